This design comes from an exercise in tuning for small area, a short achievable clock period and few clock cycles per item on the open sky130 flow, not from production work. Function was checked by simulation only, so behaviour that the tests miss may differ from the original. Runs are listed by start time; runs that overlapped did not see each other's results, and the first one shown may already differ from the original design. Some runs may be left out. An edit can pass the tests and still lose a function that they never use.

### flow/design.v
package phc_pkg;
  localparam int unsigned TABLE_ENTRIES = 32;
  localparam int unsigned IDX_W         = $clog2(TABLE_ENTRIES);
  localparam int unsigned CNT_W         = $clog2(TABLE_ENTRIES + 1);
  localparam int unsigned MAC_W  = 48;
  localparam int unsigned IP_W   = 32;
  localparam int unsigned PORT_W = 16;
  localparam int unsigned MS_W   = 32;
  localparam int unsigned KEY_W  = MAC_W + IP_W + PORT_W;
  localparam int unsigned HOLDOFF_RESET_SEC = 2;
  localparam logic [MS_W-1:0] HOLDOFF_RESET = MS_W'(HOLDOFF_RESET_SEC * 1000);
  typedef enum logic [1:0] {
    OUT_CONNECT  = 2'd0,
    OUT_SUPPRESS = 2'd1,
    OUT_FULL     = 2'd2
  } outcome_e;
  typedef struct packed {
    logic [MAC_W-1:0]  mac;
    logic [IP_W-1:0]   ip;
    logic [PORT_W-1:0] port;
  } peer_key_t;
  typedef struct packed {
    logic             key_we;
    logic             stamp_we;
    logic [IDX_W-1:0] addr;
    peer_key_t        key;
    logic [MS_W-1:0]  stamp;
  } store_wr_t;
endpackage
module phc_store (
  input  logic                          clk_i,
  input  phc_pkg::store_wr_t            wr_i,
  input  logic [phc_pkg::IDX_W-1:0]     rd_addr_i,
  output phc_pkg::peer_key_t            rd_key_o,
  output logic [phc_pkg::MS_W-1:0]      rd_stamp_o
);
  logic [phc_pkg::KEY_W-1:0] key_mem   [0:phc_pkg::TABLE_ENTRIES-1];
  logic [phc_pkg::MS_W-1:0]  stamp_mem [0:phc_pkg::TABLE_ENTRIES-1];
  always_ff @(posedge clk_i) begin
    if (wr_i.key_we) begin
      key_mem[wr_i.addr] <= wr_i.key;
    end
    rd_key_o <= key_mem[rd_addr_i];
  end
  always_ff @(posedge clk_i) begin
    if (wr_i.stamp_we) begin
      stamp_mem[wr_i.addr] <= wr_i.stamp;
    end
    rd_stamp_o <= stamp_mem[rd_addr_i];
  end
endmodule
module peer_connect_holdoff_table_unit (
  input  logic                       clk_i,
  input  logic                       rst_ni,
  input  logic                       req_valid_i,
  output logic                       req_ready_o,
  input  logic [phc_pkg::MAC_W-1:0]  req_peer_mac_i,
  input  logic [phc_pkg::IP_W-1:0]   req_peer_ip_i,
  input  logic [phc_pkg::PORT_W-1:0] req_peer_port_i,
  input  logic [phc_pkg::MS_W-1:0]   req_now_ms_i,
  output logic                       rsp_valid_o,
  input  logic                       rsp_ready_i,
  output logic [1:0]                 rsp_outcome_o,
  output logic                       rsp_was_known_o,
  input  logic                       cfg_valid_i,
  output logic                       cfg_ready_o,
  input  logic [phc_pkg::MS_W-1:0]   cfg_holdoff_ms_i
);
  typedef enum logic [1:0] {
    ST_IDLE,
    ST_SCAN,
    ST_MISS,
    ST_FINISH
  } state_e;
  state_e                           state_q, state_d;
  logic [phc_pkg::IDX_W-1:0]        idx_q, idx_d;
  logic [phc_pkg::CNT_W-1:0]        count_q, count_d;
  logic [phc_pkg::MS_W-1:0]         holdoff_q;
  phc_pkg::peer_key_t               key_q;
  logic [phc_pkg::MS_W-1:0]         now_q;
  logic [1:0]                       res_outcome_q, res_outcome_d;
  logic                             res_known_q, res_known_d;
  logic                             out_valid_q;
  logic [1:0]                       out_outcome_q;
  logic                             out_known_q;
  phc_pkg::store_wr_t               wr;
  logic [phc_pkg::IDX_W-1:0]        rd_addr;
  phc_pkg::peer_key_t               rd_key;
  logic [phc_pkg::MS_W-1:0]         rd_stamp;
  logic [phc_pkg::MS_W-1:0]         elapsed;
  logic                             hit;
  logic                             last;
  logic                             req_fire;
  logic                             out_free;
  phc_store u_store (
    .clk_i      (clk_i),
    .wr_i       (wr),
    .rd_addr_i  (rd_addr),
    .rd_key_o   (rd_key),
    .rd_stamp_o (rd_stamp)
  );
  assign req_ready_o = (state_q == ST_IDLE);
  assign req_fire    = req_valid_i && req_ready_o;
  assign cfg_ready_o = 1'b1;
  assign rsp_valid_o     = out_valid_q;
  assign rsp_outcome_o   = out_outcome_q;
  assign rsp_was_known_o = out_known_q;
  assign out_free        = !out_valid_q || rsp_ready_i;
  assign rd_addr = (state_q == ST_SCAN) ? idx_q + 1'b1 : '0;
  assign hit     = (rd_key == key_q);
  assign last    = (({1'b0, idx_q} + phc_pkg::CNT_W'(1)) == count_q);
  assign elapsed = now_q - rd_stamp;
  always_comb begin
    state_d       = state_q;
    idx_d         = idx_q;
    count_d       = count_q;
    res_outcome_d = res_outcome_q;
    res_known_d   = res_known_q;
    wr            = '0;
    wr.key        = key_q;
    wr.stamp      = now_q;
    unique case (state_q)
      ST_IDLE: begin
        if (req_fire) begin
          idx_d   = '0;
          state_d = (count_q == '0) ? ST_MISS : ST_SCAN;
        end
      end
      ST_SCAN: begin
        if (hit) begin
          res_known_d = 1'b1;
          if (elapsed > holdoff_q) begin
            wr.stamp_we   = 1'b1;
            wr.addr       = idx_q;
            res_outcome_d = phc_pkg::OUT_CONNECT;
          end else begin
            res_outcome_d = phc_pkg::OUT_SUPPRESS;
          end
          state_d = ST_FINISH;
        end else if (last) begin
          state_d = ST_MISS;
        end else begin
          idx_d = idx_q + 1'b1;
        end
      end
      ST_MISS: begin
        res_known_d = 1'b0;
        if (count_q == phc_pkg::CNT_W'(phc_pkg::TABLE_ENTRIES)) begin
          res_outcome_d = phc_pkg::OUT_FULL;
        end else begin
          wr.key_we     = 1'b1;
          wr.stamp_we   = 1'b1;
          wr.addr       = count_q[phc_pkg::IDX_W-1:0];
          count_d       = count_q + 1'b1;
          res_outcome_d = phc_pkg::OUT_CONNECT;
        end
        state_d = ST_FINISH;
      end
      ST_FINISH: begin
        if (out_free) begin
          state_d = ST_IDLE;
        end
      end
      default: state_d = ST_IDLE;
    endcase
  end
  always_ff @(posedge clk_i or negedge rst_ni) begin
    if (!rst_ni) begin
      state_q       <= ST_IDLE;
      idx_q         <= '0;
      count_q       <= '0;
      holdoff_q     <= phc_pkg::HOLDOFF_RESET;
      out_valid_q   <= 1'b0;
      out_outcome_q <= phc_pkg::OUT_CONNECT;
      out_known_q   <= 1'b0;
    end else begin
      state_q <= state_d;
      idx_q   <= idx_d;
      count_q <= count_d;
      if (cfg_valid_i && cfg_ready_o) begin
        holdoff_q <= cfg_holdoff_ms_i;
      end
      if (state_q == ST_FINISH && out_free) begin
        out_valid_q   <= 1'b1;
        out_outcome_q <= res_outcome_q;
        out_known_q   <= res_known_q;
      end else if (rsp_ready_i) begin
        out_valid_q <= 1'b0;
      end
    end
  end
  always_ff @(posedge clk_i) begin
    if (req_fire) begin
      key_q.mac  <= req_peer_mac_i;
      key_q.ip   <= req_peer_ip_i;
      key_q.port <= req_peer_port_i;
      now_q      <= req_now_ms_i;
    end
    res_outcome_q <= res_outcome_d;
    res_known_q   <= res_known_d;
  end
endmodule
### flow/run.sh
#!/bin/bash
# synth_recipe.tcl (not shown) runs the flow's synth.tcl, then flattens the netlist and writes it again
# the make line also repeats each setting of config.mk as NAME=value (left out here)
make -C /OpenROAD-flow-scripts/flow DESIGN_CONFIG=/design/flow/config.mk WORK_HOME=/design/flow/orfs CLKGATE_MAP_FILE= SYNTH_SCRIPT=/design/flow/synth_recipe.tcl finish
### flow/config.mk
export PLATFORM = sky130hd
export DESIGN_NAME = peer_connect_holdoff_table_unit
export DESIGN_NICKNAME = peer_connect_holdoff_table_unit
export VERILOG_FILES = /design/flow/design.v
export SDC_FILE = /design/flow/constraint.sdc
export NUM_CORES = 4
export LEC_CHECK = 0
export CAP_MARGIN = 20
export CORE_MARGIN = 2
export CORE_UTILIZATION = 40
export SLEW_MARGIN = 20
### flow/constraint.sdc
create_clock -name core_clock -period 8.0 [get_ports {clk_i}]
set_input_delay 1.6000 -clock core_clock [delete_from_list [all_inputs] [get_ports {clk_i}]]
set_output_delay 1.6000 -clock core_clock [all_outputs]
set_load 0.01 [all_outputs]
==> results.txt, run 1 <==
- The flow ran to the end and the layout has no timing, DRC or antenna violations.
- The initial cell density of the core is 0.401.
- The largest buffer count on any clock path is 4.
- Buffers added to address setup during post-CTS repair amount to 0.
- When the netlist entered floorplanning its net count stood at 8369.
- The number of cells on the worst reg-to-reg path is 20.
- The category of the worst setup path launch point is a flip-flop.
- Of the cells placed in the final design, the portion with a size suffix greater than 1 is 0.222.
- Of the synthesized area, sequential elements account for 0.783.
- The number of max-cap violations is 0.
- The synthesized design contains roughly 4200 enable-type register cells.
- The fill cell total of the finished layout is ~34000.
- The fraction of the core area covered by cells at the end of the flow is 0.462.
- Clock-pin slew was measured on the worst setup and hold paths at around 0.060 ns.
- The count of final hold-check violations is 0.
- The width of the die is 650 um.
- The final cell count without fillers is roughly 14000.
- The tree is rooted in a sky130_fd_sc_hd__clkbuf_16.
- The hold-critical path depth is 1.
- The total routing usage reported by global routing is 0.209.
- The count of cell types in the netlist is 65.
- The initial antenna violation count is 20.
- The startpoint identified for the worst hold timing path is res_outcome_q[1].
- The first global-routing pass estimated roughly 640 mm of wire.
- The number of flip-flops and latches in the synthesized netlist is about 4400.
- After synthesis, the mean cell area works out to roughly 21 um^2.
- The die covers about 420000 um^2.
- The critical path in this run is classified as flip-flop to flip-flop.
- The final clock period utilization by the worst path is 0.905.
- The net count of the finished layout is between 8000 and 9000.
- The count of hold buffers inserted by post-cts repair is 0.
- Among all flip-flop cells after synthesis, the most frequent one is sky130_fd_sc_hd__edfxtp_1.
- The fraction of registers with async set/reset is 0.0111.
- The worst-case headroom to the max-slew limit is 0.191.
- In this run the remaining antenna-violating nets after routing total 0.
- For this run, design rule violations remaining after detail routing come to 0.
- Entering global routing, the biggest net connects between 150 and 200 pins.
- Buffers inserted during clock tree synthesis total approximately 440.
- Data on the critical path arrives at its endpoint at a little under 8 ns.
- The routability-driven placement congestion ratio is about 0.85.
- The final setup skew is ~0.13 ns.
- The clock net in this run drives a total of 4404 sinks.
- The area growth from synthesis to final layout is 15.2%.
- Setup repair after global routing left no endpoint under its margin.
- The core outline area is approximately 420000 um^2.
- Before antenna repair, the detailed router went through 8 iterations.
- After routing the design area is just under 200000 um^2.
- The vertical die dimension is about 650 um.
- The element type at the critical path end is a flip-flop.
- Buffers placed on the I/O ports in this run total around 170.
- The post-cts repair resize count is 0.
- Setup violations remaining at the end of the flow were counted as 0.
- The number of global-route vias before repair came to between 80000 and 90000.
- In the routed layout, each cell is associated on average with a via count of approximately 6.
- The H-tree generated during clock tree synthesis spans 5 levels.
- The placed cell count is 13600.
- The half-perimeter wire length after detailed placement is 243 mm.
- The number of max-slew violations in the final report is 0.
- The post-detailed-routing wire length is 453 mm.
- The startpoint identified for the worst register-to-register timing path is now_q[1].
- The launching instance or port of the critical path is now_q[1].
- The tightest min-delay check is of the flip-flop to flip-flop type.
- For the pin with the worst max-slew slack, the measured transition is approximately 1.2 ns.
- Summing every instance area after synthesis gives 167000 um^2.
- The data required time at the worst endpoint is 8.58 ns.
- The detailed router placed 86000 vias in this run.
- The instance area after placement is 178000 um^2.
- The clock tree from TritonCTS is built.
- After technology mapping, the gate count stands at ~8000.
- The routed wirelength normalized by instance count is between 30 and 40 um.
- The count of boundary I/O pins is approximately 170.
- The final period demand of the worst path is 7.24 ns.
- For this run the aggregate overflow at the end of global routing stands at 0.
- The timing-limited maximum frequency is 138 MHz.
- The largest driver fanout on the critical path is 32.
- The initialized floorplan defines ~240 standard-cell rows.
- Yosys printed 2 warnings.
- The number of DRC markers after the initial detailed-route iteration is roughly 11000.
- The clock reaches the later pin of the worst-skew pair after around 1.0 ns.
==> layout make-up <==
type	instances	area (um^2)	area share
diodes	4	10.0	0.0000521
clock buffers	571	11800	0.0615
clock inverters	255	2650	0.0138
inverters	83	312	0.00162
multi-input cells	3097	34500	0.179
flip-flops and latches	4404	131000	0.680
well taps	5497	6880	0.0358
repair buffers	494	5350	0.0278
==> logic make-up (layout without fill, tap and decap cells) <==
kind of cell	count (synthesis)	count (layout)	synth area share
buf+inv	631	1403	0.0149
mux	918	918	0.114
flops	4404	4404	0.783
other cells	1	5	0.0000225
compound gates	1683	1683	0.0671
simple gates	287	287	0.00852
xor+xnor	136	136	0.00725
fa+ha+maj	72	72	0.00544
==> per-layer routing <==
metal,vias to the layer above,global-route usage,wire (um)
li1,35500,-,-
met1,45900,0.291,184000
met2,3981,0.348,224000
met3,643,0.0282,33600
met4,4,0.0534,11700
met5,-,0,27
==> synth_stat cells (18+ instances only) <==
cell	number	area, um^2
sky130_fd_sc_hd__buf_1	51	191
sky130_fd_sc_hd__mux4_2	768	17300
sky130_fd_sc_hd__edfxtp_1	4227	127000
sky130_fd_sc_hd__inv_1	83	312
sky130_fd_sc_hd__xor2_1	110	963
sky130_fd_sc_hd__nor2_1	59	221
sky130_fd_sc_hd__dfxtp_1	128	2560
sky130_fd_sc_hd__xnor2_1	25	219
sky130_fd_sc_hd__a21oi_1	25	125
sky130_fd_sc_hd__buf_2	72	360
sky130_fd_sc_hd__o22ai_1	500	3130
sky130_fd_sc_hd__nand2_1	65	244
sky130_fd_sc_hd__nand4_1	18	113
sky130_fd_sc_hd__o21ai_0	553	2770
sky130_fd_sc_hd__dfrtp_1	43	1080
sky130_fd_sc_hd__mux2_2	134	1510
sky130_fd_sc_hd__o221ai_1	502	4400
sky130_fd_sc_hd__ha_1	71	888
sky130_fd_sc_hd__a21o_1	27	203
sky130_fd_sc_hd__a31oi_1	18	113
sky130_fd_sc_hd__nor4_1	37	231
sky130_fd_sc_hd__clkbuf_1	421	1580
sky130_fd_sc_hd__nor3_1	44	220
sky130_fd_sc_hd__a211oi_1	19	143
==> metrics by stage <==
step           hold WS (ns)  setup WS, ns  setup TNS (ns)
2_1_floorplan         0.455        -0.976        -1692.31
3_3_place_gp          0.490          1.06               0
3_5_place_dp          0.493         0.960               0
4_1_cts               0.504         0.901               0
5_1_grt               0.521         0.397               0
6_report              0.507         0.763               0
==> flip-flops by register name (all words and copies together) (netlist names), 2 cells and up <==
name / cells
res_outcome_q: 2
out_outcome_q: 2
count_q: 6
state_q: 2
u_store.rd_key_o: 96
now_q: 32
u_store.rd_stamp_o: 32
holdoff_q: 32
u_store.key_mem: 3072
key_q: 96
idx_q: 5
u_store.stamp_mem: 1024
==> worst paths after layout <==
path	slack (ns)	endpoint
worst max register to register	0.76	u_store.stamp_mem[15][3]
max in group asynchronous	6.63	idx_q[0]
worst min register to register	0.51	out_outcome_q[1]
worst min-delay path	0.51	out_outcome_q[1]
min in group asynchronous	0.79	holdoff_q[12]
worst max-delay path	0.76	u_store.stamp_mem[15][3]
==> cell usage in the layout, fill, tap and decap left out, types with 83 or more instances in the layout <==
master	n
sky130_fd_sc_hd__mux4_2	768
sky130_fd_sc_hd__edfxtp_1	4227
sky130_fd_sc_hd__o22ai_1	500
sky130_fd_sc_hd__clkbuf_1	100
sky130_fd_sc_hd__o21ai_0	553
sky130_fd_sc_hd__clkdlybuf4s50_1	167
sky130_fd_sc_hd__mux2_2	134
sky130_fd_sc_hd__clkinv_2	92
sky130_fd_sc_hd__inv_1	83
sky130_fd_sc_hd__clkbuf_16	441
sky130_fd_sc_hd__xor2_1	108
sky130_fd_sc_hd__dfxtp_1	128
sky130_fd_sc_hd__o221ai_1	501
sky130_fd_sc_hd__buf_4	226
sky130_fd_sc_hd__buf_12	96
==> critical path, cell delays in order, from the launching register on <==
cell                        delay [ns]
sky130_fd_sc_hd__edfxtp_1         0.77
sky130_fd_sc_hd__ha_1             0.35
sky130_fd_sc_hd__nor2b_1          0.14
sky130_fd_sc_hd__o2111ai_1        0.28
sky130_fd_sc_hd__a21oi_1          0.21
sky130_fd_sc_hd__o211ai_1         0.23
sky130_fd_sc_hd__nand3_1          0.24
sky130_fd_sc_hd__o21ai_0          0.34
sky130_fd_sc_hd__a31oi_1          0.21
sky130_fd_sc_hd__or4_1            0.43
sky130_fd_sc_hd__nand3_1          0.12
sky130_fd_sc_hd__ha_1             0.16
sky130_fd_sc_hd__nand4_1          0.18
sky130_fd_sc_hd__nor4_1           0.22
sky130_fd_sc_hd__and4_1           0.60
sky130_fd_sc_hd__nor2_1           0.24
sky130_fd_sc_hd__a31o_2           0.31
sky130_fd_sc_hd__a22oi_2          0.93
sky130_fd_sc_hd__buf_4            0.42
sky130_fd_sc_hd__nor2_4           0.06
sky130_fd_sc_hd__buf_4            0.39
Testbench counts, summed over its fixed seeds: cycles 101,911, items 4,800.
Power of run 1 is not shown: the default activity estimate is doubtful for this run.
==> run 2: changes to the inputs <==
==> flow/design.v (replaced) <==
package phc_pkg;
  localparam int unsigned TABLE_ENTRIES = 32;
  localparam int unsigned IDX_W         = $clog2(TABLE_ENTRIES);
  localparam int unsigned CNT_W         = $clog2(TABLE_ENTRIES + 1);
  localparam int unsigned MAC_W  = 48;
  localparam int unsigned IP_W   = 32;
  localparam int unsigned PORT_W = 16;
  localparam int unsigned MS_W   = 32;
  localparam int unsigned KEY_W  = MAC_W + IP_W + PORT_W;
  localparam int unsigned HOLDOFF_RESET_SEC = 2;
  localparam logic [MS_W-1:0] HOLDOFF_RESET = MS_W'(HOLDOFF_RESET_SEC * 1000);
  typedef enum logic [1:0] {
    OUT_CONNECT  = 2'd0,
    OUT_SUPPRESS = 2'd1,
    OUT_FULL     = 2'd2
  } outcome_e;
  typedef struct packed {
    logic [MAC_W-1:0]  mac;
    logic [IP_W-1:0]   ip;
    logic [PORT_W-1:0] port;
  } peer_key_t;
  typedef struct packed {
    logic             key_we;
    logic             stamp_we;
    logic [IDX_W-1:0] addr;
    peer_key_t        key;
    logic [MS_W-1:0]  stamp;
  } store_wr_t;
endpackage
module phc_store (
  input  logic                          clk_i,
  input  logic                          rst_ni,
  input  logic                          v_i,
  input  logic [phc_pkg::KEY_W-1:0]     key_i,
  output logic [phc_pkg::TABLE_ENTRIES-1:0] match_o,   
  output logic                          hit_o,
  output logic                          ins_o,         
  output logic [phc_pkg::TABLE_ENTRIES-1:0] ins_oh_o,  
  output logic                          full_o         
);
  localparam int unsigned N = phc_pkg::TABLE_ENTRIES;
  logic [phc_pkg::KEY_W-1:0] key_mem [0:N-1];
  logic [N-1:0]              valid_q;
  logic [N-1:0]              free_q;     
  logic                      full;
  assign full = valid_q[N-1];
  always_comb begin
    for (int e = 0; e < N; e++) begin
      match_o[e] = valid_q[e] && (key_mem[e] == key_i);
    end
  end
  assign hit_o    = |match_o;
  assign ins_o    = v_i && !hit_o && !full;
  assign full_o   = v_i && !hit_o && full;
  assign ins_oh_o = free_q;
  always_ff @(posedge clk_i) begin
    for (int e = 0; e < N; e++) begin
      if (free_q[e]) key_mem[e] <= key_i;
    end
  end
  always_ff @(posedge clk_i or negedge rst_ni) begin
    if (!rst_ni) begin
      valid_q <= '0;
      free_q  <= N'(1);
    end else if (ins_o) begin
      valid_q <= valid_q | free_q;
      free_q  <= free_q << 1;
    end
  end
endmodule
module peer_connect_holdoff_table_unit (
  input  logic                       clk_i,
  input  logic                       rst_ni,
  input  logic                       req_valid_i,
  output logic                       req_ready_o,
  input  logic [phc_pkg::MAC_W-1:0]  req_peer_mac_i,
  input  logic [phc_pkg::IP_W-1:0]   req_peer_ip_i,
  input  logic [phc_pkg::PORT_W-1:0] req_peer_port_i,
  input  logic [phc_pkg::MS_W-1:0]   req_now_ms_i,
  output logic                       rsp_valid_o,
  input  logic                       rsp_ready_i,
  output logic [1:0]                 rsp_outcome_o,
  output logic                       rsp_was_known_o,
  input  logic                       cfg_valid_i,
  output logic                       cfg_ready_o,
  input  logic [phc_pkg::MS_W-1:0]   cfg_holdoff_ms_i
);
  localparam int unsigned N    = phc_pkg::TABLE_ENTRIES;
  localparam int unsigned MS_W = phc_pkg::MS_W;
  localparam int unsigned CAP  = 8;    
  localparam int unsigned QA_W = $clog2(CAP);
  logic [MS_W-1:0] holdoff_q;
  logic [MS_W-1:0] stamp_mem [0:N-1];
  logic            rdy_q;
  logic [QA_W:0]   tokens_q, tokens_d;
  logic            req_fire, rsp_pop;
  assign req_ready_o = rdy_q;
  assign cfg_ready_o = 1'b1;
  assign req_fire    = req_valid_i && rdy_q;
  logic                      s1_v;
  logic [phc_pkg::KEY_W-1:0] s1_key;
  logic [MS_W-1:0]           s1_now;
  logic [N-1:0]              match, ins_oh;
  logic                      hit, ins, full;
  always_ff @(posedge clk_i) begin
    s1_key <= {req_peer_mac_i, req_peer_ip_i, req_peer_port_i};
    s1_now <= req_now_ms_i;
  end
  phc_store u_store (
    .clk_i    (clk_i),
    .rst_ni   (rst_ni),
    .v_i      (s1_v),
    .key_i    (s1_key),
    .match_o  (match),
    .hit_o    (hit),
    .ins_o    (ins),
    .ins_oh_o (ins_oh),
    .full_o   (full)
  );
  logic            s2_v, s2_known, s2_ins, s2_full;
  logic [N-1:0]    s2_sel;
  logic [MS_W-1:0] s2_now;
  logic [MS_W-1:0] s2_stamp;
  logic [MS_W:0]   s2_p;
  always_ff @(posedge clk_i) begin
    s2_sel   <= s1_v ? (match | (ins ? ins_oh : '0)) : '0;
    s2_known <= hit;
    s2_ins   <= ins;
    s2_full  <= full;
    s2_now   <= s1_now;
  end
  always_comb begin
    s2_stamp = '0;
    for (int e = 0; e < N; e++) begin
      s2_stamp = s2_stamp | (s2_sel[e] ? stamp_mem[e] : '0);
    end
  end
  assign s2_p = {1'b0, s2_now} - {1'b0, holdoff_q};
  logic            s3_v, s3_known, s3_ins, s3_full, s3_fwd, s3_neg;
  logic [N-1:0]    s3_sel;
  logic [MS_W-1:0] s3_now, s3_stamp, s3_p, st;
  logic            s4_conn;
  logic [MS_W-1:0] s4_now;
  logic            win, conn;
  logic [1:0]      s3_outcome;
  always_ff @(posedge clk_i) begin
    s3_sel   <= s2_sel;
    s3_known <= s2_known;
    s3_ins   <= s2_ins;
    s3_full  <= s2_full;
    s3_now   <= s2_now;
    s3_stamp <= s2_stamp;
    s3_p     <= s2_p[MS_W-1:0];
    s3_neg   <= s2_p[MS_W];
    s3_fwd   <= |(s2_sel & s3_sel);
  end
  assign st   = (s3_fwd && s4_conn) ? s4_now : s3_stamp;
  assign win  = s3_neg ? ((st > s3_now) && (st < s3_p))
                       : ((st < s3_p) || (st > s3_now));
  assign conn = s3_ins || (s3_known && win);
  assign s3_outcome = s3_full ? phc_pkg::OUT_FULL
                    : conn    ? phc_pkg::OUT_CONNECT
                              : phc_pkg::OUT_SUPPRESS;
  always_ff @(posedge clk_i) begin
    for (int e = 0; e < N; e++) begin
      if (s3_sel[e] && conn) stamp_mem[e] <= s3_now;
    end
    s4_conn <= conn;
    s4_now  <= s3_now;
  end
  logic [2:0]      q_mem [0:CAP-1];
  logic [QA_W-1:0] q_wr_q, q_rd_q;
  logic [QA_W:0]   q_cnt_q;
  logic            q_load;
  logic            out_valid_q;
  logic [1:0]      out_outcome_q;
  logic            out_known_q;
  assign rsp_valid_o     = out_valid_q;
  assign rsp_outcome_o   = out_outcome_q;
  assign rsp_was_known_o = out_known_q;
  assign rsp_pop = out_valid_q && rsp_ready_i;
  assign q_load  = (q_cnt_q != '0) && (!out_valid_q || rsp_ready_i);
  always_ff @(posedge clk_i) begin
    if (s3_v) q_mem[q_wr_q] <= {s3_known, s3_outcome};
  end
  assign tokens_d = tokens_q + (QA_W+1)'(req_fire) - (QA_W+1)'(rsp_pop);
  always_ff @(posedge clk_i or negedge rst_ni) begin
    if (!rst_ni) begin
      holdoff_q     <= phc_pkg::HOLDOFF_RESET;
      rdy_q         <= 1'b1;
      tokens_q      <= '0;
      s1_v          <= 1'b0;
      s2_v          <= 1'b0;
      s3_v          <= 1'b0;
      q_wr_q        <= '0;
      q_rd_q        <= '0;
      q_cnt_q       <= '0;
      out_valid_q   <= 1'b0;
      out_outcome_q <= phc_pkg::OUT_CONNECT;
      out_known_q   <= 1'b0;
    end else begin
      if (cfg_valid_i) holdoff_q <= cfg_holdoff_ms_i;
      tokens_q <= tokens_d;
      rdy_q    <= (tokens_d < (QA_W+1)'(CAP));
      s1_v     <= req_fire;
      s2_v     <= s1_v;
      s3_v     <= s2_v;
      if (s3_v) q_wr_q <= q_wr_q + 1'b1;
      if (q_load) q_rd_q <= q_rd_q + 1'b1;
      q_cnt_q  <= q_cnt_q + (QA_W+1)'(s3_v) - (QA_W+1)'(q_load);
      if (q_load) begin
        out_valid_q   <= 1'b1;
        {out_known_q, out_outcome_q} <= q_mem[q_rd_q];
      end else if (rsp_ready_i) begin
        out_valid_q <= 1'b0;
      end
    end
  end
endmodule
==> results.txt, run 2 <==
- The flow ran to the end and the layout has no timing, DRC or antenna violations.
- The element type at the critical path end is a flip-flop.
- Setup violations remaining at the end of the flow were counted as 0.
- In the finished design, the share of the clock period the worst path needs comes to 0.813.
- The detailed-router iteration count before antenna repair is 23.
- The worst min-delay path category is flip-flop to flip-flop.
- The core outline area is between 400000 and 500000 um^2.
- Pin placement for this block handled around 170 I/O pins.
- The synthesized-area fraction occupied by ao, oa, aoi and oai cells is 0.0720.
- In this run the vertical extent of the chip is approximately 680 um.
- The worst-case headroom to the max-slew limit is 0.108.
- The average footprint of a synthesized cell is around 16 um^2.
- Clock tree synthesis inserted a total of around 480 buffers.
- After clock tree synthesis, the setup repair step added 0 buffers.
- The largest family of logic cells by synthesized area is XOR/XNOR gates.
- The initial antenna violation count came to 109.
- The final period demand of the worst path is between 6 and 7 ns.
- The share of the synthesized area in the top cell type is 0.671.
- No sink is reached through more buffers than the 4 on the longest clock path.
- The setup path with the least slack is of type flip-flop to flip-flop.
- The initial cell density of the core is 0.401.
- The floorplan step defined a die boundary enclosing 466000 um^2.
- After clock tree synthesis, the repair step resized 0 gates.
- The clock tree from TritonCTS is built.
- The detail route stage leaves a number of antenna-violating nets equal to 0.
- The count of final hold-check violations is 0.
- Max-cap violations in this run came to 0.
- STA classifies the critical path startpoint as a flip-flop.
- Counting flops with an async set or reset pin after synthesis yields a share of 0.0257.
- The multiplexer area fraction after synthesis is 0.00303.
- Setup repair after global routing left no endpoint under its margin.
- The number of flip-flops and latches in the synthesized netlist is about 4600.
- The area fraction in and, or, nand and nor cells after synthesis is 0.0754.
- For this run, design rule violations remaining after detail routing come to 0.
- The share of the Yosys chip area taken by registers is 0.726.
- The number of max-slew violations in the final report was 0.
- The number of global-route vias before repair was 114000.
- For this run, the post-layout net count is between 10000 and 15000.
- STA puts the critical path data required time at 8.67 ns.
- Derived from the worst setup path, the maximum achievable clock frequency is 154 MHz.
- The routed design has 774 mm of wire.
- After detailed routing, the average wire length per cell comes to 41.1 um.
- The worst-skew pair later-pin latency is ~1.1 ns.
- In this run the horizontal extent of the chip is about 700 um.
- The number of enable flip-flop cells after synthesis is roughly 4000.
- The mapped cell area is approximately 180000 um^2.
- The half-perimeter wire length after detailed placement is around 490 mm.
- The largest registers in the layout are u_store.key_mem (3072), stamp_mem (1024), s1_key (96).
- After synthesis, the netlist uses ~80 different library cells.
- The share of layout cells above drive strength 1 is 0.126.
- The arithmetic-cell share of the synthesized area counting full adders, half adders and majority gates is 0.00752.
- Of the total synthesized cell area, the portion taken by XOR and XNOR cells is 0.0912.
- Ranked by flip-flop count, first place goes to u_store.key_mem.
- In the post-synthesis netlist, the biggest area contributors are sky130_fd_sc_hd__edfxtp_1 67%, sky130_fd_sc_hd__xnor2_1 6.7%, sky130_fd_sc_hd__dfxtp_1 3.9%.
- The final setup skew is between 0.15 and 0.2 ns.
- Row generation in the floorplan step produced 249 rows.
- During synthesis, Yosys emitted a total of 4 warnings.
- The count of H-tree levels built during CTS is 5.
- The number of flip-flops under the largest register name is between 3000 and 4000.
- The number of buffers inserted by port buffering is ~170.
- The transition time at the pin with the least slew margin is between 1 and 1.5 ns.
- The wire length of the first global-routing pass is just over 1000 mm.
- After synthesis, the most frequently instantiated cells are 4120 x sky130_fd_sc_hd__edfxtp_1, 1413 x sky130_fd_sc_hd__xnor2_1, 832 x sky130_fd_sc_hd__nand2b_1.
- In this run, post-CTS hold repair placed 0 buffers.
- The total routing usage reported by global routing is 0.324.
- The predominant post-synthesis flop cell is sky130_fd_sc_hd__edfxtp_1.
- Adding up every negative setup slack in the final design gives 0 ns.
- The dominant cell type by area after synthesis is sky130_fd_sc_hd__edfxtp_1.
- Entering global routing, the biggest net connects a little over 80 pins.
- The total overflow left after global routing is 0.
- The tree is rooted in a sky130_fd_sc_hd__clkbuf_16.
- The number of nets produced by synthesis is around 12000.
- The routability-driven placement congestion ratio is 0.985.
- Dividing the detail-routed via count by the number of cells gives about 6.3.
- The cell with the most instances after synthesis is sky130_fd_sc_hd__edfxtp_1.
- The largest driver fanout on the critical path is 21.
- The total number of clock tree sinks is 4599.
- The number of DRC markers after the initial detailed-route iteration is approximately 21000.
- STA puts the critical path data arrival time at ~7.2 ns.
- The count of vias placed by the detailed router is between 100k and 150k.
- The library cells used most frequently in the layout, excluding fill and tap cells, are 4120 x sky130_fd_sc_hd__edfxtp_1, 1413 x sky130_fd_sc_hd__xnor2_1, 832 x sky130_fd_sc_hd__nand2b_1.
- Clock-pin slew was measured on the worst setup and hold paths at roughly 0.060 ns.
- The most common library cell in the layout ignoring fill and taps is sky130_fd_sc_hd__edfxtp_1.
- The synthesized instance count is between 10000 and 15000.
- The area growth from synthesis to final layout is 15.3%.
run 2: changes by cell type in the layout (fill, tap and decap cells not counted), moves of 225 or more:
cell                        delta
sky130_fd_sc_hd__o22ai_1     -318
sky130_fd_sc_hd__o21ai_0     -488
sky130_fd_sc_hd__o221ai_1    -452
sky130_fd_sc_hd__mux4_2      -762
sky130_fd_sc_hd__inv_1       +242
sky130_fd_sc_hd__o2111ai_1   +264
sky130_fd_sc_hd__a22oi_1     +445
sky130_fd_sc_hd__xor2_1      +399
sky130_fd_sc_hd__nand4_1     +483
sky130_fd_sc_hd__nor4_1      +274
sky130_fd_sc_hd__buf_4       +225
sky130_fd_sc_hd__xnor2_1    +1388
sky130_fd_sc_hd__nand2b_1    +827
run 2: logic make-up (layout without fill, tap and decap cells):
logic type	count (synthesis)	after routing
flip-flops	4599	4599
buffers and inverters	942	1968
adder cells (fa/ha/maj)	109	109
multiplexers	44	44
AO/OA/AOI/OAI	1710	1710
XOR/XNOR	1920	1920
AND/OR/NAND/NOR	2311	2311
other	1	47
run 2: worst paths after layout:
kind	from	end	cells after the start	slack (ns)
hold reg to reg	s1_now[9]	s2_now[9]	0	0.32
hold / removal	s1_now[9]	s2_now[9]	0	0.32
max in group asynchronous	rst_ni	u_store.free_q[14]	2	5.91
setup reg to reg	s4_conn	stamp_mem[29][25]	13	1.49
setup / recovery	s4_conn	stamp_mem[29][25]	13	1.49
min in group asynchronous	rst_ni	holdoff_q[30]	1	0.69
run 2: routing by layer:
metal	vias to the layer above	global-route usage	share of wire
met5	-	0	0.00025
met4	25	0.198	0.074
met3	2052	0.0693	0.11
met2	9161	0.500	0.45
met1	61800	0.421	0.37
li1	46100	-	-
run 2: worst max-delay path: stages (launching register included):
cell and delay [ns]:
sky130_fd_sc_hd__dfxtp_1 0.33, sky130_fd_sc_hd__nand2_2 0.45, sky130_fd_sc_hd__buf_4 0.34, sky130_fd_sc_hd__mux2_2 0.38
sky130_fd_sc_hd__ha_1 0.30, sky130_fd_sc_hd__a21o_1 0.18, sky130_fd_sc_hd__a21o_1 0.19, sky130_fd_sc_hd__a21oi_1 0.30
sky130_fd_sc_hd__o2111ai_1 0.25, sky130_fd_sc_hd__a221oi_1 0.96, sky130_fd_sc_hd__a31oi_4 0.52, sky130_fd_sc_hd__buf_4 0.50
sky130_fd_sc_hd__a21boi_4 0.89, sky130_fd_sc_hd__buf_4 0.45
run 2: stage by stage:
step | area (um^2) | setup WS (ns) | utilization | cells | hold slack (ns)
2_1_floorplan | 184000 | 2.08 | - | 11600 | 0.310
3_3_place_gp | 196000 | 1.46 | 0.427 | 17900 | 0.314
3_5_place_dp | 196000 | 1.60 | 0.428 | 17900 | 0.312
4_1_cts | 212000 | 1.45 | 0.462 | 18800 | 0.315
5_1_grt | 212000 | 1.25 | 0.462 | 18800 | 0.317
6_report | 212000 | 1.49 | 0.462 | 18900 | 0.316
run 2: layout make-up:
class                      count  area [um^2]
tap                         6149         7690
antenna                       46          115
multi-input combinational   6095        46500
clock inverter               278         2930
inverter                     381         1430
timing repair buffer         686         6400
sequential                  4599       134000
clock buffer                 623        13000
fill                       39800       247000
Testbench counts for the RTL of run 2, summed over its fixed seeds: cycles 4,840, items 4,800.
Power of run 2 is not shown: the default activity estimate is doubtful for this run.
==> run 3: changes to the inputs <==
==> flow/design.v (replaced) <==
package phc_pkg;
  localparam int unsigned TABLE_ENTRIES = 32;
  localparam int unsigned IDX_W         = $clog2(TABLE_ENTRIES);
  localparam int unsigned CNT_W         = $clog2(TABLE_ENTRIES + 1);
  localparam int unsigned MAC_W  = 48;
  localparam int unsigned IP_W   = 32;
  localparam int unsigned PORT_W = 16;
  localparam int unsigned MS_W   = 32;
  localparam int unsigned KEY_W  = MAC_W + IP_W + PORT_W;
  localparam int unsigned HOLDOFF_RESET_SEC = 2;
  localparam logic [MS_W-1:0] HOLDOFF_RESET = MS_W'(HOLDOFF_RESET_SEC * 1000);
  typedef enum logic [1:0] {
    OUT_CONNECT  = 2'd0,
    OUT_SUPPRESS = 2'd1,
    OUT_FULL     = 2'd2
  } outcome_e;
  typedef struct packed {
    logic [MAC_W-1:0]  mac;
    logic [IP_W-1:0]   ip;
    logic [PORT_W-1:0] port;
  } peer_key_t;
  typedef struct packed {
    logic             key_we;
    logic             stamp_we;
    logic [IDX_W-1:0] addr;
    peer_key_t        key;
    logic [MS_W-1:0]  stamp;
  } store_wr_t;
endpackage
module phc_store (
  input  logic                              clk_i,
  input  logic                              rst_ni,
  input  logic [phc_pkg::KEY_W-1:0]         s1_key_i,
  input  logic                              s2_v_i,
  output logic [phc_pkg::TABLE_ENTRIES-1:0] s2_sel_o,   
  output logic                              s2_hit_o,
  output logic                              s2_ins_o,   
  output logic                              s2_full_o   
);
  localparam int unsigned N = phc_pkg::TABLE_ENTRIES;
  logic [phc_pkg::KEY_W-1:0] key_mem [0:N-1];
  logic [N-1:0]              valid_q;
  logic [N-1:0]              free_q;       
  logic [N-1:0]              match_q;      
  logic                      same_q;       
  logic                      prev_ins_q;   
  logic [N-1:0]              prev_slot_q;  
  logic [N-1:0]              raw;          
  logic                      full, fwd, hit, ins;
  always_comb begin
    for (int e = 0; e < N; e++) begin
      raw[e] = (key_mem[e] == s1_key_i);
    end
  end
  always_ff @(posedge clk_i) begin
    match_q <= raw & valid_q;
    same_q  <= |(raw & free_q);
  end
  assign full = valid_q[N-1];
  assign fwd  = same_q && prev_ins_q;
  assign hit  = (|match_q) || fwd;
  assign ins  = s2_v_i && !hit && !full;
  assign s2_hit_o  = hit;
  assign s2_ins_o  = ins;
  assign s2_full_o = s2_v_i && !hit && full;
  assign s2_sel_o  = s2_v_i ? (match_q | (fwd ? prev_slot_q : '0) | (ins ? free_q : '0)) : '0;
  always_ff @(posedge clk_i) begin
    for (int e = 0; e < N; e++) begin
      if ((free_q[e] && !ins) || (e != 0 && free_q[(e+N-1)%N])) key_mem[e] <= s1_key_i;
    end
    prev_slot_q <= free_q;
  end
  always_ff @(posedge clk_i or negedge rst_ni) begin
    if (!rst_ni) begin
      valid_q    <= '0;
      free_q     <= N'(1);
      prev_ins_q <= 1'b0;
    end else begin
      prev_ins_q <= ins;
      if (ins) begin
        valid_q <= valid_q | free_q;
        free_q  <= free_q << 1;
      end
    end
  end
endmodule
module peer_connect_holdoff_table_unit (
  input  logic                       clk_i,
  input  logic                       rst_ni,
  input  logic                       req_valid_i,
  output logic                       req_ready_o,
  input  logic [phc_pkg::MAC_W-1:0]  req_peer_mac_i,
  input  logic [phc_pkg::IP_W-1:0]   req_peer_ip_i,
  input  logic [phc_pkg::PORT_W-1:0] req_peer_port_i,
  input  logic [phc_pkg::MS_W-1:0]   req_now_ms_i,
  output logic                       rsp_valid_o,
  input  logic                       rsp_ready_i,
  output logic [1:0]                 rsp_outcome_o,
  output logic                       rsp_was_known_o,
  input  logic                       cfg_valid_i,
  output logic                       cfg_ready_o,
  input  logic [phc_pkg::MS_W-1:0]   cfg_holdoff_ms_i
);
  localparam int unsigned N    = phc_pkg::TABLE_ENTRIES;
  localparam int unsigned MS_W = phc_pkg::MS_W;
  localparam int unsigned CAP  = 8;    
  localparam int unsigned QA_W = $clog2(CAP);
  logic [MS_W-1:0] holdoff_q;
  logic [MS_W-1:0] stamp_mem [0:N-1];
  logic            rdy_q;
  logic [QA_W:0]   tokens_q, tokens_d;
  logic            req_fire, rsp_pop;
  assign req_ready_o = rdy_q;
  assign cfg_ready_o = 1'b1;
  assign req_fire    = req_valid_i && rdy_q;
  logic                      s1_v, s2_v;
  logic [phc_pkg::KEY_W-1:0] s1_key;
  logic [MS_W-1:0]           s1_now, s2_now;
  logic [N-1:0]              s2_sel;
  logic                      s2_hit, s2_ins, s2_full;
  always_ff @(posedge clk_i) begin
    s1_key <= {req_peer_mac_i, req_peer_ip_i, req_peer_port_i};
    s1_now <= req_now_ms_i;
    s2_now <= s1_now;
  end
  phc_store u_store (
    .clk_i     (clk_i),
    .rst_ni    (rst_ni),
    .s1_key_i  (s1_key),
    .s2_v_i    (s2_v),
    .s2_sel_o  (s2_sel),
    .s2_hit_o  (s2_hit),
    .s2_ins_o  (s2_ins),
    .s2_full_o (s2_full)
  );
  logic            s3_v, s3_known, s3_ins, s3_full;
  logic [N-1:0]    s3_sel;
  logic [MS_W-1:0] s3_now;
  logic [MS_W-1:0] s3_stamp;
  logic [MS_W:0]   s3_p;
  always_ff @(posedge clk_i) begin
    s3_sel   <= s2_sel;
    s3_known <= s2_hit;
    s3_ins   <= s2_ins;
    s3_full  <= s2_full;
    s3_now   <= s2_now;
  end
  always_comb begin
    s3_stamp = '0;
    for (int e = 0; e < N; e++) begin
      s3_stamp = s3_stamp | (s3_sel[e] ? stamp_mem[e] : '0);
    end
  end
  assign s3_p = {1'b0, s3_now} - {1'b0, holdoff_q};
  logic            s4_v, s4_known, s4_ins, s4_full, s4_fwd1, s4_fwd2, s4_neg;
  logic [N-1:0]    s4_sel;
  logic [MS_W-1:0] s4_now, s4_stamp, s4_p;
  logic            win0, win1, win2, win, conn;
  logic [1:0]      s4_outcome;
  logic            s5_conn, s6_conn;
  logic [N-1:0]    s5_sel;
  logic [MS_W-1:0] s5_now, s6_now;
  always_ff @(posedge clk_i) begin
    s4_sel   <= s3_sel;
    s4_known <= s3_known;
    s4_ins   <= s3_ins;
    s4_full  <= s3_full;
    s4_now   <= s3_now;
    s4_stamp <= s3_stamp;
    s4_p     <= s3_p[MS_W-1:0];
    s4_neg   <= s3_p[MS_W];
    s4_fwd1  <= |(s3_sel & s4_sel);
    s4_fwd2  <= |(s3_sel & s5_sel);
  end
  function automatic logic window(input logic [MS_W-1:0] st, input logic [MS_W-1:0] now,
                                  input logic [MS_W-1:0] p, input logic neg);
    window = neg ? ((st > now) && (st < p)) : ((st < p) || (st > now));
  endfunction
  assign win0 = window(s4_stamp, s4_now, s4_p, s4_neg);
  assign win1 = window(s5_now,   s4_now, s4_p, s4_neg);
  assign win2 = window(s6_now,   s4_now, s4_p, s4_neg);
  assign win  = (s4_fwd1 && s5_conn) ? win1
              : (s4_fwd2 && s6_conn) ? win2
              : win0;
  assign conn = s4_ins || (s4_known && win);
  assign s4_outcome = s4_full ? phc_pkg::OUT_FULL
                    : conn    ? phc_pkg::OUT_CONNECT
                              : phc_pkg::OUT_SUPPRESS;
  always_ff @(posedge clk_i) begin
    s5_sel  <= s4_sel;
    s5_conn <= conn;
    s5_now  <= s4_now;
    s6_conn <= s5_conn;
    s6_now  <= s5_now;
    for (int e = 0; e < N; e++) begin
      if (s5_sel[e] && s5_conn) stamp_mem[e] <= s5_now;
    end
  end
  logic [2:0]      q_mem [0:CAP-1];
  logic [QA_W-1:0] q_wr_q, q_rd_q;
  logic [QA_W:0]   q_cnt_q;
  logic            q_load;
  logic            out_valid_q;
  logic [1:0]      out_outcome_q;
  logic            out_known_q;
  assign rsp_valid_o     = out_valid_q;
  assign rsp_outcome_o   = out_outcome_q;
  assign rsp_was_known_o = out_known_q;
  assign rsp_pop = out_valid_q && rsp_ready_i;
  assign q_load  = (q_cnt_q != '0) && (!out_valid_q || rsp_ready_i);
  always_ff @(posedge clk_i) begin
    if (s4_v) q_mem[q_wr_q] <= {s4_known, s4_outcome};
  end
  assign tokens_d = tokens_q + (QA_W+1)'(req_fire) - (QA_W+1)'(rsp_pop);
  always_ff @(posedge clk_i or negedge rst_ni) begin
    if (!rst_ni) begin
      holdoff_q     <= phc_pkg::HOLDOFF_RESET;
      rdy_q         <= 1'b0;
      tokens_q      <= '0;
      s1_v          <= 1'b0;
      s2_v          <= 1'b0;
      s3_v          <= 1'b0;
      s4_v          <= 1'b0;
      q_wr_q        <= '0;
      q_rd_q        <= '0;
      q_cnt_q       <= '0;
      out_valid_q   <= 1'b0;
      out_outcome_q <= phc_pkg::OUT_CONNECT;
      out_known_q   <= 1'b0;
    end else begin
      if (cfg_valid_i) holdoff_q <= cfg_holdoff_ms_i;
      tokens_q <= tokens_d;
      rdy_q    <= (tokens_d < (QA_W+1)'(CAP));
      s1_v     <= req_fire;
      s2_v     <= s1_v;
      s3_v     <= s2_v;
      s4_v     <= s3_v;
      if (s4_v) q_wr_q <= q_wr_q + 1'b1;
      if (q_load) q_rd_q <= q_rd_q + 1'b1;
      q_cnt_q  <= q_cnt_q + (QA_W+1)'(s4_v) - (QA_W+1)'(q_load);
      if (q_load) begin
        out_valid_q   <= 1'b1;
        {out_known_q, out_outcome_q} <= q_mem[q_rd_q];
      end else if (rsp_ready_i) begin
        out_valid_q <= 1'b0;
      end
    end
  end
endmodule
--- a/flow/config.mk
+++ b/flow/config.mk
@@ -5,7 +5,12 @@
 export SDC_FILE = /design/flow/constraint.sdc
 export NUM_CORES = 4
 export LEC_CHECK = 0
+export ABC_CLOCK_PERIOD_IN_PS = 3000
 export CAP_MARGIN = 20
 export CORE_MARGIN = 2
-export CORE_UTILIZATION = 40
+export CORE_UTILIZATION = 50
+export CTS_CLUSTER_DIAMETER = 100
+export CTS_CLUSTER_SIZE = 25
+export PLACE_DENSITY = 0.65
+export SETUP_SLACK_MARGIN = 4.5
 export SLEW_MARGIN = 20
==> results.txt, run 3 <==
- The run finished with no timing, DRC or antenna violations.
- The cell at the root of the clock tree is sky130_fd_sc_hd__clkbuf_16.
- In the post-synthesis netlist, the cell with the most instances is sky130_fd_sc_hd__edfxtp_1.
- The sum of negative setup slack is 0 ns.
- The initial cell density of the core is 0.503.
- After filler insertion, the fill cell instance count of the layout stands at just under 30000.
- After detailed routing, the average wire length per cell comes to approximately 37 um.
- For the worst-skew pair, the clock arrives at the later sink with an insertion delay of between 1 and 1.5 ns.
- For this run, the number of standard cells in the final layout without fillers is ~17000.
- Compared with the post-synthesis result, the final layout area differs by 9.52%.
- The count of vias placed by the detailed router is 109000.
- The DRC violation count after routing is 0.
- The number of max-slew violations in the final report is 0.
- The number of global-route vias before repair is 101000.
- Routability-driven placement finished with a final weighted congestion of 0.912.
- The arrival time at the worst endpoint is between 4 and 5 ns.
- The storage element area is roughly 140000 um^2.
- The placed cell count is 16400.
- The most common library cell in the layout ignoring fill and taps is sky130_fd_sc_hd__edfxtp_1.
- After synthesis, the cell types taking the most area are sky130_fd_sc_hd__edfxtp_1 66%, sky130_fd_sc_hd__xnor2_1 8.3%, sky130_fd_sc_hd__xor2_1 5.9%.
- The worst-case headroom to the max-slew limit is 0.200.
- After detailed routing, the total wire length is between 600 and 700 mm.
- The count of hold buffers inserted by post-cts repair is 0.
- The slack of the worst reg-to-reg path is between 4 and 5 ns.
- The total routing usage reported by global routing is 0.324.
- The average footprint of a synthesized cell is approximately 16 um^2.
- Yosys mapped a number of flops with a built-in enable equal to just over 4000.
- The mapped cell area is approximately 190000 um^2.
- The count of boundary I/O pins is ~170.
- The share of the synthesized area in the top cell type is 0.661.
- For the final database, setup skew stands at 0.0666 ns.
- The via count normalized by instance count is roughly 6.4.
- The initial antenna violation count is 94.
- The layout net count is between 10000 and 15000.
- The number of flip-flops and latches in the synthesized netlist is between 4000 and 5000.
- Sorting the synthesized cells by how often they occur yields 4120 x sky130_fd_sc_hd__edfxtp_1, 1767 x sky130_fd_sc_hd__xnor2_1, 1271 x sky130_fd_sc_hd__xor2_1.
- The dominant cell type by area after synthesis is sky130_fd_sc_hd__edfxtp_1.
- Of all flip-flops after synthesis, the portion carrying an async set or reset was 0.0252.
- Counting every instance in the synthesized netlist gives between 10000 and 15000.
- In the layout the commonest cells are 4120 x sky130_fd_sc_hd__edfxtp_1, 1763 x sky130_fd_sc_hd__xnor2_1, 1271 x sky130_fd_sc_hd__xor2_1.
- The worst min-delay path category is flip-flop to flip-flop.
- The number of buffers created by CTS is between 200 and 250.
- The die area is 379000 um^2.
- The type of the worst setup path is flip-flop to flip-flop.
- In this run the vertical extent of the chip is 616 um.
- u_store.key_mem holds more flip-flops than any other register.
- Counting every net in the synthesized netlist gives 11800.
- In the final layout, the share of cells above drive strength 1 is 0.0844.
- The number of max-cap violations is 0.
- Setup violations remaining at the end of the flow were counted as 0.
- The largest buffer count on any clock path is 4.
- The largest registers in the layout are u_store.key_mem (3072), stamp_mem (1024), s1_key (96).
- The worst setup path is captured at a flip-flop.
- The transition time at the pin with the least slew margin is roughly 1.2 ns.
- After floorplanning, the core was divided into around 220 placement rows.
- The register with the most flip-flops in the layout has 3072 of them.
- The count of final hold-check violations is 0.
- STA classifies the critical path startpoint as a flip-flop.
- The first global-routing pass estimated between 800 and 900 mm of wire.
- The half-perimeter wire length after detailed placement is 367 mm.
- In the finished design, the share of the clock period the worst path needs comes to 0.447.
- The first detailed-routing pass ran for 8 iterations.
- In this run the standard cell core region covers between 300000 and 400000 um^2.
- In this run, the number of DRC markers left after iteration 0 of detailed routing was between 15000 and 20000.
- The timing-limited maximum frequency is 280 MHz.
- The share of the Yosys chip area taken by registers is 0.733.
- The warning count from the yosys run is 4.
- STA puts the critical path data required time at between 8 and 9 ns.
- The clock tree from TritonCTS is built.
- The total number of clock tree sinks is 4764.
- In the final layout, the multi-input gates occupy about 47000 um^2.
- Setup repair after global routing left no endpoint under its margin.
- The count of H-tree levels built during CTS is 4.
- The count of cell types in the netlist is 76.
- The number of nets still failing antenna checks after routing is 0.
- From left edge to right edge, the die measures slightly above 600 um.
- Along the worst path, the maximum fanout reaches 13.
- The pin count of the biggest net entering global routing is 95.
- The clock slew seen by the registers of the worst setup and hold paths is about 0.1 ns.
- The final period demand of the worst path is roughly 3.6 ns.
- The residual overflow from global routing is 0.
- In this run the tool buffered the top-level ports with 169 buffer cells.
- The predominant post-synthesis flop cell is sky130_fd_sc_hd__edfxtp_1.
[run 3: cell count changes in the layout (fill, tap and decap cells not counted), moves of 118 or more]
cell,previous run,this run
sky130_fd_sc_hd__o2bb2ai_1,128,10
sky130_fd_sc_hd__nand2b_1,832,47
sky130_fd_sc_hd__inv_1,325,183
sky130_fd_sc_hd__clkbuf_16,488,222
sky130_fd_sc_hd__xnor2_1,1413,1763
sky130_fd_sc_hd__ha_1,106,232
sky130_fd_sc_hd__o22ai_1,182,24
sky130_fd_sc_hd__nand4_1,501,635
sky130_fd_sc_hd__dfxtp_1,211,379
sky130_fd_sc_hd__o2111ai_1,265,6
sky130_fd_sc_hd__nor4_1,304,435
sky130_fd_sc_hd__xor2_1,507,1271
[run 3: timing repair]
action,CTS,global route
gates resized for setup,71,64
cloned,0,2
pin swaps,1,5
setup buffers,49,55
endpoints found under the setup margin,287,908
[run 3: worst paths after layout]
| path | start | to | cells after the start |
|---|---|---|---|
| worst max register to register | s1_key[0] | u_store.same_q | 8 |
| worst max-delay path | s1_key[0] | u_store.same_q | 8 |
| max in group asynchronous | rst_ni | u_store.valid_q[5] | 2 |
| min in group asynchronous | rst_ni | q_rd_q[2] | 1 |
| worst min-delay path | s2_now[9] | s3_now[9] | 0 |
| worst min register to register | s2_now[9] | s3_now[9] | 0 |
[run 3: stage by stage]
stage,area (um^2),setup WS (ns),hold WS [ns],utilization
after floorplan,187000,4.67,0.310,-
after global placement,197000,3.64,0.310,0.528
after detailed placement,197000,3.71,0.312,0.528
after CTS,204000,4.50,0.325,0.547
after global routing,205000,4.47,0.338,0.550
final,205000,4.43,0.328,0.550
[run 3: logic make-up (layout without fill, tap and decap cells)]
group,count (synthesis),after routing,share of synthesized area
AO/OA/AOI/OAI,977,977,0.0383
other,1,84,0.0000200
XOR/XNOR,3038,3038,0.142
flip-flops,4764,4764,0.733
multiplexers,13,13,0.00112
buffers and inverters,720,1227,0.0174
AND/OR/NAND/NOR,1658,1659,0.0520
adder cells (fa/ha/maj),238,238,0.0160
[run 3: cell type report]
type	instances	area share
inverter	184	0.00338
multi-input combinational	5926	0.231
clock buffer	374	0.0297
antenna	83	0.00101
timing repair buffer	650	0.0318
sequential	4764	0.672
clock inverter	19	0.00137
tap	4972	0.0303
[run 3: per-layer routing]
layer / routed length, um / GRT usage
met5: 255 / 0
met4: 24500 / 0.111
met3: 85200 / 0.0760
met2: 276000 / 0.482
met1: 245000 / 0.468
[run 3: worst max-delay path: stages (launching register included)]
cell and delay [ns]:
sky130_fd_sc_hd__dfxtp_4 0.47, sky130_fd_sc_hd__xnor2_1 0.95, sky130_fd_sc_hd__nand4_1 0.32, sky130_fd_sc_hd__nor4_1 0.36, sky130_fd_sc_hd__nand4_1 0.28, sky130_fd_sc_hd__nor3_2 0.60, sky130_fd_sc_hd__a22oi_1 0.25, sky130_fd_sc_hd__nand4_1 0.16
sky130_fd_sc_hd__or4_1 0.12
Testbench counts for the RTL of run 3, summed over its fixed seeds: cycles 4,848, items 4,800.
Power of run 3 is not shown: the default activity estimate is doubtful for this run.
==> run 4: changes to the inputs <==
--- a/flow/design.v
+++ b/flow/design.v
@@ -41,42 +41,36 @@
   logic [phc_pkg::KEY_W-1:0] key_mem [0:N-1];
   logic [N-1:0]              valid_q;
   logic [N-1:0]              free_q;       
-  logic [N-1:0]              match_q;      
-  logic                      same_q;       
-  logic                      prev_ins_q;   
-  logic [N-1:0]              prev_slot_q;  
   logic [N-1:0]              raw;          
-  logic                      full, fwd, hit, ins;
+  logic [N-1:0]              raw_q;        
+  logic [N-1:0]              match;
+  logic                      full, hit, ins;
   always_comb begin
     for (int e = 0; e < N; e++) begin
       raw[e] = (key_mem[e] == s1_key_i);
     end
   end
   always_ff @(posedge clk_i) begin
-    match_q <= raw & valid_q;
-    same_q  <= |(raw & free_q);
+    raw_q <= raw;
   end
   assign full = valid_q[N-1];
-  assign fwd  = same_q && prev_ins_q;
-  assign hit  = (|match_q) || fwd;
+  assign match = raw_q & valid_q;
+  assign hit   = |match;
   assign ins  = s2_v_i && !hit && !full;
   assign s2_hit_o  = hit;
   assign s2_ins_o  = ins;
   assign s2_full_o = s2_v_i && !hit && full;
-  assign s2_sel_o  = s2_v_i ? (match_q | (fwd ? prev_slot_q : '0) | (ins ? free_q : '0)) : '0;
+  assign s2_sel_o  = s2_v_i ? (match | (ins ? free_q : '0)) : '0;
   always_ff @(posedge clk_i) begin
     for (int e = 0; e < N; e++) begin
       if ((free_q[e] && !ins) || (e != 0 && free_q[(e+N-1)%N])) key_mem[e] <= s1_key_i;
     end
-    prev_slot_q <= free_q;
   end
   always_ff @(posedge clk_i or negedge rst_ni) begin
     if (!rst_ni) begin
       valid_q    <= '0;
       free_q     <= N'(1);
-      prev_ins_q <= 1'b0;
     end else begin
-      prev_ins_q <= ins;
       if (ins) begin
         valid_q <= valid_q | free_q;
         free_q  <= free_q << 1;
@@ -113,31 +107,31 @@
   assign req_ready_o = rdy_q;
   assign cfg_ready_o = 1'b1;
   assign req_fire    = req_valid_i && rdy_q;
-  logic                      s1_v, s2_v;
-  logic [phc_pkg::KEY_W-1:0] s1_key;
-  logic [MS_W-1:0]           s1_now, s2_now;
+  logic                      s2_v;
+  logic [MS_W-1:0]           s2_now;
   logic [N-1:0]              s2_sel;
   logic                      s2_hit, s2_ins, s2_full;
   always_ff @(posedge clk_i) begin
-    s1_key <= {req_peer_mac_i, req_peer_ip_i, req_peer_port_i};
-    s1_now <= req_now_ms_i;
-    s2_now <= s1_now;
+    s2_now <= req_now_ms_i;
   end
   phc_store u_store (
     .clk_i     (clk_i),
     .rst_ni    (rst_ni),
-    .s1_key_i  (s1_key),
+    .s1_key_i  ({req_peer_mac_i, req_peer_ip_i, req_peer_port_i}),
     .s2_v_i    (s2_v),
     .s2_sel_o  (s2_sel),
     .s2_hit_o  (s2_hit),
     .s2_ins_o  (s2_ins),
     .s2_full_o (s2_full)
   );
-  logic            s3_v, s3_known, s3_ins, s3_full;
+  logic            s3_v, s3_known, s3_ins, s3_full, s3_byp;
   logic [N-1:0]    s3_sel;
   logic [MS_W-1:0] s3_now;
-  logic [MS_W-1:0] s3_stamp;
+  logic [MS_W-1:0] s3_read, s3_stamp;
   logic [MS_W:0]   s3_p;
+  logic            s5_conn;
+  logic [N-1:0]    s5_sel;
+  logic [MS_W-1:0] s5_now;
   always_ff @(posedge clk_i) begin
     s3_sel   <= s2_sel;
     s3_known <= s2_hit;
@@ -146,20 +140,19 @@
     s3_now   <= s2_now;
   end
   always_comb begin
-    s3_stamp = '0;
-    for (int e = 0; e < N; e++) begin
-      s3_stamp = s3_stamp | (s3_sel[e] ? stamp_mem[e] : '0);
-    end
-  end
+    s3_read = '0;
+    for (int e = 0; e < N; e++) begin
+      s3_read = s3_read | (s3_sel[e] ? stamp_mem[e] : '0);
+    end
+  end
+  assign s3_byp   = (|(s3_sel & s5_sel)) && s5_conn;
+  assign s3_stamp = s3_byp ? s5_now : s3_read;
   assign s3_p = {1'b0, s3_now} - {1'b0, holdoff_q};
-  logic            s4_v, s4_known, s4_ins, s4_full, s4_fwd1, s4_fwd2, s4_neg;
+  logic            s4_v, s4_known, s4_ins, s4_full, s4_fwd, s4_neg;
   logic [N-1:0]    s4_sel;
   logic [MS_W-1:0] s4_now, s4_stamp, s4_p;
-  logic            win0, win1, win2, win, conn;
+  logic            win0, win1, win, conn;
   logic [1:0]      s4_outcome;
-  logic            s5_conn, s6_conn;
-  logic [N-1:0]    s5_sel;
-  logic [MS_W-1:0] s5_now, s6_now;
   always_ff @(posedge clk_i) begin
     s4_sel   <= s3_sel;
     s4_known <= s3_known;
@@ -169,8 +162,7 @@
     s4_stamp <= s3_stamp;
     s4_p     <= s3_p[MS_W-1:0];
     s4_neg   <= s3_p[MS_W];
-    s4_fwd1  <= |(s3_sel & s4_sel);
-    s4_fwd2  <= |(s3_sel & s5_sel);
+    s4_fwd   <= |(s3_sel & s4_sel);
   end
   function automatic logic window(input logic [MS_W-1:0] st, input logic [MS_W-1:0] now,
                                   input logic [MS_W-1:0] p, input logic neg);
@@ -178,10 +170,7 @@
   endfunction
   assign win0 = window(s4_stamp, s4_now, s4_p, s4_neg);
   assign win1 = window(s5_now,   s4_now, s4_p, s4_neg);
-  assign win2 = window(s6_now,   s4_now, s4_p, s4_neg);
-  assign win  = (s4_fwd1 && s5_conn) ? win1
-              : (s4_fwd2 && s6_conn) ? win2
-              : win0;
+  assign win  = (s4_fwd && s5_conn) ? win1 : win0;
   assign conn = s4_ins || (s4_known && win);
   assign s4_outcome = s4_full ? phc_pkg::OUT_FULL
                     : conn    ? phc_pkg::OUT_CONNECT
@@ -190,8 +179,6 @@
     s5_sel  <= s4_sel;
     s5_conn <= conn;
     s5_now  <= s4_now;
-    s6_conn <= s5_conn;
-    s6_now  <= s5_now;
     for (int e = 0; e < N; e++) begin
       if (s5_sel[e] && s5_conn) stamp_mem[e] <= s5_now;
     end
@@ -217,7 +204,6 @@
       holdoff_q     <= phc_pkg::HOLDOFF_RESET;
       rdy_q         <= 1'b0;
       tokens_q      <= '0;
-      s1_v          <= 1'b0;
       s2_v          <= 1'b0;
       s3_v          <= 1'b0;
       s4_v          <= 1'b0;
@@ -231,8 +217,7 @@
       if (cfg_valid_i) holdoff_q <= cfg_holdoff_ms_i;
       tokens_q <= tokens_d;
       rdy_q    <= (tokens_d < (QA_W+1)'(CAP));
-      s1_v     <= req_fire;
-      s2_v     <= s1_v;
+      s2_v     <= req_fire;
       s3_v     <= s2_v;
       s4_v     <= s3_v;
       if (s4_v) q_wr_q <= q_wr_q + 1'b1;
--- a/flow/config.mk
+++ b/flow/config.mk
@@ -12,5 +12,5 @@
 export CTS_CLUSTER_DIAMETER = 100
 export CTS_CLUSTER_SIZE = 25
 export PLACE_DENSITY = 0.65
-export SETUP_SLACK_MARGIN = 4.5
+export SETUP_SLACK_MARGIN = 4.6
 export SLEW_MARGIN = 20
==> results.txt, run 4 <==
- The routability-driven placement congestion ratio is 0.886.
- Entering global routing, the biggest net connects just over 90 pins.
- The layout net count is around 12000.
- Setup total negative slack on the finished layout was measured at 0 ns.
- The number of global-route vias before repair is ~97000.
- The count of hold buffers inserted by post-cts repair is 0.
- The slowest stage of the critical path is the sky130_fd_sc_hd__buf_4 cell.
- The storage element area is between 100000 and 150000 um^2.
- The width of the die is 606 um.
- The number of buffers inserted by port buffering is between 150 and 200.
- For the final database, setup skew stands at about 0.16 ns.
- The synthesized instance count is approximately 11000.
- The count of final hold-check violations is 0.
- The detailed-router iteration count before antenna repair is 8.
- The flow ran to the end and the layout has no timing, DRC or antenna violations.
- Compared with the post-synthesis result, the final layout area differs by 8.56%.
- Ranked by flip-flop count, first place goes to u_store.key_mem.
- Leaving out fill and tap cells, the most frequent cell in the layout is sky130_fd_sc_hd__edfxtp_1.
- In the layout the commonest cells are 4120 x sky130_fd_sc_hd__edfxtp_1, 1963 x sky130_fd_sc_hd__xnor2_1, 1059 x sky130_fd_sc_hd__xor2_1.
- The worst min-delay path category is flip-flop to flip-flop.
- The core outline area is around 360000 um^2.
- The data required time at the worst endpoint is just under 9 ns.
- The worst setup path is of the input pin to flip-flop kind.
- Global routing finished with a remaining overflow of 0.
- Dividing the detail-routed wire length by the instance count gives between 30 and 40 um.
- The count of vias placed by the detailed router is around 100k.
- The sequential area share after synthesis is 0.735.
- The fill cell total of the finished layout is between 20000 and 30000.
- In the routed layout, each cell is associated on average with a via count of 6.39.
- Traced cell by cell, the critical path runs through buf_4 > buf_4 > xnor2_1 > nand4_1 > nor4_1 > nand4_1 > nor3_1.
- After synthesis, the mean cell area works out to ~16 um^2.
- The synthesized design contains between 4000 and 5000 enable-type register cells.
- The cell at the root of the clock tree is sky130_fd_sc_hd__clkbuf_16.
- The DRC violation count after routing is 0.
- The mapped cell area is between 150000 and 200000 um^2.
- Data arrives at the worst endpoint at about 4.3 ns.
- The number of flip-flops and latches in the synthesized netlist is ~4600.
- The final layout contains routed wiring with a total length of 591 mm.
- The first global-routing pass estimated 803 mm of wire.
- The total of endpoints with negative setup slack in the final report is 0.
- The number of max-slew violations in the final report was 0.
- The share of synthesized area in the top cell type comes to 0.682.
- The initial cell density of the core is 0.502.
- The predominant post-synthesis flop cell is sky130_fd_sc_hd__edfxtp_1.
- The clock net in this run drives a total of approximately 4600 sinks.
- 171 I/O pins were placed.
- The half-perimeter wire length after detailed placement is between 300 and 400 mm.
- The cell with the most instances after synthesis is sky130_fd_sc_hd__edfxtp_1.
- After clock tree synthesis, the clock-pin slew on the worst setup and hold paths is roughly 0.10 ns.
- The worst setup path is launched from an input pin.
- The element type at the critical path end is a flip-flop.
- The site row count is between 200 and 250.
- In this design, the stage delay of the slowest critical-path cell is roughly 0.67 ns.
- The transition time at the pin with the least slew margin is ~1.1 ns.
- Synthesis produced a netlist with a net count of 11400.
- The number of nets still failing antenna checks after routing is 0.
- The largest buffer count on any clock path is 4.
- The smallest clock period supported by the final layout is computed as between 3 and 4 ns.
- The H-tree generated during clock tree synthesis spans 4 levels.
- The worst-case headroom to the max-slew limit is 0.246.
- The largest registers in the layout are u_store.key_mem (3072), stamp_mem (1024).
- Of all nets on the critical path, the largest fanout is 26.
- Summing all multi-input logic gate instances after layout gives roughly 46000 um^2.
- In the final layout, the share of cells above drive strength 1 is 0.0753.
- The worst-skew pair later-pin latency is between 1 and 1.5 ns.
- From bottom edge to top edge, the die measures approximately 610 um.
- By area the synthesized netlist is led by sky130_fd_sc_hd__edfxtp_1 68%, sky130_fd_sc_hd__xnor2_1 9.5%, sky130_fd_sc_hd__xor2_1 5.1%.
- The clock tree from TritonCTS is built.
- The number of max-cap violations is 0.
- In the finished design, the share of the clock period the worst path needs comes to 0.439.
- The number of flip-flops under the largest register name is between 3000 and 4000.
- Buffers inserted during clock tree synthesis total just over 200.
- The timing-limited maximum frequency is between 200 and 300 MHz.
- The total routing usage reported by global routing is 0.316.
- The warning count from the yosys run is 4.
- The initial antenna violation count is 43.
- Ranked by instance count, the synthesized netlist is headed by 4120 x sky130_fd_sc_hd__edfxtp_1, 1963 x sky130_fd_sc_hd__xnor2_1, 1060 x sky130_fd_sc_hd__xor2_1.
- The detailed router finished its first iteration with roughly 17000 violations.
- Setup repair after global routing left no endpoint under its margin.
- The synthesized design spends more area on one cell type than any other, namely sky130_fd_sc_hd__edfxtp_1.
- The count of cell types in the netlist is 80.
- The die area is roughly 370000 um^2.
- Counting flops with an async set or reset pin after synthesis yields a share of 0.0258.
-- run 4: cell count changes after synthesis, moves of 97 or more --
cell                       previous run  this run
sky130_fd_sc_hd__buf_2              298        21
sky130_fd_sc_hd__a22oi_1            427       283
sky130_fd_sc_hd__xor2_1            1271      1060
sky130_fd_sc_hd__clkbuf_1           176       273
sky130_fd_sc_hd__buf_1               14       245
sky130_fd_sc_hd__dfxtp_1            524       329
sky130_fd_sc_hd__xnor2_1           1767      1963
-- run 4: cell type report --
type                       count  area share
antenna                       12    0.000152
clock buffer                 361      0.0297
clock inverter                16     0.00113
inverter                     218     0.00416
multi-input combinational   5751       0.232
sequential                  4567       0.677
tap                         4794      0.0305
timing repair buffer         507      0.0247
-- run 4: final timing paths --
path                               startpoint           endpoint  slack [ns]  cells past startpoint
max in group asynchronous              rst_ni               s2_v        6.44                      2
max reg2reg                        s3_sel[20]       s4_stamp[31]        4.59                      8
min in group asynchronous              rst_ni      holdoff_q[30]        0.44                      1
min                                    s3_ins             s4_ins        0.24                      0
max                        req_peer_mac_i[22]  u_store.raw_q[25]        4.49                      7
min reg2reg                            s3_ins             s4_ins        0.24                      0
-- run 4: cell families (layout without fill, tap and decap cells) --
| family | count (synthesis) | in the layout | share of synthesized area |
|---|---|---|---|
| mux | 13 | 13 | 0.00115 |
| xor+xnor | 3023 | 3023 | 0.146 |
| buf+inv | 758 | 1102 | 0.0159 |
| compound gates | 923 | 924 | 0.0384 |
| flops | 4567 | 4567 | 0.735 |
| simple gates | 1611 | 1617 | 0.0519 |
| fa+ha+maj | 173 | 173 | 0.0121 |
| other cells | 1 | 13 | 0.0000207 |
-- run 4: stage by stage --
| step | setup slack, ns | cell area, um^2 | cells | hold WS, ns | util |
|---|---|---|---|---|---|
| finish | 4.49 | 197000 | 16200 | 0.242 | 0.544 |
| global route | 4.60 | 197000 | 16200 | 0.298 | 0.544 |
| CTS | 4.60 | 197000 | 16200 | 0.267 | 0.544 |
| detailed placement | 3.48 | 190000 | 15800 | 0.313 | 0.526 |
| global placement | 3.55 | 190000 | 15800 | 0.316 | 0.526 |
| floorplan | 4.67 | 181000 | 11100 | 0.310 | - |
-- run 4: metal layers --
metal | part of all wire | vias to the layer above | GRT usage
met4 | 0.045 | 6 | 0.117
li1 | - | 41700 | -
met1 | 0.38 | 54000 | 0.443
met5 | 0.000068 | - | 0
met3 | 0.11 | 1019 | 0.0475
met2 | 0.46 | 6907 | 0.504
-- run 4: timing repair --
| action | CTS | global route |
|---|---|---|
| setup buffers | 2 | 7 |
| pin swaps | 2 | 5 |
| endpoints found under the setup margin | 2346 | 1101 |
| cloned | 7 | 0 |
| gates resized for setup | 103 | 30 |
-- run 4: critical path, delay by kind of cell --
kind | cells | cell delay (ns)
buffers and inverters | 2 | 1.23
and+or+nand+nor | 4 | 1.21
xor gates and xnor gates | 1 | 0.18
Testbench counts for the RTL of run 4, summed over its fixed seeds: cycles 4,840, items 4,800.
Power of run 4 is not shown: the default activity estimate is doubtful for this run.

-- what the ideal ports hide --
No port has a modelled driver above. Below, the same layouts with a new extraction and two added sets of constraints.
Step 1 assumes that a clkbuf_16 drives the clock port and a buf_2 every other input.
Step 2 also shifts input and output timing later by t, the mid clock arrival at the registers, as if the neighbouring blocks saw the same clock.
Three values: ideal, step 1, step 2; two values: the first two.
| run | t, ns | setup WS [ns] | hold WS [ns] | slew at the worst register clock pin (ns) | worst data-port slew with drivers (ns) |
|---|---|---|---|---|---|
| run 1 | 1.084 | 0.763 / 0.763 / 0.763 | 0.507 / 0.507 / 0.507 | 0.07 / 0.07 | 0.11 |
| run 2 | 1.141 | 1.494 / 1.494 / 1.494 | 0.316 / 0.316 / 0.316 | 0.07 / 0.07 | 0.09 |
| run 3 | 1.085 | 4.428 / 4.428 / 3.789 | 0.328 / 0.328 / 0.328 | 0.11 / 0.11 | 0.18 |
| run 4 | 1.071 | 4.485 / 4.575 / 3.503 | 0.242 / 0.242 / 0.242 | 0.11 / 0.11 | 0.11 |
After both steps every run listed still meets setup and hold. For run 4, which loses most, drivers alone change the setup slack by +0.090 ns; drivers and shift together by -0.982 ns.
